This design comes from an exercise in tuning for small area, a short achievable clock period and few clock cycles on the open sky130 flow, not from production work.
Only simulation tests tie the RTL to the original design; equivalence was not proved.
Runs are listed by start time; runs that overlapped did not see each other's results, and the first one shown may already differ from the original design.
The series may have gaps, and a smaller design here may also do less where the tests do not look.
Power figures rest on the tool's default switching activity, not on a simulated workload.

==> design/flow/design.v <==
module multicycle_processor #(
  parameter logic [31:0] RESET_PC  = 32'h0000_0000,
  parameter int          ENABLE_BL = 1
) (
  input  logic               clk,
  input  logic               reset,
  input  logic [31:0]        MemRD,
  output logic [31:0]        MemAdr,
  output logic [31:0]        MemWD,
  output logic               MemWE,
  output logic               InstrDone,
  input  logic [3:0]         DBtheReg,
  output logic [31:0]        DBtheRegVal
);
  typedef enum logic [3:0] {
    S_FETCH    = 4'd0,
    S_DECODE   = 4'd1,
    S_MEMADR   = 4'd2,
    S_MEMREAD  = 4'd3,
    S_MEMWB    = 4'd4,
    S_MEMWRITE = 4'd5,
    S_EXECUTER = 4'd6,
    S_EXECUTEI = 4'd7,
    S_ALUWB    = 4'd8,
    S_BRANCH   = 4'd9
  } state_t;
  localparam logic [1:0] ALU_ADD = 2'd0;
  localparam logic [1:0] ALU_SUB = 2'd1;
  localparam logic [1:0] ALU_AND = 2'd2;
  localparam logic [1:0] ALU_ORR = 2'd3;
  state_t      state_reg, state_next;
  logic [31:0] pc_reg, ir_reg, a_reg, wd_reg, aluout_reg, data_reg;
  logic [3:0]  nzcv_reg;
  logic [3:0] cond, cmd, rn, rd, rm;
  logic [1:0] op;
  logic       ibit, sbit, ubit, lbit, link;
  assign cond = ir_reg[31:28];
  assign op   = ir_reg[27:26];
  assign ibit = ir_reg[25];
  assign cmd  = ir_reg[24:21];
  assign link = ir_reg[24];
  assign ubit = ir_reg[23];
  assign sbit = ir_reg[20];
  assign lbit = ir_reg[20];
  assign rn   = ir_reg[19:16];
  assign rd   = ir_reg[15:12];
  assign rm   = ir_reg[3:0];
  logic [31:0] pc_plus4;
  assign pc_plus4 = pc_reg + 32'd4;
  logic [31:0] rf_q [0:14];
  logic        rf_we;
  logic [3:0]  rf_wa;
  logic [31:0] rf_wd;
  generate
    for (genvar gi = 0; gi < 15; gi++) begin : gen_rf
      logic [31:0] r_reg;
      always_ff @(posedge clk) begin
        if (reset)
          r_reg <= 32'd0;
        else if (rf_we && rf_wa == 4'(gi))
          r_reg <= rf_wd;
      end
      assign rf_q[gi] = r_reg;
    end
  endgenerate
  logic [3:0]  ra2;
  logic [31:0] rd1, rd2;
  assign ra2 = (op == 2'b01) ? rd : rm;
  assign rd1 = (rn == 4'd15) ? pc_plus4 : rf_q[rn];
  assign rd2 = (ra2 == 4'd15) ? pc_plus4 : rf_q[ra2];
  assign DBtheRegVal = (DBtheReg == 4'd15) ? pc_reg : rf_q[DBtheReg];
  logic [5:0]  rot;
  logic [31:0] imm8, rot_imm, imm12, br_off;
  assign rot     = {1'b0, ir_reg[11:8], 1'b0};
  assign imm8    = {24'd0, ir_reg[7:0]};
  assign rot_imm = (imm8 >> rot) | (imm8 << (6'd32 - rot));
  assign imm12   = {20'd0, ir_reg[11:0]};
  assign br_off  = {{6{ir_reg[23]}}, ir_reg[23:0], 2'b00};
  logic       dp_ok;
  logic [1:0] dp_ctl;
  always_comb begin
    dp_ok  = 1'b1;
    dp_ctl = ALU_ADD;
    case (cmd)
      4'b0100: dp_ctl = ALU_ADD;
      4'b0010: dp_ctl = ALU_SUB;
      4'b0000: dp_ctl = ALU_AND;
      4'b1100: dp_ctl = ALU_ORR;
      default: dp_ok  = 1'b0;
    endcase
  end
  logic cond_ok;
  always_comb begin
    case (cond)
      4'h0: cond_ok = nzcv_reg[2];
      4'h1: cond_ok = !nzcv_reg[2];
      4'h2: cond_ok = nzcv_reg[1];
      4'h3: cond_ok = !nzcv_reg[1];
      4'h4: cond_ok = nzcv_reg[3];
      4'h5: cond_ok = !nzcv_reg[3];
      4'h6: cond_ok = nzcv_reg[0];
      4'h7: cond_ok = !nzcv_reg[0];
      4'h8: cond_ok = nzcv_reg[1] && !nzcv_reg[2];
      4'h9: cond_ok = !nzcv_reg[1] || nzcv_reg[2];
      4'hA: cond_ok = nzcv_reg[3] == nzcv_reg[0];
      4'hB: cond_ok = nzcv_reg[3] != nzcv_reg[0];
      4'hC: cond_ok = !nzcv_reg[2] && (nzcv_reg[3] == nzcv_reg[0]);
      4'hD: cond_ok = nzcv_reg[2] || (nzcv_reg[3] != nzcv_reg[0]);
      4'hE: cond_ok = 1'b1;
      default: cond_ok = 1'b0;
    endcase
  end
  logic [31:0] alu_a, alu_b, alu_bx, alu_y;
  logic [1:0]  alu_ctl;
  logic [32:0] alu_sum;
  logic        alu_arith;
  logic [3:0]  alu_flags;
  always_comb begin
    alu_arith = (alu_ctl == ALU_ADD) || (alu_ctl == ALU_SUB);
    alu_bx    = (alu_ctl == ALU_SUB) ? ~alu_b : alu_b;
    alu_sum   = {1'b0, alu_a} + {1'b0, alu_bx} + {32'd0, (alu_ctl == ALU_SUB)};
    case (alu_ctl)
      ALU_AND: alu_y = alu_a & alu_b;
      ALU_ORR: alu_y = alu_a | alu_b;
      default: alu_y = alu_sum[31:0];
    endcase
    alu_flags = {alu_y[31], (alu_y == 32'd0), alu_arith & alu_sum[32],
                 alu_arith & ~(alu_a[31] ^ alu_bx[31]) & (alu_a[31] ^ alu_sum[31])};
  end
  logic        ir_load, pc_load, ab_load, aluout_load, flags_load, data_load;
  logic        adr_sel_alu, we, done;
  logic [31:0] pc_next;
  always_comb begin
    state_next  = state_reg;
    ir_load     = 1'b0;
    pc_load     = 1'b0;
    pc_next     = pc_plus4;
    ab_load     = 1'b0;
    aluout_load = 1'b0;
    flags_load  = 1'b0;
    data_load   = 1'b0;
    rf_we       = 1'b0;
    rf_wa       = rd;
    rf_wd       = aluout_reg;
    alu_a       = a_reg;
    alu_b       = wd_reg;
    alu_ctl     = ALU_ADD;
    adr_sel_alu = 1'b0;
    we          = 1'b0;
    done        = 1'b0;
    case (state_reg)
      S_FETCH: begin
        ir_load    = 1'b1;
        pc_load    = 1'b1;
        state_next = S_DECODE;
      end
      S_DECODE: begin
        ab_load = 1'b1;
        if (!cond_ok) begin
          done       = 1'b1;
          state_next = S_FETCH;
        end else begin
          case (op)
            2'b01: state_next = S_MEMADR;
            2'b00: begin
              if (!dp_ok) begin
                done       = 1'b1;
                state_next = S_FETCH;
              end else begin
                state_next = ibit ? S_EXECUTEI : S_EXECUTER;
              end
            end
            2'b10: state_next = S_BRANCH;
            default: begin
              done       = 1'b1;
              state_next = S_FETCH;
            end
          endcase
        end
      end
      S_MEMADR: begin
        alu_b       = imm12;
        alu_ctl     = ubit ? ALU_ADD : ALU_SUB;
        aluout_load = 1'b1;
        state_next  = lbit ? S_MEMREAD : S_MEMWRITE;
      end
      S_MEMREAD: begin
        adr_sel_alu = 1'b1;
        data_load   = 1'b1;
        state_next  = S_MEMWB;
      end
      S_MEMWB: begin
        done = 1'b1;
        if (rd == 4'd15) begin
          pc_load = 1'b1;
          pc_next = data_reg;
        end else begin
          rf_we = 1'b1;
          rf_wd = data_reg;
        end
        state_next = S_FETCH;
      end
      S_MEMWRITE: begin
        adr_sel_alu = 1'b1;
        we          = 1'b1;
        done        = 1'b1;
        state_next  = S_FETCH;
      end
      S_EXECUTER, S_EXECUTEI: begin
        alu_b       = (state_reg == S_EXECUTEI) ? rot_imm : wd_reg;
        alu_ctl     = dp_ctl;
        aluout_load = 1'b1;
        flags_load  = sbit;
        state_next  = S_ALUWB;
      end
      S_ALUWB: begin
        done = 1'b1;
        if (rd == 4'd15) begin
          pc_load = 1'b1;
          pc_next = aluout_reg;
        end else begin
          rf_we = 1'b1;
        end
        state_next = S_FETCH;
      end
      S_BRANCH: begin
        alu_a   = pc_plus4;
        alu_b   = br_off;
        pc_load = 1'b1;
        pc_next = alu_y;
        if (ENABLE_BL != 0 && link) begin
          rf_we = 1'b1;
          rf_wa = 4'd14;
          rf_wd = pc_reg;
        end
        done       = 1'b1;
        state_next = S_FETCH;
      end
      default: state_next = S_FETCH;
    endcase
  end
  always_ff @(posedge clk) begin
    if (reset) begin
      state_reg  <= S_FETCH;
      pc_reg     <= RESET_PC;
      ir_reg     <= 32'd0;
      nzcv_reg   <= 4'd0;
      a_reg      <= 32'd0;
      wd_reg     <= 32'd0;
      aluout_reg <= 32'd0;
      data_reg   <= 32'd0;
    end else begin
      state_reg <= state_next;
      if (ir_load)     ir_reg     <= MemRD;
      if (pc_load)     pc_reg     <= pc_next;
      if (ab_load)     a_reg      <= rd1;
      if (ab_load)     wd_reg     <= rd2;
      if (aluout_load) aluout_reg <= alu_y;
      if (flags_load)  nzcv_reg   <= alu_flags;
      if (data_load)   data_reg   <= MemRD;
    end
  end
  assign MemAdr    = adr_sel_alu ? aluout_reg : pc_reg;
  assign MemWD     = wd_reg;
  assign MemWE     = we & ~reset;
  assign InstrDone = done & ~reset;
endmodule
==> design/flow/run.sh <==
#!/bin/bash
# synth_recipe.tcl (not shown) runs the flow's synth.tcl, then flattens the netlist and writes it again
# the make line also repeats each setting of config.mk as NAME=value (left out here)
make -C /OpenROAD-flow-scripts/flow DESIGN_CONFIG=/design/flow/config.mk WORK_HOME=/design/flow/orfs CLKGATE_MAP_FILE= SYNTH_SCRIPT=/design/flow/synth_recipe.tcl finish
==> design/flow/config.mk <==
export PLATFORM = sky130hd
export DESIGN_NAME = multicycle_processor
export DESIGN_NICKNAME = multicycle_processor
export VERILOG_FILES = /design/flow/design.v
export SDC_FILE = /design/flow/constraint.sdc
export NUM_CORES = 4
export LEC_CHECK = 0
export CAP_MARGIN = 20
export CORE_MARGIN = 2
export CORE_UTILIZATION = 40
export SLEW_MARGIN = 20
==> design/flow/constraint.sdc <==
create_clock -name core_clock -period 10.0 [get_ports {clk}]
set_input_delay 2.0000 -clock core_clock [delete_from_list [all_inputs] [get_ports {clk}]]
set_output_delay 2.0000 -clock core_clock [all_outputs]
set_load 0.01 [all_outputs]
==> summary.txt, run 1 <==
Clock tree
  – CTS tree: built
  – CTS resizes: 0
  – Clock buffer depth: 3
  – CTS Buf Count: roughly 80
  – Worst-path clk slew: ~0.060 ns
  – # clock sinks: 680
  – Clock latency (worst-skew pair): about 0.66 ns
  – H-tree levels: 3
  – Hold Buf Count CTS: 0
  – CTS root buffer: clkbuf_16
  – Post-CTS Setup Inserts: 0

Worst setup path
  – CP Class: in2out
  – CP bufs+invs: 3
  – Cell mode on critical path: clkdlybuf4s50_1
  – Crit path arrival time: 6.19 ns
  – Crit path cell chain: clkdlybuf4s50_1 > nand2b_1 > nor2_4 > buf_4 > a22oi_1 > nand3_1 > nor3_1 > o21ai_0 > clkdlybuf4s50_1
  – CP delay by family, top: buffers and inverters
  – Slowest cell delay on critical path: between 0.8 and 0.9 ns
  – Slowest-stage cell, CP: clkdlybuf4s50_1
  – Worst-path fanout max: 22
  – CP startpoint kind: input pin
  – CP Capture Type: output pin
  – Worst Path Required: 8.00 ns

GRT
  – Largest net degree at the start of global routing: 140
  – First-pass GRT wire length: around 300000 um
  – Vias in the first global route: ~41000
  – GR Util All Layers: 0.402
  – Initial antenna violation count: 11
  – Overflow after GRT: 0

Synth
  – Mapped Cells: between 5000 and 6000
  – Mapped Nets: roughly 5000
  – Yosys reg bits: 680
  – Syn_area_per_cell: slightly below 8 um2
  – EDFF count, synth: 0
  – Top_reg_cell synth: dfxtp_1
  – Ys async rst share: 0
  – Warnings from Yosys: 2
  – Distinct cells, synth: between 80 and 90
  – Mapped cell area: 0.0391 mm2
  – Register area share after synthesis: 0.348

STA
  – Final Cycle Share: 0.819
  – Final setup skew: about 0.031 ns
  – Worst slew pin tran: around 1.3 ns
  – Final setup viols: 0
  – Fmax: between 100 and 150 MHz
  – Minimum clock period: between 8 and 9 ns
  – Slew margin rel.: 0.160
  – Sum Neg Setup Slack: 0 ns
  – Final Max Tran Viols: 0
  – Unrepaired setup endpoints after global routing: false
  – Hold slack: about 0.46 ns
  – Final WS setup: 1.81 ns
  – Fin. Hold Viols: 0

Place
  – Placement Setup Slack: 1.97 ns
  – Routability cong.: about 1.1
  – Post-detail-place hpwl: around 130000 um
  – IO buf count: between 100 and 150

Route
  – Post-Route WL: ~210000 um
  – DRT iter0 DRCs: roughly 8700
  – Vias per cell: slightly above 7
  – Pre-antenna DRT Iters: 15
  – Detail Route Antenna Nets: 0
  – Vias: around 45000
  – Avg WL per Cell: ~34 um
  – Number of remaining DRC errors: 0

Floorplan
  – Die height: approximately 320 um
  – Initial Utilization: 0.404
  – Row cnt: ~110
  – Die area: 0.100 mm2
  – I/O pins: between 100 and 150
  – Die X: about 320 um
  – Core area: 0.0969 mm2

Status
  – Status: complete, no violations

Layout
  – Fraction of layout cells with a size suffix above 1: 0.0880
  – Register area: around 0.014 mm2
  – Fillers: between 9000 and 10000
  – Multi-input gate area: between 0.02 and 0.025 mm2
  – Max FFs per register: 480
  – Area grow syn2layout: 13.5%
  – Nets: ~5000

Flow run
  – MaxCap Viol Count: 0

Hold path
  – Hold Path Class: reg2reg

Power and ir drop
  – Power Dens Cells: ~170 mW/mm2
  – Static leakage: approximately 0.014 uW
  – Maximum vdd drop: ~130 uV
-- report_power, final --
part	total, uW	switching, uW	internal (uW)
registers	2920	143	2780
clock network	3070	1270	1800
logic	1680	1210	472
total	7680	2630	5050
-- stage by stage --
step | std cells | utilization | power (uW) | area [um2]
2_1_floorplan | 5077 | - | 3790 | 39100
3_3_place_gp | 6100 | 0.431 | 4530 | 41700
3_5_place_dp | 6100 | 0.431 | 4530 | 41700
4_1_cts | 6241 | 0.459 | 7550 | 44400
5_1_grt | 6243 | 0.459 | 7820 | 44400
6_report | 6245 | 0.459 | 7680 | 44400
-- path summary, 6_finish.rpt --
path,startpoint,endpoint,slack [ns],cells past startpoint
worst max register to register,state_reg[2],nzcv_reg[2],2.49,18
worst max-delay path,DBtheReg[1],DBtheRegVal[17],1.81,9
worst min register to register,a_reg[4],a_reg[4],0.46,2
worst min-delay path,a_reg[4],a_reg[4],0.46,2
-- area by class of cell --
class / count / share of cell area
diodes: 4 / 0.000225
clock buffers: 102 / 0.0499
clock inverters: 39 / 0.0107
inverters: 37 / 0.00313
multi-input cells: 3830 / 0.539
flip-flops and latches: 680 / 0.306
well taps: 1276 / 0.0359
repair buffers: 277 / 0.0545
-- per-layer routing --
metal  up-vias  wire length, um  global-route usage
li1      18973                -                   -
met1     20818            77200               0.499
met2      3911            85200               0.586
met3      1207            29900               0.147
met4        16            17700               0.260
met5         -              184             0.00805
-- cells in the final DEF (no fill, tap or decap), drive strengths merged, types with 52 or more instances in the layout --
cell type / n
nor2: 800
dfxtp: 680
a211oi: 551
a22oi: 485
a21oi: 351
nand2: 343
o21ai: 156
buf: 143
nand3: 140
clkdlybuf4s50: 134
nand4: 111
nor3: 103
clkbuf: 102
a222oi: 92
o22ai: 87
xnor2: 54
a22o: 52
-- cells by family (layout without fill, tap and decap cells) --
family / Yosys count / count (layout) / synth area share
AOI/OAI and AO/OA: 1996 / 1996 / 0.360
and+or+nand+nor: 1625 / 1625 / 0.182
DFF: 680 / 680 / 0.348
buffers and inverters: 567 / 455 / 0.0549
xor gates and xnor gates: 82 / 82 / 0.0183
muxes: 80 / 80 / 0.0222
adders and majority gates: 47 / 47 / 0.0146
other: 0 / 4 / 0
-- synth_stat cells (all sizes together) (7+ instances only) --
master  number  area, um2
nand2      343       1290
o21a        10       75.1
and3        10       62.6
nand3      140        701
dfxtp      680      13600
nor2b        8       50.1
mux2        44        495
a22oi      485       3640
o31ai        7       52.6
nor2       800       3000
a21boi       9       71.3
inv         37        139
a21o        24        180
and2        10       62.6
xor2        28        245
nand2b      26        163
a22o        52        455
nor3b        8       60.1
nor3       103        515
a221oi      37        330
maj3         9       90.1
a222oi      92        921
o21bai      10       75.1
a21oi      351       1760
a311oi       7       61.3
buf         31        135
o21ai      156        785
a221o        9       90.1
xnor2       54        473
nand4      111        694
o22ai       87        544
ha          37        463
o211ai      30        225
a211oi     551       4140
a31oi        8       50.1
or4          8       60.1
or2          8       50.1
mux2i       35        350
clkbuf     499       1880
or3         10       62.6
o221ai      19        166
nor4        13       81.3
-- worst min-delay path, stage by stage (launching register included) --
cell	delay, ns
dfxtp_1	0.31
nand2_1	0.05
a21oi_1	0.05
Testbench counts, summed over its fixed seeds: cycles 56,017.
==> run 2: changes to the inputs <==
==> design/flow/design.v (replaced) <==
module multicycle_processor (
  input  logic               clk,
  input  logic               reset,
  input  logic [31:0]        MemRD,
  output logic [31:0]        MemAdr,
  output logic [31:0]        MemWD,
  output logic               MemWE,
  output logic               InstrDone,
  input  logic [3:0]         DBtheReg,
  output logic [31:0]        DBtheRegVal
);
  localparam logic [1:0] ALU_ADD = 2'd0;
  localparam logic [1:0] ALU_SUB = 2'd1;
  localparam logic [1:0] ALU_AND = 2'd2;
  localparam logic [1:0] ALU_ORR = 2'd3;
  function automatic logic cond_pass(input logic [3:0] c, input logic [3:0] f);
    logic n, z, cf, v, r;
    n = f[3]; z = f[2]; cf = f[1]; v = f[0];
    case (c)
      4'h0: r = z;
      4'h1: r = !z;
      4'h2: r = cf;
      4'h3: r = !cf;
      4'h4: r = n;
      4'h5: r = !n;
      4'h6: r = v;
      4'h7: r = !v;
      4'h8: r = cf && !z;
      4'h9: r = !cf || z;
      4'hA: r = n == v;
      4'hB: r = n != v;
      4'hC: r = !z && (n == v);
      4'hD: r = z || (n != v);
      4'hE: r = 1'b1;
      default: r = 1'b0;
    endcase
    cond_pass = r;
  endfunction
  logic [31:0] pc_reg;     
  logic [31:0] ir;
  logic        iv;         
  logic        ipred;      
  logic        mv;         
  logic        mload;
  logic [3:0]  mrd;
  logic [31:0] dadr;
  logic [3:0]  nzcv;
  logic [31:0] rf_q [0:14];
  logic        rf_we;
  logic [3:0]  rf_wa;
  logic [31:0] rf_wd, rf_wdm;
  assign rf_wdm = reset ? 32'd0 : rf_wd;
  generate
    for (genvar gi = 0; gi < 15; gi++) begin : gen_rf
      logic [31:0] r_reg;
      always_ff @(posedge clk) begin
        if (reset || (rf_we && rf_wa == 4'(gi)))
          r_reg <= rf_wdm;
      end
      assign rf_q[gi] = r_reg;
    end
  endgenerate
  logic [3:0] cond, cmd, rn, rd, rm;
  logic [1:0] op;
  logic       ibit, sbit, ubit, lbit, link;
  assign cond = ir[31:28];
  assign op   = ir[27:26];
  assign ibit = ir[25];
  assign cmd  = ir[24:21];
  assign link = ir[24];
  assign ubit = ir[23];
  assign sbit = ir[20];
  assign lbit = ir[20];
  assign rn   = ir[19:16];
  assign rd   = ir[15:12];
  assign rm   = ir[3:0];
  logic is_dp, is_ls, is_b;
  assign is_dp = (op == 2'b00);
  assign is_ls = (op == 2'b01);
  assign is_b  = (op == 2'b10);
  logic       dp_ok;
  logic [1:0] dp_ctl;
  always_comb begin
    dp_ok  = 1'b1;
    dp_ctl = ALU_ADD;
    case (cmd)
      4'b0100: dp_ctl = ALU_ADD;
      4'b0010: dp_ctl = ALU_SUB;
      4'b0000: dp_ctl = ALU_AND;
      4'b1100: dp_ctl = ALU_ORR;
      default: dp_ok  = 1'b0;
    endcase
  end
  logic e_act, cond_e, e_dp, e_ls, e_bfail, e_bl, e_redirect, e_ls15;
  assign e_act      = iv && !mv;
  assign cond_e     = cond_pass(cond, nzcv);
  assign e_dp       = e_act && cond_e && is_dp && dp_ok;
  assign e_ls       = e_act && cond_e && is_ls;
  assign e_bfail    = e_act && is_b && ipred && !cond_e;
  assign e_bl       = e_act && is_b && ipred && cond_e && link;
  assign e_redirect = (e_dp && rd == 4'd15) || e_bfail;
  assign e_ls15     = e_ls && rd == 4'd15;
  logic [31:0] pc_plus4, r15_e;
  assign pc_plus4 = pc_reg + 32'd4;
  assign r15_e    = is_b ? pc_reg : pc_plus4;
  logic [3:0]  ra2;
  logic [31:0] rd1, rd2;
  assign ra2 = mv ? mrd : rm;
  assign rd1 = (is_b || rn == 4'd15) ? r15_e : rf_q[rn];
  assign rd2 = (ra2 == 4'd15) ? pc_plus4 : rf_q[ra2];
  assign DBtheRegVal = (DBtheReg == 4'd15) ? pc_reg : rf_q[DBtheReg];
  logic [5:0]  rot;
  logic [31:0] imm8, rot_imm, imm12, br_back;
  assign rot     = {1'b0, ir[11:8], 1'b0};
  assign imm8    = {24'd0, ir[7:0]};
  assign rot_imm = (imm8 >> rot) | (imm8 << (6'd32 - rot));
  assign imm12   = {20'd0, ir[11:0]};
  assign br_back = {~{{6{ir[23]}}, ir[23:0]}, 2'b00};
  logic [31:0] alu_a, alu_b, alu_bx, alu_y;
  logic [1:0]  alu_ctl;
  logic [32:0] alu_sum;
  logic        alu_arith, alu_sub;
  logic [3:0]  alu_flags;
  always_comb begin
    alu_a = rd1;
    if (is_dp)      alu_b = ibit ? rot_imm : rd2;
    else if (is_ls) alu_b = imm12;
    else            alu_b = br_back;
    if (is_dp)      alu_ctl = dp_ctl;
    else if (is_ls) alu_ctl = ubit ? ALU_ADD : ALU_SUB;
    else            alu_ctl = ALU_ADD;
    alu_sub   = (alu_ctl == ALU_SUB);
    alu_arith = (alu_ctl == ALU_ADD) || alu_sub;
    alu_bx    = alu_sub ? ~alu_b : alu_b;
    alu_sum   = {1'b0, alu_a} + {1'b0, alu_bx} + {32'd0, alu_sub};
    case (alu_ctl)
      ALU_AND: alu_y = alu_a & alu_b;
      ALU_ORR: alu_y = alu_a | alu_b;
      default: alu_y = alu_sum[31:0];
    endcase
    alu_flags = {alu_y[31], (alu_y == 32'd0), alu_arith & alu_sum[32],
                 alu_arith & ~(alu_a[31] ^ alu_bx[31]) & (alu_a[31] ^ alu_sum[31])};
  end
  logic [3:0]  f_cond;
  logic        f_isb, f_flags_busy, f_take;
  logic [31:0] f_target;
  assign f_cond       = MemRD[31:28];
  assign f_isb        = (MemRD[27:26] == 2'b10);
  assign f_flags_busy = iv && is_dp && sbit;
  assign f_take       = f_isb &&
                        (f_flags_busy ? (f_cond != 4'hF) : cond_pass(f_cond, nzcv));
  assign f_target     = pc_reg + 32'd8 + {{6{MemRD[23]}}, MemRD[23:0], 2'b00};
  always_comb begin
    rf_we = 1'b0;
    rf_wa = rd;
    rf_wd = alu_y;
    if (mv) begin
      rf_we = mload && mrd != 4'd15;
      rf_wa = mrd;
      rf_wd = MemRD;
    end else if (e_dp) begin
      rf_we = (rd != 4'd15);
    end else if (e_bl) begin
      rf_we = 1'b1;
      rf_wa = 4'd14;
    end
  end
  always_ff @(posedge clk) begin
    dadr  <= alu_y;
    mrd   <= rd;
    mload <= lbit;
    if (reset) begin
      pc_reg <= 32'd0;
      iv     <= 1'b0;
      ipred  <= 1'b0;
      mv     <= 1'b0;
      nzcv   <= 4'd0;
    end else if (mv) begin
      mv <= 1'b0;
      if (mload && mrd == 4'd15) pc_reg <= MemRD;
    end else begin
      mv <= e_ls;
      if (e_dp && sbit) nzcv <= alu_flags;
      if (e_redirect) begin
        iv     <= 1'b0;
        pc_reg <= alu_y;
      end else if (e_ls15) begin
        iv     <= 1'b0;
      end else begin
        iv     <= 1'b1;
        ir     <= MemRD;
        ipred  <= f_take;
        pc_reg <= f_take ? f_target : pc_plus4;
      end
    end
  end
  assign MemAdr    = mv ? dadr : pc_reg;
  assign MemWD     = rd2;
  assign MemWE     = mv && !mload && !reset;
  assign InstrDone = !reset && (mv || (e_act && !e_ls));
endmodule
==> run 2 against run 1 <==
Net effect: still clean; die area decreased by 3.4%; wire length rose by 8.2%; clock power down 11%; clock-buffer cell count fell by 19; total power up 29%; global-route usage is 5.0 points higher; area after synthesis shrank 3.4%; maximum frequency fell by 7.9%; flip-flop and latch count fell by 92; clock skew rose by 0.0044 ns; hold slack lost 0.027 ns; highest routed layer unchanged.
==> summary.txt, run 2 <==
Synth
  – Yosys reg bits: 588 (-14%)
  – Adder-Cell Fraction of Synth Area: 0.0353 (+0.0207)
  – Distinct cells, synth: 95 (+8.0%)
  – Synth top area cells: edfxtp_1 41%, a22oi_1 6.7%, dfxtp_1 4.0%, a21oi_1 3.1%, ha_1 3.0%
  – Post-synthesis compound-gate area fraction: 0.277 (-0.0837)
  – Mux contribution to synthesized area: 0.0322 (+0.0100)
  – Register area share after synthesis: 0.447 (+0.0991)
  – Mapped Cells: 3890 (-23%)
  – Yosys top cell area share: 0.407 (+0.0589)
  – EDFF count, synth: 512 (+512)
  – Count leader, synth: edfxtp_1
  – Mapped Nets: 4020 (-22%)
  – Area leader, netlist: edfxtp_1
  – Ys async rst share: 0 (unchanged)
  – Commonest cells in the netlist: 512 x edfxtp_1, 339 x a22oi_1, 300 x nand2_1, 278 x nor2_1, 245 x clkbuf_1
  – Syn_area_per_cell: 9.72 um2 (+26%)
  – Xor and xnor fraction of the mapped netlist area: 0.0262 (+0.00783)
  – Largest family of logic cells by synthesized area: compound AO/OA/AOI/OAI gates
  – Mapped cell area: 0.0378 mm2 (-3.4%)
  – Top_reg_cell synth: edfxtp_1
  – Warnings from Yosys: 2 (unchanged)
  – Simple-gate share of the synthesized area: 0.143 (-0.0385)

Worst setup path
  – Worst-path fanout max: 21 (-4.5%)
  – CP startpoint kind: register
  – CP Capture Type: register
  – Crit path arrival time: 9.52 ns (+3.33 ns)
  – CP Class: reg2reg
  – Worst Path Required: 10.62 ns (+2.62 ns)

Layout
  – Most frequent cells in the layout: 512 x edfxtp_1, 338 x a22oi_1, 284 x nand2_1, 258 x nor2_1, 225 x a21oi_1
  – Design area: 0.0439 mm2 (-1.3%)
  – Fillers: 8836 (-7.2%)
  – Most common cell after layout, fill and taps aside: edfxtp_1
  – Core Util, Final: 0.469 (+0.0105)
  – Nets: 4101 (-18%)
  – Max FFs per register: 480 (unchanged)
  – Area grow syn2layout: 16.0%
  – Fraction of layout cells with a size suffix above 1: 0.114 (+0.0255)

Clock tree
  – CTS root buffer: clkbuf_16
  – # clock sinks: 588 (-14%)
  – H-tree levels: 3 (unchanged)
  – Post-CTS Setup Inserts: 0 (unchanged)
  – CTS resizes: 0 (unchanged)
  – CTS tree: built
  – Worst-path clk slew: 0.06 ns (about the same)
  – Clock buffer depth: 3 (unchanged)
  – CTS Buf Count: 69 (-12%)
  – Clock latency (worst-skew pair): 0.69 ns (+0.03 ns)
  – Hold Buf Count CTS: 0 (unchanged)

Flow run
  – MaxCap Viol Count: 0 (unchanged)

STA
  – Hold slack: 0.433 ns (-0.0269 ns)
  – Fin. Hold Viols: 0 (unchanged)
  – Sum Neg Setup Slack: 0 ns (unchanged)
  – Final Max Tran Viols: 0 (unchanged)
  – Unrepaired setup endpoints after global routing: false
  – Fmax: 112 MHz (-7.9%)
  – Final setup viols: 0 (unchanged)
  – Worst slew pin tran: 1.30 ns (+0.0377 ns)
  – Minimum clock period: 8.90 ns (+0.707 ns)
  – Final setup skew: 0.0357 ns (+0.00439 ns)
  – Final Cycle Share: 0.890 (+0.0707)
  – Slew margin rel.: 0.134 (-0.0260)

Floorplan
  – Row cnt: 112 (-1.8%)
  – Die area: 0.0970 mm2 (-3.4%)
  – I/O pins: 136 (unchanged)
  – Die X: 311 um (-1.7%)
  – Die height: 311 um (-1.7%)
  – Initial Utilization: 0.404 (about the same)
  – Core area: 0.0935 mm2 (-3.5%)

Place
  – Post-detail-place hpwl: 157000 um (+18%)
  – IO buf count: 135 (unchanged)
  – Routability cong.: 1.10 (+1.9%)
  – Placed inst area: 0.0414 mm2 (-0.76%)

GRT
  – First-pass GRT wire length: 308000 um (+3.3%)
  – Overflow after GRT: 0 (unchanged)
  – GR Util All Layers: 0.453 (+0.0505)
  – Initial antenna violation count: 14 (+3)
  – Vias in the first global route: 37422 (-9.4%)
  – Largest net degree at the start of global routing: 81 (-42%)

Route
  – Vias per cell: 7.65 (+6.3%)
  – Pre-antenna DRT Iters: 13 (-2)
  – Vias: 40481 (-9.9%)
  – DRT iter0 DRCs: 8610 (-0.93%)
  – Avg WL per Cell: 43.0 um (+28%)
  – Post-Route WL: 227000 um (+8.2%)
  – Detail Route Antenna Nets: 0 (unchanged)
  – Number of remaining DRC errors: 0 (unchanged)

Hold path
  – Hold Path Class: reg2reg

Power and ir drop
  – Static leakage: 0.0157 uW (+12%)
  – Power Dens Cells: 226 mW/mm2 (+31%)
  – Maximum vdd drop: 120 uV (-7.7%)

Status
  – Status: complete, no violations
==> run 2: path summary, 6_finish.rpt <==
check | from | to | slack [ns] | cells after the start
max | ir[2] | nzcv[2] | 1.10 | 22
min | ir[20] | mload | 0.43 | 0
max reg2reg | ir[2] | nzcv[2] | 1.10 | 22
min reg2reg | ir[20] | mload | 0.43 | 0
==> run 2: kinds of logic after synthesis <==
| logic type | after synthesis |
|---|---|
| fa+ha+maj | 109 |
| simple gates | 1111 |
| mux | 113 |
| buf+inv | 386 |
| flops | 588 |
| xor+xnor | 113 |
| compound gates | 1470 |
==> run 2: final cells by class <==
cell class,count,area (um2),area share
Inverter,78,293,0.00668
Sequential cell,588,16900,0.385
Antenna cell,15,37.5,0.000856
Tap cell,1254,1570,0.0358
Timing Repair Buffer,318,2780,0.0635
Clock buffer,83,1830,0.0417
Multi-Input combinational cell,2916,19900,0.453
Clock inverter,42,553,0.0126
==> run 2: metal layers <==
metal,wire length (um),vias up,share of wire,global-route usage
met3,37000,1131,0.16,0.211
li1,-,15638,-,-
met4,19200,18,0.084,0.290
met5,184,-,0.00081,0.0109
met1,80800,19501,0.36,0.558
met2,90300,4193,0.40,0.632
==> run 2: critical path: stages, from the launching register on <==
cell	delay (ns)
edfxtp_1	0.93
nor3b_1	0.81
nor2_4	0.04
nor2_2	0.98
a221oi_1	0.25
a31oi_1	0.69
a31oi_1	0.28
xnor2_1	0.18
ha_1	0.37
a21o_1	0.24
and2_1	0.20
nor4_1	0.45
a21oi_1	0.24
a311oi_1	0.30
buf_4	0.20
xnor2_1	0.09
a21oi_1	0.31
o2111ai_1	0.15
or4_1	0.52
or4_1	0.56
or4_1	0.55
nor4_1	0.31
a32o_1	0.17
==> run 2: metrics by stage <==
| stage | setup slack, ns | cells | power, uW |
|---|---|---|---|
| global route | 0.875 | 5281 | 10100 |
| detailed placement | 1.62 | 5154 | 6950 |
| global placement | 1.69 | 5154 | 6990 |
| finish | 1.10 | 5294 | 9920 |
| floorplan | 2.90 | 3890 | 5340 |
| CTS | 1.58 | 5279 | 9650 |
==> run 2: report_power, final <==
group	internal [uW]	total, uW	switching, uW
Clock	1580	2730	1150
Combinational	979	3040	2060
Sequential	3470	4150	676
Testbench counts for the RTL of run 2, summed over its fixed seeds: cycles 19,026.
==> run 3: changes to the inputs <==
--- a/design/flow/design.v
+++ b/design/flow/design.v
@@ -91,14 +91,13 @@
       default: dp_ok  = 1'b0;
     endcase
   end
-  logic e_act, cond_e, e_dp, e_ls, e_bfail, e_bl, e_redirect, e_ls15;
+  logic e_act, cond_e, e_dp, e_ls, e_bl, e_redirect, e_ls15;
   assign e_act      = iv && !mv;
   assign cond_e     = cond_pass(cond, nzcv);
   assign e_dp       = e_act && cond_e && is_dp && dp_ok;
   assign e_ls       = e_act && cond_e && is_ls;
-  assign e_bfail    = e_act && is_b && ipred && !cond_e;
-  assign e_bl       = e_act && is_b && ipred && cond_e && link;
-  assign e_redirect = (e_dp && rd == 4'd15) || e_bfail;
+  assign e_bl       = e_act && is_b && ipred && link;
+  assign e_redirect = e_dp && rd == 4'd15;
   assign e_ls15     = e_ls && rd == 4'd15;
   logic [31:0] pc_plus4, r15_e;
   assign pc_plus4 = pc_reg + 32'd4;
@@ -142,13 +141,13 @@
                  alu_arith & ~(alu_a[31] ^ alu_bx[31]) & (alu_a[31] ^ alu_sum[31])};
   end
   logic [3:0]  f_cond;
-  logic        f_isb, f_flags_busy, f_take;
+  logic        f_isb, f_take;
+  logic [3:0]  nzcv_next;
   logic [31:0] f_target;
+  assign nzcv_next    = (e_dp && sbit) ? alu_flags : nzcv;
   assign f_cond       = MemRD[31:28];
   assign f_isb        = (MemRD[27:26] == 2'b10);
-  assign f_flags_busy = iv && is_dp && sbit;
-  assign f_take       = f_isb &&
-                        (f_flags_busy ? (f_cond != 4'hF) : cond_pass(f_cond, nzcv));
+  assign f_take       = f_isb && cond_pass(f_cond, nzcv_next);
   assign f_target     = pc_reg + 32'd8 + {{6{MemRD[23]}}, MemRD[23:0], 2'b00};
   always_comb begin
     rf_we = 1'b0;
@@ -180,7 +179,7 @@
       if (mload && mrd == 4'd15) pc_reg <= MemRD;
     end else begin
       mv <= e_ls;
-      if (e_dp && sbit) nzcv <= alu_flags;
+      nzcv <= nzcv_next;
       if (e_redirect) begin
         iv     <= 1'b0;
         pc_reg <= alu_y;
--- a/design/flow/config.mk
+++ b/design/flow/config.mk
@@ -8,4 +8,5 @@
 export CAP_MARGIN = 20
 export CORE_MARGIN = 2
 export CORE_UTILIZATION = 40
+export SETUP_SLACK_MARGIN = 4
 export SLEW_MARGIN = 20
==> run 3 against run 2 <==
Net effect: die area grew 1.9%; wire length is 14% higher; hold slack better by 0.072 ns; largest cell class unchanged; total power increased by 7.0%; still clean.
==> summary.txt, run 3 <==
Layout
  – Core Util, Final: 0.527 (+0.0579)
  – Nets: 4533 (+11%)
  – Max FFs per register: 480 (unchanged)
  – Area grow syn2layout: 30.3%
  – Most frequent cells in the layout: 512 x edfxtp_1, 381 x buf_4, 349 x a22oi_1, 270 x nand2_1, 245 x nor2_1
  – Multi-input gate area: 0.0225 mm2 (+13%)
  – Register area: 0.0169 mm2 (+0.11%)
  – Fillers: 8670 (-1.9%)
  – Fraction of layout cells with a size suffix above 1: 0.253 (+0.140)
  – Most common cell after layout, fill and taps aside: edfxtp_1

STA
  – Final Cycle Share: 0.807 (-0.0825)
  – Worst slew pin tran: 1.26 ns (-0.0340 ns)
  – Unrepaired setup endpoints after global routing: true
  – Minimum clock period: 8.07 ns (-0.825 ns)
  – Final setup viols: 0 (unchanged)
  – Fmax: 124 MHz (+10%)
  – Final Max Tran Viols: 0 (unchanged)
  – Slew margin rel.: 0.152 (+0.0171)
  – Fin. Hold Viols: 0 (unchanged)
  – Final setup skew: 0.0347 ns (-0.00103 ns)
  – Sum Neg Setup Slack: 0 ns (unchanged)

Floorplan
  – Row cnt: 113 (+0.89%)
  – Die X: 314 um (+0.97%)
  – Die height: 314 um (+0.97%)
  – Die area: 0.0989 mm2 (+1.9%)
  – I/O pins: 136 (unchanged)
  – Core area: 0.0953 mm2 (+2.0%)
  – Initial Utilization: 0.405 (about the same)

Clock tree
  – Worst-path clk slew: 0.06 ns (about the same)
  – CTS Buf Count: 71 (+2.9%)
  – # clock sinks: 588 (unchanged)
  – H-tree levels: 3 (unchanged)
  – Hold Buf Count CTS: 0 (unchanged)
  – Clock latency (worst-skew pair): 0.69 ns (about the same)
  – CTS tree: built
  – CTS root buffer: clkbuf_16
  – Clock buffer depth: 3 (unchanged)

GRT
  – Largest net degree at the start of global routing: 76 (-6.2%)
  – Vias in the first global route: 40228 (+7.5%)
  – Overflow after GRT: 0 (unchanged)
  – First-pass GRT wire length: 344000 um (+12%)
  – GR Util All Layers: 0.506 (+0.0536)
  – Initial antenna violation count: 27 (+13)

Synth
  – Ys async rst share: 0 (unchanged)
  – Commonest cells in the netlist: 512 x edfxtp_1, 352 x a22oi_1, 287 x nand2_1, 280 x nor2_1, 254 x a21oi_1
  – Area leader, netlist: edfxtp_1
  – Yosys reg bits: 588 (unchanged)
  – Syn_area_per_cell: 9.64 um2 (-0.78%)
  – Mapped cell area: 0.0386 mm2 (+2.0%)
  – Distinct cells, synth: 108 (+14%)
  – Yosys top cell area share: 0.399 (-0.00788)
  – Register area share after synthesis: 0.438 (-0.00866)
  – Warnings from Yosys: 2 (unchanged)
  – Count leader, synth: edfxtp_1
  – Mapped Nets: 4128 (+2.7%)
  – Synth top area cells: edfxtp_1 40%, a22oi_1 6.9%, dfxtp_1 3.9%, a21oi_1 3.3%, ha_1 2.9%
  – Top_reg_cell synth: edfxtp_1
  – EDFF count, synth: 512 (unchanged)
  – Mapped Cells: 3998 (+2.8%)

Place
  – Post-detail-place hpwl: 174000 um (+11%)
  – IO buf count: 135 (unchanged)
  – Routability cong.: 1.08 (-1.6%)

Worst setup path
  – Crit path arrival time: 8.63 ns (-0.89 ns)
  – Worst Path Required: 10.55 ns (-0.07 ns)
  – CP startpoint kind: register
  – Slowest cell delay on critical path: 0.70 ns (-0.28 ns)
  – CP Capture Type: register
  – CP Class: reg2reg
  – Worst-path fanout max: 42 (+100%)
  – Reg2reg setup slack: 1.93 ns (+0.82 ns)
  – Slowest-stage cell, CP: and2_1
  – R2R cell count: 28 (+27%)
  – CP startpoint: ir[18]
  – RR Endpoint: pc_reg[13]
  – Cell mode on critical path: o21ai_2
  – Worst r2r src: ir[18]
  – Worst setup path end: pc_reg[13]

Flow run
  – MaxCap Viol Count: 0 (unchanged)

Route
  – Post-Route WL: 259000 um (+14%)
  – Avg WL per Cell: 45.2 um (+5.2%)
  – Pre-antenna DRT Iters: 14 (+1)
  – Vias per cell: 7.66 (+0.14%)
  – Vias: 43936 (+8.5%)
  – Number of remaining DRC errors: 0 (unchanged)
  – Detail Route Antenna Nets: 0 (unchanged)
  – DRT iter0 DRCs: 9464 (+9.9%)

Hold path
  – Hold Path Class: reg2reg

Power and ir drop
  – Static leakage: 0.0183 uW (+16%)
  – Power Dens Cells: 211 mW/mm2 (-6.6%)
  – Maximum vdd drop: 180 uV (+50%)

Status
  – Status: complete, no violations
[run 3: changes by cell type in the layout (fill, tap and decap cells not counted), moves of 37 or more]
| cell | before | now |
|---|---|---|
| buf_4 | 178 | 381 |
| clkdlybuf4s50_1 | 134 | 91 |
| nor3_1 | 93 | 56 |
| o21ai_1 | 3 | 42 |
| buf_12 | 5 | 53 |
| o21ai_0 | 201 | 148 |
| buf_6 | 0 | 64 |
[run 3: cells by family after synthesis]
| logic type | synth area share |
|---|---|
| buffers and inverters | 0.0433 |
| AOI/OAI and AO/OA | 0.280 |
| muxes | 0.0307 |
| DFF | 0.438 |
| and+or+nand+nor | 0.150 |
| adders and majority gates | 0.0331 |
| xor gates and xnor gates | 0.0248 |
[run 3: where the power goes]
part           internal, uW  switching [uW]  total (uW)  leakage, uW
clock network          1540            1180        2710      0.00116
logic                  1370            2470        3840       0.0113
registers              3430             623        4050      0.00584
total                  6340            4260       10600       0.0183
[run 3: final cells by class]
| cell class | count | share of cell area |
|---|---|---|
| antenna | 15 | 0.000747 |
| clock buffer | 88 | 0.0381 |
| clock inverter | 40 | 0.00967 |
| inverter | 96 | 0.00737 |
| multi-input combinational | 2991 | 0.447 |
| sequential | 588 | 0.337 |
| tap | 1265 | 0.0315 |
| timing repair buffer | 655 | 0.128 |
[run 3: repair_timing]
action	in CTS	in global routing
pin swaps	132	103
endpoints found under the setup margin	524	346
setup buffers	194	41
resized for setup	516	178
cloned	13	5
[run 3: per-stage QoR]
step	power [uW]	instance area (um2)	setup slack, ns	cells	hold WS, ns
finish	10600	50200	1.93	5738	0.505
global route	10800	50200	1.79	5731	0.541
detailed placement	7050	42800	1.03	5342	0.490
CTS	10100	49100	2.28	5677	0.505
floorplan	5310	38800	2.91	3998	0.394
global placement	7100	42800	1.13	5342	0.494
[run 3: layer usage]
layer	global-route usage	wire, um	share of wire	vias up
li1	-	-	-	16753
met1	0.609	89500	0.35	21235
met2	0.686	99100	0.38	4524
met3	0.265	43500	0.17	1392
met4	0.363	26100	0.10	32
met5	0.0145	1050	0.0040	-
[run 3: critical path, delay by kind of cell (launching register included)]
family / cells / cell delay, ns
compound gates: 15 / 3.07
flops: 1 / 0.56
buf+inv: 4 / 0.85
mux: 2 / 0.51
fa+ha+maj: 1 / 0.35
simple gates: 6 / 2.57
[run 3: how the worst min path moves through the flow]
| stage | start | endpoint | depth (start not counted) |
|---|---|---|---|
| final | ipred | ipred | 2 |
| after global routing | ir[20] | mload | 1 |
| after CTS | ipred | ipred | 2 |
| after detailed placement | ipred | ipred | 2 |
| after global placement | ipred | ipred | 2 |
| after floorplan | ir[14] | mrd[2] | 0 |
Testbench counts for the RTL of run 3, summed over its fixed seeds: cycles 18,694.
==> run 4: changes to the inputs <==
--- a/design/flow/design.v
+++ b/design/flow/design.v
@@ -91,13 +91,14 @@
       default: dp_ok  = 1'b0;
     endcase
   end
-  logic e_act, cond_e, e_dp, e_ls, e_bl, e_redirect, e_ls15;
+  logic e_act, cond_e, e_dp, e_ls, e_bfail, e_bl, e_redirect, e_ls15;
   assign e_act      = iv && !mv;
   assign cond_e     = cond_pass(cond, nzcv);
   assign e_dp       = e_act && cond_e && is_dp && dp_ok;
   assign e_ls       = e_act && cond_e && is_ls;
-  assign e_bl       = e_act && is_b && ipred && link;
-  assign e_redirect = e_dp && rd == 4'd15;
+  assign e_bfail    = e_act && is_b && ipred && !cond_e;
+  assign e_bl       = e_act && is_b && ipred && cond_e && link;
+  assign e_redirect = (e_dp && rd == 4'd15) || e_bfail;
   assign e_ls15     = e_ls && rd == 4'd15;
   logic [31:0] pc_plus4, r15_e;
   assign pc_plus4 = pc_reg + 32'd4;
@@ -141,13 +142,13 @@
                  alu_arith & ~(alu_a[31] ^ alu_bx[31]) & (alu_a[31] ^ alu_sum[31])};
   end
   logic [3:0]  f_cond;
-  logic        f_isb, f_take;
-  logic [3:0]  nzcv_next;
+  logic        f_isb, f_flags_busy, f_take;
   logic [31:0] f_target;
-  assign nzcv_next    = (e_dp && sbit) ? alu_flags : nzcv;
   assign f_cond       = MemRD[31:28];
   assign f_isb        = (MemRD[27:26] == 2'b10);
-  assign f_take       = f_isb && cond_pass(f_cond, nzcv_next);
+  assign f_flags_busy = iv && is_dp && sbit;
+  assign f_take       = f_isb &&
+                        (f_flags_busy ? (f_cond != 4'hF) : cond_pass(f_cond, nzcv));
   assign f_target     = pc_reg + 32'd8 + {{6{MemRD[23]}}, MemRD[23:0], 2'b00};
   always_comb begin
     rf_we = 1'b0;
@@ -179,7 +180,7 @@
       if (mload && mrd == 4'd15) pc_reg <= MemRD;
     end else begin
       mv <= e_ls;
-      nzcv <= nzcv_next;
+      if (e_dp && sbit) nzcv <= alu_flags;
       if (e_redirect) begin
         iv     <= 1'b0;
         pc_reg <= alu_y;
--- a/design/flow/config.mk
+++ b/design/flow/config.mk
@@ -5,6 +5,7 @@
 export SDC_FILE = /design/flow/constraint.sdc
 export NUM_CORES = 4
 export LEC_CHECK = 0
+export ABC_AREA = 1
 export CAP_MARGIN = 20
 export CORE_MARGIN = 2
 export CORE_UTILIZATION = 40
==> run 4 against run 3 <==
Net effect: still clean on timing, DRC and antenna; synthesized cell count up 17%; total power fell by 7.4%; sequential power shrank 7.7%; area after synthesis shrank 2.7%; combinational power fell by 13%; non-clock buffer count shrank 210; global-route usage decreased by 6.4 points; first-iteration DRC count is 18% lower; core utilization decreased by 2.6 points; flip-flop and latch count did not move; sequential share of layout area up 2.5 points; critical path type is now in2out; highest routed layer unchanged.
==> summary.txt, run 4 <==
STA
  – Final Max Tran Viols: 0 (unchanged)
  – Final setup viols: 0 (unchanged)
  – Worst slew pin tran: 1.21 ns (-0.0516 ns)
  – Final WS setup: 3.93 ns (+2.00 ns)
  – Minimum clock period: 6.07 ns (-2.00 ns)
  – Unrepaired setup endpoints after global routing: true
  – Fin. Hold Viols: 0 (unchanged)
  – Sum Neg Setup Slack: 0 ns (unchanged)
  – Final setup skew: 0.0329 ns (-0.00176 ns)
  – Fmax: 165 MHz (+33%)
  – Final Cycle Share: 0.607 (-0.200)
  – Slew margin rel.: 0.189 (+0.0379)

Floorplan
  – Row cnt: 112 (-0.88%)
  – Die area: 0.0962 mm2 (-2.7%)
  – I/O pins: 136 (unchanged)
  – Initial Utilization: 0.402 (-0.00214)
  – Die X: 310 um (-1.4%)
  – Die height: 310 um (-1.4%)
  – Core area: 0.0932 mm2 (-2.2%)

Layout
  – Design area: 0.0467 mm2 (-7.0%)
  – Multi-input gate area: 0.0189 mm2 (-16%)
  – Cell Count, Final, Fillers Out: 6315 (+10%)
  – Register area: 0.0169 mm2 (-0.10%)
  – Most frequent cells in the layout: 1073 x nand2_1, 586 x inv_1, 512 x edfxtp_1, 325 x o21ai_0, 304 x o22ai_1
  – Area grow syn2layout: 24.5%
  – Nets: 5120 (+13%)
  – Fraction of layout cells with a size suffix above 1: 0.155 (-0.0981)
  – Max FFs per register: 480 (unchanged)
  – Fillers: 9056 (+4.5%)
  – Most common cell after layout, fill and taps aside: nand2_1

Synth
  – Register area share after synthesis: 0.451 (+0.0123)
  – Yosys top cell area share: 0.410 (+0.0112)
  – Ys async rst share: 0 (unchanged)
  – Mapped cell area: 0.0375 mm2 (-2.7%)
  – Top_reg_cell synth: edfxtp_1
  – Syn_area_per_cell: 8.03 um2 (-17%)
  – Distinct cells, synth: 65 (-40%)
  – Count leader, synth: nand2_1
  – Mapped Cells: 4671 (+17%)
  – Warnings from Yosys: 2 (unchanged)
  – Synth top area cells: edfxtp_1 41%, nand2_1 11%, inv_1 6.1%, o22ai_1 5.3%, o21ai_0 5.2%
  – Mapped Nets: 4801 (+16%)
  – Commonest cells in the netlist: 1104 x nand2_1, 610 x inv_1, 512 x edfxtp_1, 390 x o21ai_0, 320 x o22ai_1
  – Yosys reg bits: 588 (unchanged)
  – Area leader, netlist: edfxtp_1
  – EDFF count, synth: 512 (unchanged)

Place
  – IO buf count: 135 (unchanged)
  – Routability cong.: 1.04 (-3.6%)
  – Post-detail-place hpwl: 145000 um (-17%)
  – Placed inst area: 0.0409 mm2 (-4.5%)
  – Dpl cells: 6001 (+12%)
  – Placement Setup Slack: 1.68 ns (+0.652 ns)

Route
  – Avg WL per Cell: 34.5 um (-24%)
  – Vias: 42023 (-4.4%)
  – Detail Route Antenna Nets: 0 (unchanged)
  – Vias per cell: 6.65 (-13%)
  – DRT iter0 DRCs: 7759 (-18%)
  – Number of remaining DRC errors: 0 (unchanged)
  – Pre-antenna DRT Iters: 10 (-4)
  – Post-Route WL: 218000 um (-16%)

Worst setup path
  – Crit path cell chain: buf_12 > clkinv_8 > nand2_4 > buf_6 > nor2_4 > buf_6 > clkinvlp_4 > buf_12 > buf_12 > buf_4 > o22ai_1 > nor3_2 > nand3_2 > o21ai_2 > o21ai_0 > clkbuf_2
  – CP startpoint: DBtheReg[3]
  – Worst setup path end: DBtheRegVal[1]
  – Cell mode on critical path: buf_12
  – Worst r2r src: ir[19]
  – Slowest-stage cell, CP: clkbuf_2
  – CP Capture Type: output pin
  – Worst Path Required: 8.00 ns (-2.55 ns)
  – Reg2reg setup slack: 4.01 ns (+2.08 ns)
  – CP startpoint kind: input pin
  – R2R cell count: 30 (+7.1%)
  – Slowest cell delay on critical path: 0.21 ns (-0.49 ns)
  – Crit path arrival time: 4.07 ns (-4.56 ns)
  – RR Endpoint: gen_rf[10].r_reg[30]
  – Worst-path fanout max: 5 (-88%)
  – CP Class: in2out

GRT
  – Initial antenna violation count: 16 (-41%)
  – First-pass GRT wire length: 294000 um (-14%)
  – Overflow after GRT: 0 (unchanged)
  – Largest net degree at the start of global routing: 75 (-1.3%)
  – GR Util All Layers: 0.442 (-0.0643)
  – Vias in the first global route: 37682 (-6.3%)

Clock tree
  – H-tree levels: 3 (unchanged)
  – Clock latency (worst-skew pair): 0.68 ns (about the same)
  – CTS root buffer: clkbuf_16
  – Clock buffer depth: 3 (unchanged)
  – Worst-path clk slew: 0.06 ns (about the same)
  – Hold Buf Count CTS: 0 (unchanged)
  – CTS Buf Count: 72 (+1.4%)
  – CTS tree: built
  – # clock sinks: 588 (unchanged)

Hold path
  – Hold Path Class: reg2reg

Status
  – Status: complete, no violations

Power and ir drop
  – Total power: 9820 uW (-7.4%)
  – Static leakage: 0.0190 uW (+3.7%)
  – Maximum vdd drop: 150 uV (-16%)
  – Power Dens Cells: 210 mW/mm2 (-0.44%)

Flow run
  – MaxCap Viol Count: 0 (unchanged)
run 4: changes by cell type in the layout (fill, tap and decap cells not counted), sizes merged, moves of 52 or more:
cell and delta:
nand2 +857, buf -197, o22ai +238, a21oi -65, a22o -68, a222oi -56
xnor2 -69, mux2i -52, inv +513, mux2 -57, o21ai +178, a22oi -344
run 4: cell families (layout without fill, tap and decap cells):
kind of cell             after synthesis  count (layout)  share of synthesized area
other                                  0              14                          0
XOR/XNOR                              81              81                     0.0189
buffers and inverters                835            1209                     0.0859
AND/OR/NAND/NOR                     1857            1859                      0.213
flip-flops                           588             588                      0.451
AO/OA/AOI/OAI                       1218            1218                      0.200
adder cells (fa/ha/maj)               92              92                     0.0311
run 4: power by group:
| part | internal [uW] | total, uW | switching (uW) |
|---|---|---|---|
| combinational | 935 | 3330 | 2400 |
| sequential | 3410 | 3740 | 334 |
| clock | 1570 | 2740 | 1170 |
run 4: stage by stage:
| stage | util | hold slack [ns] |
|---|---|---|
| floorplan | - | 0.348 |
| global placement | 0.439 | 0.351 |
| detailed placement | 0.439 | 0.353 |
| CTS | 0.485 | 0.366 |
| global route | 0.501 | 0.372 |
| finish | 0.501 | 0.365 |
run 4: what timing repair did:
| item | in CTS | in global routing |
|---|---|---|
| hold endpoints to repair | 0 | 0 |
| setup buffers | 92 | 71 |
| setup endpoints to repair | 516 | 367 |
| gates cloned | 5 | 1 |
| pin swaps | 54 | 66 |
| gates resized for setup | 370 | 228 |
run 4: routing by layer:
metal	track usage	vias to the layer above	wire, um
met5	0	-	67
met4	0.254	10	16400
met3	0.188	1049	37000
met2	0.597	3929	83500
met1	0.586	19861	81000
li1	-	17174	-
run 4: area by class of cell:
class,count,share of cell area
timing repair buffer,445,0.0936
sequential,588,0.362
clock inverter,43,0.0104
multi-input combinational,3250,0.404
tap,1254,0.0336
clock buffer,88,0.0412
inverter,632,0.0541
antenna,14,0.000750
timing repair inverter,1,0.000241
run 4: worst min path at each step:
stage | startpoint | endpoint | slack (ns) | depth (start not counted)
floorplan | ir[13] | mrd[1] | 0.35 | 0
global placement | ir[14] | mrd[2] | 0.35 | 0
detailed placement | ir[15] | mrd[3] | 0.35 | 0
CTS | ir[15] | mrd[3] | 0.37 | 0
global route | ir[13] | mrd[1] | 0.37 | 0
finish | ir[15] | mrd[3] | 0.37 | 0
run 4: worst max-delay path: cells and delay by family:
| family | cells | cell delay [ns] |
|---|---|---|
| buffers and inverters | 9 | 1.22 |
| AO/OA/AOI/OAI | 3 | 0.42 |
| AND/OR/NAND/NOR | 4 | 0.41 |
Testbench counts for the RTL of run 4, summed over its fixed seeds: cycles 19,026.
==> run 5: changes to the inputs <==
==> design/flow/flow/run.sh (new file) <==
#!/bin/bash
# The standard layout (standard.sh), with one change: the buffers that the flow puts on
# every input and output port are plain sky130_fd_sc_hd__buf_2 cells instead of the delay
# buffers buffer_ports picks by default. make's full output goes to flow_make.log here; each
# ORFS step also keeps its own log under orfs/logs/.
set -euo pipefail
export BUFFER_PORTS_ARGS="-buffer_cell sky130_fd_sc_hd__buf_2"
bash standard.sh > flow_make.log 2>&1
==> design/flow/standard.sh (new file) <==
#!/bin/bash
# synth_recipe.tcl (not shown) runs the flow's synth.tcl, then flattens the netlist and writes it again
# the make line also repeats each setting of config.mk as NAME=value (left out here)
make -C /OpenROAD-flow-scripts/flow DESIGN_CONFIG=/design/flow/config.mk WORK_HOME=/design/flow/orfs CLKGATE_MAP_FILE= SYNTH_SCRIPT=/design/flow/synth_recipe.tcl "${@:-finish}"
removed: design/flow/run.sh
==> run 5 against run 4 <==
Net effect: combinational power is 3% lower; global-route usage is 1.8 points lower; total power is 2.0% lower; core utilization is 0.69 points lower; maximum frequency is 3.1% lower; flip-flop and latch count stayed put; non-clock buffer count is 4 lower; sequential power hardly changed; critical path depth is 2 lower; highest routed layer unchanged.
==> summary.txt, run 5 <==
Clock tree
  – Clock buffer depth: 3 (unchanged)
  – Worst-path clk slew: 0.06 ns (about the same)
  – CTS root buffer: clkbuf_16
  – H-tree levels: 3 (unchanged)
  – CTS Buf Count: 69 (-4.2%)
  – Clock latency (worst-skew pair): 0.66 ns (-0.02 ns)
  – CTS tree: built
  – # clock sinks: 588 (unchanged)

Status
  – Status: complete, no violations

Worst setup path
  – CP Capture Type: output pin
  – CP bufs+invs: 7 (-2)
  – Crit path arrival time: 4.26 ns (+0.19 ns)
  – Slowest cell delay on critical path: 0.44 ns (+0.23 ns)
  – Reg2reg setup slack: 4.02 ns (about the same)
  – Worst r2r src: ir[17]
  – Cell mode on critical path: buf_4
  – Crit path cell chain: buf_12 > inv_8 > buf_4 > nor2_2 > inv_2 > nor2_4 > buf_4 > inv_12 > o22ai_1 > a221oi_1 > nand4_1 > o211ai_1 > o21ai_2 > buf_2
  – Slowest-stage cell, CP: nand4_1
  – RR Endpoint: gen_rf[0].r_reg[28]
  – CP delay by family, top: buffers and inverters
  – Worst-path fanout max: 13 (+8)
  – CP startpoint: DBtheReg[3]
  – CP Class: in2out
  – R2R cell count: 31 (+3.3%)
  – CP startpoint kind: input pin
  – Worst Path Required: 8.00 ns (about the same)

Route
  – Pre-antenna DRT Iters: 9 (-1)
  – Number of remaining DRC errors: 0 (unchanged)
  – DRT iter0 DRCs: 8252 (+6.4%)
  – Post-Route WL: 215000 um (-1.4%)
  – Avg WL per Cell: 34.1 um (-1.3%)
  – Vias: 42388 (+0.87%)
  – Detail Route Antenna Nets: 0 (unchanged)
  – Vias per cell: 6.72 (+1.0%)

Power and ir drop
  – Clock Power Share: 0.273 (-0.006)
  – Power Dens Cells: 209 mW/mm2 (-0.62%)
  – Internal Dissipation: 5790 uW (-2.1%)
  – Share of power burned in registers: 0.390 (+0.009)
  – Static leakage: 0.0190 uW (+0.44%)
  – Maximum vdd drop: 146 uV (-3.0%)
  – Switching Share: 0.398 (+0.000624)
  – Combinational share of power: 0.337 (-0.003)
  – Psw: 3830 uW (-1.8%)

Synth
  – Mapped Cells: 4671 (unchanged)
  – Warnings from Yosys: 2 (unchanged)
  – Yosys reg bits: 588 (unchanged)
  – Ys async rst share: 0 (unchanged)
  – Syn_area_per_cell: 8.03 um2 (unchanged)
  – Register area share after synthesis: 0.451 (unchanged)
  – Synth top area cells: edfxtp_1 41%, nand2_1 11%, inv_1 6.1%, o22ai_1 5.3%, o21ai_0 5.2%
  – Mapped cell area: 0.0375 mm2 (unchanged)
  – Area leader, netlist: edfxtp_1
  – Mapped Nets: 4801 (unchanged)
  – Yosys top cell area share: 0.410 (unchanged)
  – Commonest cells in the netlist: 1104 x nand2_1, 610 x inv_1, 512 x edfxtp_1, 390 x o21ai_0, 320 x o22ai_1
  – Distinct cells, synth: 65 (unchanged)
  – Count leader, synth: nand2_1
  – EDFF count, synth: 512 (unchanged)
  – Top_reg_cell synth: edfxtp_1

Layout
  – Most common cell after layout, fill and taps aside: nand2_1
  – Area grow syn2layout: 22.8%
  – Fraction of layout cells with a size suffix above 1: 0.170 (+0.0150)
  – Nets: 5114 (-0.12%)
  – Fillers: 8971 (-0.94%)
  – Most frequent cells in the layout: 1080 x nand2_1, 583 x inv_1, 512 x edfxtp_1, 327 x o21ai_0, 308 x o22ai_1
  – Max FFs per register: 480 (unchanged)

Floorplan
  – Initial Utilization: 0.402 (unchanged)
  – Die area: 0.0962 mm2 (unchanged)
  – Die height: 310 um (unchanged)
  – Row cnt: 112 (unchanged)
  – Die X: 310 um (unchanged)
  – I/O pins: 136 (unchanged)
  – Core area: 0.0932 mm2 (unchanged)

STA
  – Fin. Hold Viols: 0 (unchanged)
  – Unrepaired setup endpoints after global routing: true
  – Final setup viols: 0 (unchanged)
  – Slew margin rel.: 0.254 (+0.0647)
  – Minimum clock period: 6.26 ns (+0.192 ns)
  – Final setup skew: 0.0411 ns (+0.00824 ns)
  – Hold slack: 0.371 ns (+0.00564 ns)
  – Sum Neg Setup Slack: 0 ns (unchanged)
  – Worst slew pin tran: 1.11 ns (-0.0967 ns)
  – Final Max Tran Viols: 0 (unchanged)
  – Fmax: 160 MHz (-3.1%)
  – Final Cycle Share: 0.626 (+0.0192)

Hold path
  – Min-Delay Path Depth: 0 (unchanged)
  – Hold Crit Endpoint: mrd[1]
  – Hold Path Class: reg2reg
  – Min-Delay Startpoint: ir[13]

GRT
  – First-pass GRT wire length: 284000 um (-3.3%)
  – Initial antenna violation count: 12 (-4)
  – GR Util All Layers: 0.425 (-0.0175)
  – Overflow after GRT: 0 (unchanged)
  – Vias in the first global route: 37149 (-1.4%)
  – Largest net degree at the start of global routing: 88 (+17%)

Place
  – Post-detail-place hpwl: 139000 um (-4.4%)
  – IO buf count: 135 (unchanged)
  – Routability cong.: 1.06 (+1.6%)

Flow run
  – MaxCap Viol Count: 0 (unchanged)
run 5: cell families after synthesis:
group | after synthesis | share of synthesized area
buffers and inverters | 835 | 0.0859
xor gates and xnor gates | 81 | 0.0189
DFF | 588 | 0.451
adders and majority gates | 92 | 0.0311
and+or+nand+nor | 1857 | 0.213
AOI/OAI and AO/OA | 1218 | 0.200
run 5: timing repair:
item | in CTS | in global routing
hold buffers | 0 | 0
setup buffers | 54 | 111
gates resized for setup | 215 | 263
cloned | 7 | 11
setup endpoints to repair | 519 | 389
pin swaps | 25 | 63
run 5: metal layers:
layer / share of wire / GRT usage / up-vias
li1: - / - / 17172
met5: 0.00090 / 0.00354 / -
met4: 0.079 / 0.257 / 20
met1: 0.36 / 0.555 / 19743
met2: 0.38 / 0.568 / 4321
met3: 0.18 / 0.191 / 1132
run 5: worst reg2reg max path, delay by kind of cell, from the launching register on:
kind	cells	cell delay [ns]
AND/OR/NAND/NOR	18	2.54
buffers and inverters	7	1.39
AO/OA/AOI/OAI	5	1.07
flip-flops	1	0.50
adder cells (fa/ha/maj)	1	0.33
run 5: worst max path at each step:
| stage | end | slack [ns] | cells past startpoint |
|---|---|---|---|
| detailed placement | DBtheRegVal[20] | 1.94 | 12 |
| global route | DBtheRegVal[18] | 3.81 | 15 |
| finish | DBtheRegVal[24] | 3.74 | 14 |
| floorplan | DBtheRegVal[0] | 4.40 | 10 |
| CTS | DBtheRegVal[18] | 3.94 | 12 |
| global placement | DBtheRegVal[20] | 2.04 | 12 |
run 5: through the flow:
stage	util	std cells	total power [uW]	instance area, um2	worst slack, ns
final	0.494	6306	9620	46100	3.74
after global placement	0.430	5984	6560	40100	2.04
after global routing	0.494	6292	9860	46000	3.81
after floorplan	-	4671	5210	37500	4.40
after CTS	0.470	6170	9230	43800	3.94
after detailed placement	0.430	5984	6560	40100	1.94
run 5: layout make-up:
| class | count | area [um2] | area share |
|---|---|---|---|
| diodes | 14 | 35.0 | 0.000761 |
| clock buffers | 87 | 1830 | 0.0396 |
| clock inverters | 38 | 449 | 0.00975 |
| inverters | 632 | 2540 | 0.0553 |
| multi-input cells | 3251 | 18800 | 0.408 |
| flip-flops and latches | 588 | 16900 | 0.367 |
| well taps | 1254 | 1570 | 0.0341 |
| repair buffers | 441 | 3950 | 0.0857 |
| repair inverters | 1 | 11.3 | 0.000245 |
run 5: power groups by stage:
stage / clock network (uW) / registers [uW] / logic (uW)
floorplan: 0 / 3640 / 1560
global placement: 0 / 3760 / 2800
detailed placement: 0 / 3760 / 2800
CTS: 2620 / 3720 / 2890
global route: 2720 / 3790 / 3350
finish: 2630 / 3750 / 3240
==> run 6: changes to the inputs <==
==> design/flow/run.sh (new file) <==
#!/bin/bash
# synth_recipe.tcl (not shown) runs the flow's synth.tcl, then flattens the netlist and writes it again
# the make line also repeats each setting of config.mk as NAME=value (left out here)
make -C /OpenROAD-flow-scripts/flow DESIGN_CONFIG=/design/flow/config.mk WORK_HOME=/design/flow/orfs CLKGATE_MAP_FILE= SYNTH_SCRIPT=/design/flow/synth_recipe.tcl finish
--- a/design/flow/config.mk
+++ b/design/flow/config.mk
@@ -9,5 +9,8 @@
 export CAP_MARGIN = 20
 export CORE_MARGIN = 2
 export CORE_UTILIZATION = 40
+export CTS_BUF_LIST = sky130_fd_sc_hd__clkbuf_16
+export CTS_CLUSTER_DIAMETER = 80
+export CTS_CLUSTER_SIZE = 25
 export SETUP_SLACK_MARGIN = 4
 export SLEW_MARGIN = 20
removed: design/flow/flow/run.sh
removed: design/flow/standard.sh
==> run 6 against run 5 <==
Net effect: final area decreased by 0.93%; wire length increased by 0.97%; maximum frequency rose by 2.2%; die area unchanged; area after synthesis stayed put; critical path type unchanged; largest cell class unchanged.
==> summary.txt, run 6 <==
Route
  – Met2 wire len: 83300 um (+2.3%)
  – Met1 WL: 81300 um (+3.8%)
  – Detail Route Antenna Nets: 0 (unchanged)
  – Avg WL per Cell: 34.8 um (+2.0%)
  – WL met3: 36700 um (-3.7%)
  – Max layer used: met5
  – Vias: 41528 (-2.0%)
  – Pre-antenna DRT Iters: 9 (unchanged)
  – Number of remaining DRC errors: 0 (unchanged)
  – DRT iter0 DRCs: 7430 (-10%)
  – Vias per cell: 6.66 (-0.99%)
  – Post-Route WL: 217000 um (+0.97%)

Clock tree
  – Worst-path clk slew: 0.08 ns (+0.02 ns)
  – CTS tree: built
  – Clock buffer depth: 3 (unchanged)
  – # clock sinks: 588 (unchanged)
  – Hold Buf Count CTS: 0 (unchanged)
  – Clock latency (worst-skew pair): 0.68 ns (+0.02 ns)
  – CTS root buffer: clkbuf_16
  – H-tree levels: 2 (-1)
  – CTS Buf Count: 43 (-38%)

STA
  – Final WS setup: 3.87 ns (+0.134 ns)
  – Final Cycle Share: 0.613 (-0.0134)
  – Final setup viols: 0 (unchanged)
  – Minimum clock period: 6.13 ns (-0.134 ns)
  – Sum Neg Setup Slack: 0 ns (unchanged)
  – Slew margin rel.: 0.192 (-0.0618)
  – Final Max Tran Viols: 0 (unchanged)
  – Fin. Hold Viols: 0 (unchanged)
  – Final setup skew: 0.0485 ns (+0.00734 ns)
  – Unrepaired setup endpoints after global routing: true
  – Worst slew pin tran: 1.20 ns (+0.0841 ns)
  – Fmax: 163 MHz (+2.2%)

GRT
  – Initial antenna violation count: 11 (-1)
  – Vias in the first global route: 37304 (+0.42%)
  – GR Util All Layers: 0.437 (+0.0124)
  – Overflow after GRT: 0 (unchanged)
  – First-pass GRT wire length: 291000 um (+2.4%)
  – Largest net degree at the start of global routing: 75 (-15%)

Flow run
  – MaxCap Viol Count: 0 (unchanged)

Hold path
  – Hold Crit Endpoint: mrd[3]
  – Min-Delay Startpoint: ir[15]
  – Min-Delay Path Depth: 0 (unchanged)
  – Hold Path Class: reg2reg

Layout
  – Area grow syn2layout: 21.7%
  – Register area: 0.0169 mm2 (unchanged)
  – Fillers: 9133 (+1.8%)
  – Most common cell after layout, fill and taps aside: nand2_1
  – Fraction of layout cells with a size suffix above 1: 0.144 (-0.0267)
  – Nets: 5081 (-0.65%)
  – Max FFs per register: 480 (unchanged)
  – Design area: 0.0456 mm2 (-0.93%)
  – Multi-input gate area: 0.0188 mm2 (+0.15%)
  – Most frequent cells in the layout: 1077 x nand2_1, 588 x inv_1, 512 x edfxtp_1, 326 x o21ai_0, 304 x o22ai_1

Place
  – IO buf count: 135 (unchanged)
  – Placed inst area: 0.0409 mm2 (+2.1%)
  – Routability cong.: 1.04 (-1.6%)
  – Placement Setup Slack: 1.68 ns (-0.259 ns)
  – Post-detail-place hpwl: 145000 um (+4.6%)

Worst setup path
  – Reg2reg setup slack: 3.99 ns (-0.03 ns)
  – RR Endpoint: gen_rf[8].r_reg[28]
  – Worst Path Required: 8.00 ns (about the same)
  – Worst r2r src: ir[18]
  – CP Class: in2out
  – Crit path arrival time: 4.13 ns (-0.13 ns)
  – CP Capture Type: output pin
  – CP startpoint kind: input pin
  – R2R cell count: 30 (-3.2%)
  – Worst-path fanout max: 7 (-6)

Synth
  – Distinct cells, synth: 65 (unchanged)
  – Yosys top cell area share: 0.410 (unchanged)
  – Yosys reg bits: 588 (unchanged)
  – Ys async rst share: 0 (unchanged)
  – Commonest cells in the netlist: 1104 x nand2_1, 610 x inv_1, 512 x edfxtp_1, 390 x o21ai_0, 320 x o22ai_1
  – Mapped Nets: 4801 (unchanged)
  – Register area share after synthesis: 0.451 (unchanged)
  – EDFF count, synth: 512 (unchanged)
  – Top_reg_cell synth: edfxtp_1
  – Mapped Cells: 4671 (unchanged)
  – Syn_area_per_cell: 8.03 um2 (unchanged)
  – Mapped cell area: 0.0375 mm2 (unchanged)
  – Warnings from Yosys: 2 (unchanged)
  – Count leader, synth: nand2_1
  – Area leader, netlist: edfxtp_1
  – Synth top area cells: edfxtp_1 41%, nand2_1 11%, inv_1 6.1%, o22ai_1 5.3%, o21ai_0 5.2%

Power and ir drop
  – Total power: 9060 uW (-5.8%)
  – Static leakage: 0.0185 uW (-3.1%)
  – Power Dens Cells: 199 mW/mm2 (-4.9%)
  – Maximum vdd drop: 165 uV (+13%)

Floorplan
  – Die X: 310 um (unchanged)
  – Initial Utilization: 0.402 (unchanged)
  – Die height: 310 um (unchanged)
  – I/O pins: 136 (unchanged)
  – Die area: 0.0962 mm2 (unchanged)
  – Core area: 0.0932 mm2 (unchanged)
  – Row cnt: 112 (unchanged)

Status
  – Status: complete, no violations
## run 6: cell types whose count changed in the layout (fill, tap and decap cells not counted), moves of 7 or more
cell,change
diode_2,-8
buf_12,-9
clkinv_2,-8
dlygate4sd2_1,+8
clkdlybuf4s50_1,+96
clkbuf_1,-16
buf_6,+7
a221oi_2,-8
clkbuf_16,-32
clkinv_1,-10
bufinv_16,-8
a221oi_1,+8
buf_2,-114
## run 6: how the worst max path moves through the flow
stage | startpoint | to | slack (ns)
2_1_floorplan | DBtheReg[1] | DBtheRegVal[0] | 4.40
3_3_place_gp | DBtheReg[1] | DBtheRegVal[18] | 1.81
5_1_grt | ir[18] | gen_rf[6].r_reg[30] | 3.88
3_5_place_dp | DBtheReg[1] | DBtheRegVal[18] | 1.68
4_1_cts | DBtheReg[1] | DBtheRegVal[18] | 3.96
6_report | DBtheReg[0] | DBtheRegVal[10] | 3.87
## run 6: worst max-delay path, cell delays in order
cell and delay (ns):
buf_12 0.13, nor2_1 0.14, buf_6 0.18, buf_8 0.16
nand2_8 0.07, buf_12 0.15, buf_12 0.15, buf_4 0.15
o22ai_1 0.15, nor3_1 0.07, nand4_1 0.19, o211ai_1 0.17
o21ai_2 0.20, buf_2 0.21
## run 6: area by class of cell
cell class | count | share of cell area
clock inverter | 31 | 0.0101
tap | 1254 | 0.0344
sequential | 588 | 0.370
timing repair buffer | 435 | 0.0934
inverter | 632 | 0.0555
timing repair inverter | 1 | 0.000247
clock buffer | 43 | 0.0236
multi-input combinational | 3250 | 0.412
antenna | 6 | 0.000329
## run 6: cell families (layout without fill, tap and decap cells)
kind of cell	count (synthesis)	after routing	share of synthesized area
XOR/XNOR	81	81	0.0189
adder cells (fa/ha/maj)	92	92	0.0311
other	0	6	0
buffers and inverters	835	1142	0.0859
flip-flops	588	588	0.451
AND/OR/NAND/NOR	1857	1859	0.213
AO/OA/AOI/OAI	1218	1218	0.200
## run 6: through the flow
step | utilization | std cells | hold slack [ns]
3_5_place_dp | 0.439 | 6001 | 0.353
6_report | 0.490 | 6240 | 0.367
4_1_cts | 0.474 | 6162 | 0.367
3_3_place_gp | 0.439 | 6001 | 0.351
5_1_grt | 0.489 | 6234 | 0.378
2_1_floorplan | - | 4671 | 0.348
## run 6: power breakdown
group	internal [uW]	switching, uW
logic	929	2390
registers	3400	332
clock network	878	1130
total	5210	3850
## run 6: layer usage
metal / vias to the layer above / GRT usage
li1: 17040 / -
met1: 19780 / 0.582
met2: 3816 / 0.591
met3: 886 / 0.180
met4: 6 / 0.250
met5: - / 0
## run 6: repair_timing
item,4_1_cts,5_1_grt
setup buffers,82,69
gates resized for setup,359,211
endpoints found under the setup margin,516,361
pin swaps,57,68
cloned,5,3
==> run 7: changes to the inputs <==
==> design/flow/flow/run.sh (new file) <==
#!/bin/bash
# The standard layout (standard.sh), with one change: the buffers that the flow puts on
# every input and output port are plain sky130_fd_sc_hd__buf_2 cells instead of the delay
# buffers buffer_ports picks by default. make's full output goes to flow_make.log here; each
# ORFS step also keeps its own log under orfs/logs/.
set -euo pipefail
export BUFFER_PORTS_ARGS="-buffer_cell sky130_fd_sc_hd__buf_2"
bash standard.sh > flow_make.log 2>&1
==> design/flow/standard.sh (new file) <==
#!/bin/bash
# synth_recipe.tcl (not shown) runs the flow's synth.tcl, then flattens the netlist and writes it again
# the make line also repeats each setting of config.mk as NAME=value (left out here)
make -C /OpenROAD-flow-scripts/flow DESIGN_CONFIG=/design/flow/config.mk WORK_HOME=/design/flow/orfs CLKGATE_MAP_FILE= SYNTH_SCRIPT=/design/flow/synth_recipe.tcl "${@:-finish}"
removed: design/flow/run.sh
==> run 7 against run 6 <==
Net effect: clock power is essentially flat; largest cell class unchanged; maximum frequency shrank 1.3%; clock-buffer cell count shrank 2.
==> summary.txt, run 7 <==
Status
  – Status: complete, no violations

Worst setup path
  – CP delay by family, top: simple AND/OR/NAND/NOR gates
  – Worst Path Required: 8.00 ns (about the same)
  – Cell mode on critical path: buf_4
  – CP startpoint kind: input pin
  – CP bufs+invs: 4 (-3)
  – CP Capture Type: output pin
  – Worst-path fanout max: 12 (+5)
  – Crit path cell chain: buf_4 > inv_4 > nor2_4 > buf_4 > nand2_4 > o22ai_1 > nor3_2 > nand4_1 > o211ai_1 > o21ai_2 > buf_2
  – Slowest-stage cell, CP: nand2_4
  – R2R cell count: 26 (-13%)
  – CP Class: in2out
  – Stages on worst setup path: 11 (-3)
  – Slowest cell delay on critical path: 0.35 ns (+0.14 ns)
  – Crit path arrival time: 4.21 ns (+0.08 ns)

GRT
  – GR Util met3: 0.180 (-0.000204)
  – Initial antenna violation count: 16 (+5)
  – Overflow after GRT: 0 (unchanged)
  – GR Util All Layers: 0.424 (-0.0134)
  – Most used routing layer: met2
  – Vias in the first global route: 36958 (-0.93%)
  – Met1 GRT Util: 0.557 (-0.0251)
  – Global routing met2 resource utilization: 0.573 (-0.0182)
  – Largest net degree at the start of global routing: 88 (+17%)
  – First-pass GRT wire length: 284000 um (-2.6%)

Synth
  – Yosys top cell area share: 0.410 (unchanged)
  – Commonest cells in the netlist: 1104 x nand2_1, 610 x inv_1, 512 x edfxtp_1, 390 x o21ai_0, 320 x o22ai_1
  – Count leader, synth: nand2_1
  – Mapped Cells: 4671 (unchanged)
  – Area leader, netlist: edfxtp_1
  – Synth top area cells: edfxtp_1 41%, nand2_1 11%, inv_1 6.1%, o22ai_1 5.3%, o21ai_0 5.2%
  – EDFF count, synth: 512 (unchanged)
  – Register area share after synthesis: 0.451 (unchanged)
  – Yosys reg bits: 588 (unchanged)
  – Ys async rst share: 0 (unchanged)
  – Warnings from Yosys: 2 (unchanged)
  – Syn_area_per_cell: 8.03 um2 (unchanged)
  – Mapped Nets: 4801 (unchanged)
  – Top_reg_cell synth: edfxtp_1
  – Distinct cells, synth: 65 (unchanged)
  – Mapped cell area: 0.0375 mm2 (unchanged)

Place
  – Placement Setup Slack: 1.94 ns (+0.259 ns)
  – Routability cong.: 1.06 (+1.6%)
  – Post-detail-place hpwl: 139000 um (-4.4%)
  – IO buf count: 135 (unchanged)

Power and ir drop
  – Clock Power Share: 0.223 (about the same)
  – Psw: 3820 uW (-0.81%)
  – Maximum vdd drop: 180 uV (+9.6%)
  – Combinational share of power: 0.361 (-0.005)
  – Internal Dissipation: 5170 uW (-0.69%)
  – Share of power burned in registers: 0.416 (+0.004)
  – Power Dens Cells: 199 mW/mm2 (+0.10%)
  – Static leakage: 0.0186 uW (+0.61%)
  – Switching Share: 0.425 (about the same)

Floorplan
  – Die height: 310 um (unchanged)
  – I/O pins: 136 (unchanged)
  – Die X: 310 um (unchanged)
  – Die area: 0.0962 mm2 (unchanged)
  – Core area: 0.0932 mm2 (unchanged)
  – Initial Utilization: 0.402 (unchanged)
  – Row cnt: 112 (unchanged)

Route
  – Post-Route WL: 215000 um (-0.98%)
  – Avg WL per Cell: 34.4 um (-1.0%)
  – Detail Route Antenna Nets: 0 (unchanged)
  – DRT iter0 DRCs: 8473 (+14%)
  – Vias: 42271 (+1.8%)
  – Pre-antenna DRT Iters: 9 (unchanged)
  – Number of remaining DRC errors: 0 (unchanged)
  – Vias per cell: 6.77 (+1.8%)

Layout
  – Most frequent cells in the layout: 1077 x nand2_1, 586 x inv_1, 512 x edfxtp_1, 325 x o21ai_0, 301 x o22ai_1
  – Area grow syn2layout: 20.6%
  – Nets: 5075 (-0.12%)
  – Max FFs per register: 480 (unchanged)
  – Fraction of layout cells with a size suffix above 1: 0.167 (+0.0235)
  – Most common cell after layout, fill and taps aside: nand2_1

Clock tree
  – CTS root buffer: clkbuf_16
  – # clock sinks: 588 (unchanged)
  – Clock buffer depth: 3 (unchanged)
  – Clock latency (worst-skew pair): 0.68 ns (about the same)
  – Worst-path clk slew: 0.08 ns (about the same)
  – H-tree levels: 2 (unchanged)
  – CTS tree: built
  – Hold Buf Count CTS: 0 (unchanged)
  – CTS Buf Count: 41 (-4.7%)

STA
  – Unrepaired setup endpoints after global routing: true
  – Final setup skew: 0.0464 ns (-0.00210 ns)
  – Minimum clock period: 6.21 ns (+0.0794 ns)
  – Slew margin rel.: 0.204 (+0.0112)
  – Fin. Hold Viols: 0 (unchanged)
  – Sum Neg Setup Slack: 0 ns (unchanged)
  – Final Max Tran Viols: 0 (unchanged)
  – Final setup viols: 0 (unchanged)
  – Worst slew pin tran: 1.19 ns (-0.00535 ns)
  – Final Cycle Share: 0.621 (+0.00794)
  – Final WS setup: 3.79 ns (-0.0794 ns)
  – Fmax: 161 MHz (-1.3%)

Hold path
  – Min-Delay Path Depth: 0 (unchanged)
  – Hold Path Class: reg2reg

Flow run
  – MaxCap Viol Count: 0 (unchanged)
-- run 7: cell counts after synthesis --
Identical to the previous run, type by type.
-- run 7: power by group through the flow --
stage	clock network (uW)	logic (uW)	registers [uW]
final	2010	3250	3740
after global routing	2070	3360	3780
after CTS	1990	2900	3710
after detailed placement	0	2800	3760
after global placement	0	2800	3760
after floorplan	0	1560	3640
-- run 7: path summary, 6_finish.rpt --
path / startpoint / end / slack, ns
min: ir[13] / mrd[1] / 0.38
max: DBtheReg[1] / DBtheRegVal[10] / 3.79
min reg2reg: ir[13] / mrd[1] / 0.38
max reg2reg: ir[17] / gen_rf[13].r_reg[28] / 3.95
-- run 7: cells by family after synthesis --
family / Yosys count / share of synthesized area
simple gates: 1857 / 0.213
buf+inv: 835 / 0.0859
compound gates: 1218 / 0.200
flops: 588 / 0.451
xor+xnor: 81 / 0.0189
fa+ha+maj: 92 / 0.0311
-- run 7: per-layer routing --
metal	vias to the layer above	wire length (um)
li1	17068	-
met1	19780	77300
met4	15	17500
met2	4252	81000
met3	1156	38900
met5	-	198
-- run 7: final cells by class --
cell class	count	area [um2]
diodes	14	35.0
clock buffers	41	1030
clock inverters	31	508
fillers	9017	48000
inverters	632	2530
multi-input cells	3251	18900
flip-flops and latches	588	16900
well taps	1254	1570
repair buffers	430	3760
repair inverters	1	11.3
-- run 7: metrics by stage --
stage	std cells	cell area [um2]	utilization	power (uW)	hold slack (ns)
finish	6242	45200	0.485	8990	0.378
floorplan	4671	37500	-	5210	0.348
detailed placement	5984	40100	0.430	6560	0.355
CTS	6128	43200	0.463	8610	0.373
global placement	5984	40100	0.430	6560	0.354
global route	6228	45200	0.485	9210	0.395
-- run 7: repair_timing --
action / 4_1_cts / 5_1_grt
endpoints found under the hold margin: 0 / 0
setup endpoints to repair: 535 / 315
pin swaps: 36 / 81
resized for setup: 229 / 267
cloned: 6 / 10
setup buffers: 66 / 90
==> run 8: changes to the inputs <==
--- a/design/flow/design.v
+++ b/design/flow/design.v
@@ -147,9 +147,17 @@
   assign f_cond       = MemRD[31:28];
   assign f_isb        = (MemRD[27:26] == 2'b10);
   assign f_flags_busy = iv && is_dp && sbit;
+  logic f_sub_busy, f_z;
+  assign f_sub_busy   = f_flags_busy && cmd == 4'b0010;
+  assign f_z          = cond_e ? (alu_a == alu_b) : nzcv[2];
   assign f_take       = f_isb &&
-                        (f_flags_busy ? (f_cond != 4'hF) : cond_pass(f_cond, nzcv));
-  assign f_target     = pc_reg + 32'd8 + {{6{MemRD[23]}}, MemRD[23:0], 2'b00};
+                        (!f_flags_busy                  ? cond_pass(f_cond, nzcv) :
+                         f_sub_busy && f_cond == 4'h0   ? f_z :
+                         f_sub_busy && f_cond == 4'h1   ? !f_z :
+                                                          (f_cond != 4'hF));
+  logic [29:0] f_word;
+  assign f_word       = pc_plus4[31:2] + {{6{MemRD[23]}}, MemRD[23:0]} + 30'd1;
+  assign f_target     = {f_word, pc_reg[1:0]};
   always_comb begin
     rf_we = 1'b0;
     rf_wa = rd;
==> design/flow/run.sh (new file) <==
#!/bin/bash
# synth_recipe.tcl (not shown) runs the flow's synth.tcl, then flattens the netlist and writes it again
# the make line also repeats each setting of config.mk as NAME=value (left out here)
make -C /OpenROAD-flow-scripts/flow DESIGN_CONFIG=/design/flow/config.mk WORK_HOME=/design/flow/orfs CLKGATE_MAP_FILE= SYNTH_SCRIPT=/design/flow/synth_recipe.tcl finish
removed: design/flow/flow/run.sh
removed: design/flow/standard.sh
==> run 8 against run 7 <==
Net effect: still clean; total power shrank 0.40%; via count fell by 4.9%; sequential power down 3%; final area up 1.5%; combinational power grew 9.8%; wire length is 6.4% lower; area after synthesis down 0.72%; critical path type is now reg2out; largest cell class unchanged.
==> summary.txt, run 8 <==
Status
  – Status: complete, no violations

Worst setup path
  – CP Capture Type: output pin
  – Reg2reg setup slack: 3.92 ns (-0.03 ns)
  – Worst r2r src: ir[16]
  – Crit path arrival time: 4.20 ns (about the same)
  – Crit path cell chain: inv_1 > nor3_4 > nand2_2 > nor4_2 > nand4_1 > nor2_2 > nand4_2 > nor3_4 > xor2_2 > nor2_1 > a41oi_2 > clkdlybuf4s50_1
  – Worst-path fanout max: 4 (-8)
  – RR Endpoint: nzcv[2]
  – CP startpoint: pc_reg[3]
  – Cell mode on critical path: nor3_4
  – R2R cell count: 30 (+15%)
  – Slowest-stage cell, CP: clkdlybuf4s50_1
  – CP Class: reg2out
  – Worst setup path end: MemWD[23]
  – Slowest cell delay on critical path: 0.67 ns (+0.32 ns)
  – CP startpoint kind: register
  – Worst Path Required: 8.00 ns (about the same)

Power and ir drop
  – Maximum vdd drop: 190 uV (+5.1%)
  – Clock Power Share: 0.195 (-0.028)
  – Total power: 8960 uW (-0.40%)
  – Share of power burned in registers: 0.406 (-0.010)
  – Internal Dissipation: 5160 uW (-0.17%)
  – Psw: 3800 uW (-0.70%)
  – Static leakage: 0.0185 uW (-0.59%)
  – Switching Share: 0.424 (-0.00131)
  – Power Dens Cells: 195 mW/mm2 (-1.9%)
  – Combinational share of power: 0.399 (+0.038)

Synth
  – Syn_area_per_cell: 8.48 um2 (+5.7%)
  – Adder-Cell Fraction of Synth Area: 0.0434 (+0.0123)
  – Simple-gate share of the synthesized area: 0.154 (-0.0597)
  – Distinct cells, synth: 70 (+7.7%)
  – Synth top area cells: edfxtp_1 41%, o22ai_1 7.6%, inv_1 7.4%, nand2_1 6.5%, o21ai_0 4.5%
  – Ys async rst share: 0 (unchanged)
  – Commonest cells in the netlist: 735 x inv_1, 641 x nand2_1, 512 x edfxtp_1, 450 x o22ai_1, 335 x o21ai_0
  – Area leader, netlist: edfxtp_1
  – Register area share after synthesis: 0.454 (+0.00327)
  – Mapped Cells: 4389 (-6.0%)
  – Mapped Nets: 4555 (-5.1%)
  – Yosys top cell area share: 0.413 (+0.00298)
  – Post-synthesis compound-gate area fraction: 0.231 (+0.0304)
  – Count leader, synth: inv_1
  – EDFF count, synth: 512 (unchanged)
  – Largest family of logic cells by synthesized area: compound AO/OA/AOI/OAI gates
  – Mapped cell area: 0.0372 mm2 (-0.72%)
  – Warnings from Yosys: 2 (unchanged)
  – Top_reg_cell synth: edfxtp_1
  – Mux contribution to synthesized area: 0 (unchanged)
  – Xor and xnor fraction of the mapped netlist area: 0.0190 (+0.0000701)
  – Yosys reg bits: 588 (unchanged)

Route
  – Number of remaining DRC errors: 0 (unchanged)
  – Vias per cell: 6.78 (+0.15%)
  – Post-Route WL: 201000 um (-6.4%)
  – DRT iter0 DRCs: 8159 (-3.7%)
  – Vias: 40184 (-4.9%)
  – Pre-antenna DRT Iters: 9 (unchanged)
  – Avg WL per Cell: 33.9 um (-1.4%)
  – Detail Route Antenna Nets: 0 (unchanged)

Clock tree
  – # clock sinks: 588 (unchanged)
  – Hold Buf Count CTS: 0 (unchanged)
  – CTS root buffer: clkbuf_16
  – Worst-path clk slew: 0.09 ns (about the same)
  – Clock buffer depth: 3 (unchanged)
  – Clock latency (worst-skew pair): 0.66 ns (-0.02 ns)
  – H-tree levels: 2 (unchanged)
  – CTS Buf Count: 37 (-9.8%)
  – CTS tree: built

STA
  – Fin. Hold Viols: 0 (unchanged)
  – Final Cycle Share: 0.620 (-0.00104)
  – Sum Neg Setup Slack: 0 ns (unchanged)
  – Worst slew pin tran: 1.23 ns (+0.0400 ns)
  – Final setup skew: 0.0681 ns (+0.0217 ns)
  – Unrepaired setup endpoints after global routing: true
  – Minimum clock period: 6.20 ns (-0.0103 ns)
  – Final setup viols: 0 (unchanged)
  – Hold slack: 0.420 ns (+0.0428 ns)
  – Fmax: 161 MHz (+0.17%)
  – Final Max Tran Viols: 0 (unchanged)
  – Slew margin rel.: 0.169 (-0.0345)

Place
  – Routability cong.: 1.11 (+4.3%)
  – Post-detail-place hpwl: 134000 um (-3.3%)
  – IO buf count: 135 (unchanged)

Layout
  – Most frequent cells in the layout: 705 x inv_1, 606 x nand2_1, 512 x edfxtp_1, 435 x o22ai_1, 236 x o21ai_0
  – Area grow syn2layout: 23.4%
  – Multi-input gate area: 0.0188 mm2 (-0.35%)
  – Register area: 0.0169 mm2 (about the same)
  – Nets: 4815 (-5.1%)
  – Most common cell after layout, fill and taps aside: inv_1
  – Fillers: 8544 (-5.2%)
  – Max FFs per register: 480 (unchanged)
  – Fraction of layout cells with a size suffix above 1: 0.182 (+0.0147)

Floorplan
  – Die area: 0.0955 mm2 (-0.71%)
  – Initial Utilization: 0.405 (+0.00253)
  – Row cnt: 111 (-0.89%)
  – Core area: 0.0919 mm2 (-1.3%)
  – I/O pins: 136 (unchanged)
  – Die X: 309 um (-0.36%)
  – Die height: 309 um (-0.36%)

GRT
  – Vias in the first global route: 36331 (-1.7%)
  – First-pass GRT wire length: 272000 um (-4.1%)
  – Largest net degree at the start of global routing: 58 (-34%)
  – Overflow after GRT: 0 (unchanged)
  – GR Util All Layers: 0.405 (-0.0191)
  – Initial antenna violation count: 12 (-4)

Hold path
  – Hold Path Class: reg2reg

Flow run
  – MaxCap Viol Count: 0 (unchanged)
==> run 8: cell count changes after synthesis, sizes merged, moves of 15 or more <==
cell,previous run,this run
o22ai,320,450
clkbuf,152,168
ha,90,126
nand4,88,43
o221ai,15,36
nor2,290,234
nand2,1143,676
a41oi,12,27
nand3,193,176
inv,619,755
o21ai,406,351
a221oi,94,137
==> run 8: how the worst min path moves through the flow <==
stage	end	startpoint	depth (start not counted)
floorplan	mload	ir[20]	0
global placement	mload	ir[20]	0
detailed placement	mload	ir[20]	0
CTS	mload	ir[20]	0
global route	mload	ir[20]	0
finish	mload	ir[20]	0
==> run 8: metrics by stage <==
step / instance area (um2) / std cells / utilization / setup slack (ns)
2_1_floorplan: 37200 / 4389 / - / 4.61
3_3_place_gp: 40600 / 5680 / 0.441 / 2.09
3_5_place_dp: 40600 / 5680 / 0.441 / 1.99
4_1_cts: 44100 / 5830 / 0.480 / 3.88
5_1_grt: 45900 / 5915 / 0.499 / 3.73
6_report: 45900 / 5925 / 0.500 / 3.80
==> run 8: timing repair <==
| action | 4_1_cts | 5_1_grt |
|---|---|---|
| endpoints found under the setup margin | 557 | 381 |
| setup buffers | 82 | 79 |
| resized for setup | 476 | 260 |
| pin swaps | 62 | 85 |
| cloned | 7 | 4 |
==> run 8: power by group through the flow <==
| stage | Combinational, uW | Sequential [uW] | Clock [uW] |
|---|---|---|---|
| 6_report | 3570 | 3640 | 1740 |
| 5_1_grt | 3660 | 3690 | 1800 |
| 4_1_cts | 3140 | 3620 | 1720 |
| 3_5_place_dp | 2950 | 3660 | 0 |
| 3_3_place_gp | 2940 | 3650 | 0 |
| 2_1_floorplan | 1560 | 3580 | 0 |
==> run 8: layout make-up <==
cell class              instances  share of cell area
repair inverters                1            0.000245
clock inverters                23             0.00591
diodes                         11            0.000599
inverters                     762              0.0657
clock buffers                  38              0.0207
multi-input cells            2824               0.410
flip-flops and latches        588               0.368
repair buffers                435              0.0948
well taps                    1243              0.0339
==> run 8: logic make-up after synthesis <==
logic type / Yosys count
AO/OA/AOI/OAI: 1345
AND/OR/NAND/NOR: 1272
XOR/XNOR: 79
adder cells (fa/ha/maj): 128
buffers and inverters: 977
flip-flops: 588
==> run 8: layer usage <==
layer / vias to the layer above / GRT usage / part of all wire
li1: 16338 / - / -
met1: 18791 / 0.504 / 0.34
met2: 3882 / 0.564 / 0.39
met3: 1163 / 0.168 / 0.17
met4: 10 / 0.283 / 0.10
met5: - / 0 / 0.00097
==> run 8: critical path, delay by kind of cell, from the launching register on <==
family,cells,cell delay [ns]
xor gates and xnor gates,1,0.31
AOI/OAI and AO/OA,1,0.61
and+or+nand+nor,8,1.48
buffers and inverters,2,0.83
DFF,1,0.38
Testbench counts for the RTL of run 8, summed over its fixed seeds: cycles 18,726.
==> run 9: changes to the inputs <==
--- a/design/flow/design.v
+++ b/design/flow/design.v
@@ -147,14 +147,8 @@
   assign f_cond       = MemRD[31:28];
   assign f_isb        = (MemRD[27:26] == 2'b10);
   assign f_flags_busy = iv && is_dp && sbit;
-  logic f_sub_busy, f_z;
-  assign f_sub_busy   = f_flags_busy && cmd == 4'b0010;
-  assign f_z          = cond_e ? (alu_a == alu_b) : nzcv[2];
   assign f_take       = f_isb &&
-                        (!f_flags_busy                  ? cond_pass(f_cond, nzcv) :
-                         f_sub_busy && f_cond == 4'h0   ? f_z :
-                         f_sub_busy && f_cond == 4'h1   ? !f_z :
-                                                          (f_cond != 4'hF));
+                        (f_flags_busy ? (f_cond != 4'hF) : cond_pass(f_cond, nzcv));
   logic [29:0] f_word;
   assign f_word       = pc_plus4[31:2] + {{6{MemRD[23]}}, MemRD[23:0]} + 30'd1;
   assign f_target     = {f_word, pc_reg[1:0]};
==> run 9 against run 8 <==
Net effect: final area fell by 2.3%; first-iteration DRC count barely moved; synthesized cell count rose by 5.3%; via count rose by 2.3%; sequential share of layout area rose by 0.85 points; setup slack barely moved; critical endpoint is now nzcv[2]; hold slack got worse by 0.033 ns; clock-buffer cell count rose by 3; final cell count rose by 3.8%; still clean on timing, DRC and antenna.
==> summary.txt, run 9 <==
Synth
  – Area leader, netlist: edfxtp_1
  – Mapped Cells: 4621 (+5.3%)
  – Yosys reg bits: 588 (unchanged)
  – Warnings from Yosys: 2 (unchanged)
  – Synth top area cells: edfxtp_1 41%, nand2_1 10%, o22ai_1 6.5%, inv_1 6.3%, o21ai_0 4.7%
  – Top_reg_cell synth: edfxtp_1
  – EDFF count, synth: 512 (unchanged)
  – Count leader, synth: nand2_1
  – Mapped Nets: 4723 (+3.7%)
  – Register area share after synthesis: 0.453 (about the same)
  – Syn_area_per_cell: 8.06 um2 (-4.9%)
  – Mapped cell area: 0.0373 mm2 (about the same)
  – Ys async rst share: 0 (unchanged)
  – Distinct cells, synth: 69 (-1.4%)
  – Yosys top cell area share: 0.413 (about the same)
  – Commonest cells in the netlist: 993 x nand2_1, 630 x inv_1, 512 x edfxtp_1, 386 x o22ai_1, 348 x o21ai_0

Worst setup path
  – Crit path arrival time: 6.75 ns (+2.55 ns)
  – CP Capture Type: register
  – Worst Path Required: 10.55 ns (+2.55 ns)
  – CP startpoint kind: register
  – Slowest cell delay on critical path: 0.44 ns (-0.23 ns)
  – Slowest-stage cell, CP: dfxtp_4
  – Cell mode on critical path: nand3_1
  – CP bufs+invs: 3 (+1)
  – CP delay by family, top: simple AND/OR/NAND/NOR gates
  – Worst-path fanout max: 18 (+14)
  – CP Class: reg2reg

Layout
  – Area grow syn2layout: 20.4%
  – Most common cell after layout, fill and taps aside: nand2_1
  – Design area: 0.0449 mm2 (-2.3%)
  – Nets: 4982 (+3.5%)
  – Most frequent cells in the layout: 964 x nand2_1, 609 x inv_1, 512 x edfxtp_1, 371 x o22ai_1, 280 x o21ai_0
  – Fillers: 8918 (+4.4%)
  – Fraction of layout cells with a size suffix above 1: 0.146 (-0.0355)
  – Max FFs per register: 480 (unchanged)

Floorplan
  – Initial Utilization: 0.405 (about the same)
  – Die X: 309 um (about the same)
  – Die area: 0.0956 mm2 (about the same)
  – Die height: 309 um (about the same)
  – Row cnt: 111 (unchanged)
  – I/O pins: 136 (unchanged)
  – Core area: 0.0919 mm2 (unchanged)

Status
  – Status: complete, no violations

STA
  – Slew margin rel.: 0.187 (+0.0175)
  – Worst slew pin tran: 1.21 ns (-0.0244 ns)
  – Sum Neg Setup Slack: 0 ns (unchanged)
  – Fmax: 161 MHz (about the same)
  – Hold slack: 0.387 ns (-0.0331 ns)
  – Unrepaired setup endpoints after global routing: true
  – Final Cycle Share: 0.620 (about the same)
  – Final setup skew: 0.0546 ns (-0.0135 ns)
  – Final WS setup: 3.80 ns (-0.000420 ns)
  – Final setup viols: 0 (unchanged)
  – Final Max Tran Viols: 0 (unchanged)
  – Minimum clock period: 6.20 ns (+0.000420 ns)
  – Fin. Hold Viols: 0 (unchanged)

GRT
  – First-pass GRT wire length: 282000 um (+3.7%)
  – Overflow after GRT: 0 (unchanged)
  – Initial antenna violation count: 8 (-4)
  – Vias in the first global route: 36749 (+1.2%)
  – GR Util All Layers: 0.422 (+0.0179)
  – Largest net degree at the start of global routing: 69 (+19%)

Route
  – Vias per cell: 6.68 (-1.5%)
  – Post-Route WL: 210000 um (+4.3%)
  – Number of remaining DRC errors: 0 (unchanged)
  – Pre-antenna DRT Iters: 12 (+3)
  – Avg WL per Cell: 34.1 um (+0.46%)
  – Detail Route Antenna Nets: 0 (unchanged)
  – DRT iter0 DRCs: 8155 (-0.049%)
  – Vias: 41115 (+2.3%)

Clock tree
  – CTS Buf Count: 39 (+5.4%)
  – CTS tree: built
  – Clock latency (worst-skew pair): 0.65 ns (about the same)
  – Hold Buf Count CTS: 0 (unchanged)
  – Clock buffer depth: 3 (unchanged)
  – CTS root buffer: clkbuf_16
  – Worst-path clk slew: 0.08 ns (about the same)
  – # clock sinks: 588 (unchanged)
  – H-tree levels: 2 (unchanged)

Power and ir drop
  – Power Dens Cells: 196 mW/mm2 (+0.31%)
  – Total power: 8780 uW (-2.0%)
  – Static leakage: 0.0181 uW (-1.8%)
  – Maximum vdd drop: 177 uV (-6.7%)

Place
  – Routability cong.: 1.05 (-5.3%)
  – Placement Setup Slack: 2.04 ns (+0.0489 ns)
  – IO buf count: 135 (unchanged)
  – Placed inst area: 0.0405 mm2 (-0.29%)
  – Post-detail-place hpwl: 138000 um (+2.6%)

Flow run
  – MaxCap Viol Count: 0 (unchanged)

Hold path
  – Hold Path Class: reg2reg
-- run 9: changes by cell type in the layout (fill, tap and decap cells not counted), sizes merged, moves of 11 or more --
| cell | before | now |
|---|---|---|
| a21oi | 182 | 229 |
| o221ai | 36 | 15 |
| ha | 126 | 62 |
| a221oi | 137 | 61 |
| o211ai | 28 | 40 |
| a41oi | 27 | 11 |
| o22ai | 450 | 386 |
| nor2 | 234 | 306 |
| a22o | 17 | 6 |
| nand2 | 676 | 1041 |
| o21ai | 351 | 390 |
| inv | 750 | 643 |
| nand4 | 43 | 68 |
-- run 9: area by class of cell --
type / count / area, um2 / share of cell area
Antenna cell: 6 / 15.0 / 0.000335
Clock buffer: 41 / 1030 / 0.0229
Clock inverter: 23 / 297 / 0.00661
Inverter: 657 / 2580 / 0.0576
Multi-Input combinational cell: 3169 / 18300 / 0.409
Sequential cell: 588 / 16900 / 0.377
Tap cell: 1243 / 1560 / 0.0347
Timing Repair Buffer: 425 / 4150 / 0.0925
-- run 9: cell families after synthesis --
| kind of cell | share of synthesized area |
|---|---|
| AND/OR/NAND/NOR | 0.204 |
| buffers and inverters | 0.0926 |
| AO/OA/AOI/OAI | 0.208 |
| XOR/XNOR | 0.0195 |
| adder cells (fa/ha/maj) | 0.0219 |
| flip-flops | 0.453 |
-- run 9: routing by layer --
layer | track usage | vias up | part of all wire
met5 | 0 | - | 0.0013
met4 | 0.249 | 12 | 0.079
met3 | 0.195 | 1060 | 0.18
met2 | 0.568 | 4035 | 0.38
met1 | 0.550 | 19219 | 0.36
li1 | - | 16789 | -
-- run 9: stage by stage --
| step | std cells | utilization |
|---|---|---|
| 6_report | 6152 | 0.488 |
| 2_1_floorplan | 4621 | - |
| 4_1_cts | 6093 | 0.476 |
| 5_1_grt | 6146 | 0.488 |
| 3_5_place_dp | 5924 | 0.440 |
| 3_3_place_gp | 5924 | 0.440 |
-- run 9: worst reg2reg max path: cells and delay by family (launching register included) --
kind                     cells  cell delay, ns
adder cells (fa/ha/maj)      1            0.39
buffers and inverters        3            0.57
AO/OA/AOI/OAI                9            1.61
AND/OR/NAND/NOR             19            2.91
XOR/XNOR                     1            0.19
flip-flops                   1            0.44
-- run 9: repair_timing --
action	4_1_cts	5_1_grt
endpoints found under the hold margin	0	0
endpoints found under the setup margin	347	265
pin swaps	38	53
resized for setup	368	185
cloned	6	4
setup buffers	99	49
-- run 9: where the power goes --
group	total, uW	switching, uW	internal [uW]
combinational	3240	2340	907
clock	1860	1020	839
sequential	3680	300	3380
-- run 9: path summary, 6_finish.rpt --
path           from       to  slack, ns  cells after the start
max              mv  nzcv[2]       3.80                     33
min          ir[14]   mrd[2]       0.39                      0
max reg2reg      mv  nzcv[2]       3.80                     33
min reg2reg  ir[14]   mrd[2]       0.39                      0
Testbench counts for the RTL of run 9, summed over its fixed seeds: cycles 19,026.
==> run 10: changes to the inputs <==
--- a/design/flow/design.v
+++ b/design/flow/design.v
@@ -108,7 +108,7 @@
   assign ra2 = mv ? mrd : rm;
   assign rd1 = (is_b || rn == 4'd15) ? r15_e : rf_q[rn];
   assign rd2 = (ra2 == 4'd15) ? pc_plus4 : rf_q[ra2];
-  assign DBtheRegVal = (DBtheReg == 4'd15) ? pc_reg : rf_q[DBtheReg];
+  assign DBtheRegVal = rf_q[(DBtheReg == 4'd15) ? 4'd14 : DBtheReg];
   logic [5:0]  rot;
   logic [31:0] imm8, rot_imm, imm12, br_back;
   assign rot     = {1'b0, ir[11:8], 1'b0};
==> run 10 against run 9 <==
Net effect: largest cell class unchanged; maximum frequency rose by 1.2%; sequential share of layout area rose by 1.1 points; die area fell by 0.37%; clock power barely moved.
==> summary.txt, run 10 <==
Status
  – Status: complete, no violations

Worst setup path
  – Reg2reg setup slack: 3.88 ns (+0.07 ns)
  – CP startpoint: ir[19]
  – Crit path arrival time: 6.68 ns (-0.07 ns)
  – R2R cell count: 26 (-21%)
  – Worst r2r src: ir[19]
  – RR Endpoint: nzcv[2]
  – CP startpoint kind: register
  – Worst Path Required: 10.56 ns (about the same)
  – CP Capture Type: register
  – Worst-path fanout max: 22 (+4)
  – CP Class: reg2reg

Floorplan
  – Die X: 309 um (-0.19%)
  – Initial Utilization: 0.404 (-0.000927)
  – Row cnt: 111 (unchanged)
  – Core area: 0.0918 mm2 (-0.15%)
  – Die height: 309 um (-0.19%)
  – Die area: 0.0953 mm2 (-0.37%)
  – I/O pins: 136 (unchanged)

Clock tree
  – CTS root buffer: clkbuf_16
  – Worst-path clk slew: 0.10 ns (+0.02 ns)
  – CTS tree: built
  – # clock sinks: 588 (unchanged)
  – H-tree levels: 2 (unchanged)
  – Hold Buf Count CTS: 0 (unchanged)
  – Clock buffer depth: 3 (unchanged)
  – CTS Buf Count: 39 (unchanged)
  – Clock latency (worst-skew pair): 0.67 ns (+0.02 ns)

Power and ir drop
  – Psw: 3620 uW (-0.93%)
  – Power Dens Cells: 199 mW/mm2 (+1.9%)
  – Combinational share of power: 0.358 (-0.012)
  – Internal Dissipation: 5060 uW (-1.2%)
  – Clock Power Share: 0.211 (about the same)
  – Maximum vdd drop: 133 uV (-25%)
  – Share of power burned in registers: 0.431 (+0.012)
  – Switching Share: 0.417 (+0.000676)
  – Static leakage: 0.0174 uW (-3.8%)

STA
  – Final setup skew: 0.0584 ns (+0.00383 ns)
  – Final WS setup: 3.88 ns (+0.0742 ns)
  – Unrepaired setup endpoints after global routing: true
  – Sum Neg Setup Slack: 0 ns (unchanged)
  – Final setup viols: 0 (unchanged)
  – Worst slew pin tran: 1.21 ns (-0.00212 ns)
  – Slew margin rel.: 0.187 (+0.000347)
  – Final Cycle Share: 0.612 (-0.00742)
  – Fmax: 163 MHz (+1.2%)
  – Final Max Tran Viols: 0 (unchanged)
  – Fin. Hold Viols: 0 (unchanged)
  – Minimum clock period: 6.12 ns (-0.0742 ns)

Route
  – Detail Route Antenna Nets: 0 (unchanged)
  – Vias per cell: 6.53 (-2.3%)
  – Post-Route WL: 205000 um (-2.2%)
  – DRT iter0 DRCs: 7335 (-10%)
  – Avg WL per Cell: 33.4 um (-2.0%)
  – Pre-antenna DRT Iters: 10 (-2)
  – Vias: 40107 (-2.5%)
  – Number of remaining DRC errors: 0 (unchanged)

Synth
  – EDFF count, synth: 512 (unchanged)
  – Area leader, netlist: edfxtp_1
  – Warnings from Yosys: 2 (unchanged)
  – Top_reg_cell synth: edfxtp_1
  – Yosys top cell area share: 0.414 (+0.00157)
  – Distinct cells, synth: 67 (-2.9%)
  – Register area share after synthesis: 0.455 (+0.00173)
  – Count leader, synth: nand2_1
  – Yosys reg bits: 588 (unchanged)
  – Ys async rst share: 0 (unchanged)
  – Commonest cells in the netlist: 1303 x nand2_1, 569 x inv_1, 512 x edfxtp_1, 303 x o21ai_0, 267 x nor2_1
  – Synth top area cells: edfxtp_1 41%, nand2_1 13%, inv_1 5.8%, dfxtp_1 4.1%, o21ai_0 4.1%
  – Mapped Nets: 4779 (+1.2%)
  – Mapped Cells: 4677 (+1.2%)
  – Syn_area_per_cell: 7.94 um2 (-1.6%)
  – Mapped cell area: 0.0371 mm2 (-0.38%)

Layout
  – Register area: 0.0169 mm2 (about the same)
  – Design area: 0.0436 mm2 (-2.9%)
  – Fillers: 8965 (+0.53%)
  – Most common cell after layout, fill and taps aside: nand2_1
  – Fraction of layout cells with a size suffix above 1: 0.111 (-0.0348)
  – Area grow syn2layout: 17.4%
  – Multi-input gate area: 0.0182 mm2 (-0.89%)
  – Max FFs per register: 480 (unchanged)
  – Nets: 4963 (-0.38%)
  – Most frequent cells in the layout: 1281 x nand2_1, 559 x inv_1, 512 x edfxtp_1, 272 x o21ai_0, 241 x nor2_1

GRT
  – Overflow after GRT: 0 (unchanged)
  – Initial antenna violation count: 8 (unchanged)
  – GR Util All Layers: 0.419 (-0.00371)
  – Largest net degree at the start of global routing: 56 (-19%)
  – First-pass GRT wire length: 278000 um (-1.3%)
  – Vias in the first global route: 36280 (-1.3%)

Place
  – IO buf count: 135 (unchanged)
  – Post-detail-place hpwl: 136000 um (-1.3%)
  – Placement Setup Slack: 2.05 ns (+0.00933 ns)
  – Routability cong.: 1.06 (+0.75%)
  – Placed inst area: 0.0404 mm2 (about the same)

Flow run
  – MaxCap Viol Count: 0 (unchanged)

Hold path
  – Hold Path Class: reg2reg
  – Hold Crit Endpoint: mload
  – Min-Delay Path Depth: 0 (unchanged)
  – Min-Delay Startpoint: ir[20]
[run 10: how the worst max path moves through the flow]
stage | to | depth (start not counted) | slack (ns)
floorplan | DBtheRegVal[2] | 10 | 4.26
global placement | DBtheRegVal[18] | 10 | 2.15
detailed placement | DBtheRegVal[18] | 10 | 2.05
CTS | nzcv[2] | 33 | 3.82
global route | nzcv[2] | 34 | 3.78
finish | nzcv[2] | 26 | 3.88
[run 10: cells by family (layout without fill, tap and decap cells)]
group / after synthesis / in the layout / share of synthesized area
buffers and inverters: 798 / 1010 / 0.0846
other: 0 / 7 / 0
DFF: 588 / 588 / 0.455
xor gates and xnor gates: 84 / 84 / 0.0200
adders and majority gates: 64 / 64 / 0.0220
AOI/OAI and AO/OA: 1101 / 1101 / 0.184
and+or+nand+nor: 2042 / 2043 / 0.234
[run 10: final cells by class]
cell class                      count  area share
Timing Repair Buffer              349      0.0747
Sequential cell                   588       0.388
Tap cell                         1243      0.0357
Clock buffer                       39      0.0224
Multi-Input combinational cell   3292       0.417
Clock inverter                     31     0.00816
Antenna cell                        7    0.000402
Inverter                          591      0.0535
[run 10: power groups by stage]
stage / combinational (uW) / sequential, uW / clock, uW
floorplan: 1510 / 3660 / 0
global placement: 2810 / 3790 / 0
detailed placement: 2810 / 3770 / 0
CTS: 2850 / 3720 / 1810
global route: 3230 / 3790 / 1890
finish: 3110 / 3750 / 1830
[run 10: metal layers]
| metal | GRT usage | wire (um) | vias up |
|---|---|---|---|
| met3 | 0.158 | 34800 | 980 |
| met1 | 0.555 | 74400 | 18589 |
| met2 | 0.560 | 77800 | 3863 |
| li1 | - | - | 16669 |
| met5 | 0 | 31 | - |
| met4 | 0.287 | 18200 | 6 |
[run 10: metrics by stage]
stage               hold slack (ns)  utilization  total power [uW]  cells
CTS                           0.428        0.465              8390   6096
detailed placement            0.409        0.440              6590   5982
floorplan                     0.370            -              5170   4677
global placement              0.411        0.440              6600   5982
global route                  0.456        0.474              8910   6134
finish                        0.435        0.475              8680   6140
[run 10: repair_timing]
item | 4_1_cts | 5_1_grt
cloned | 1 | 2
gates resized for setup | 176 | 134
setup buffers | 43 | 35
endpoints found under the setup margin | 552 | 457
endpoints found under the hold margin | 0 | 0
pin swaps | 22 | 25
[run 10: worst max-delay path: stages, from the launching register on]
cell	delay, ns
edfxtp_1	0.50
nor2_1	0.30
nand2_1	0.08
nand2_1	0.07
buf_4	0.48
inv_1	0.32
buf_4	0.34
o21ai_1	0.68
nand2_1	0.11
nand3_1	0.17
inv_1	0.08
ha_1	0.38
nand2_1	0.16
nor4_2	0.36
a21oi_1	0.16
o21bai_1	0.20
xnor2_1	0.14
nor2_1	0.09
a21oi_4	0.27
nand3_1	0.11
nor2_1	0.11
nand2_1	0.06
nor2_1	0.14
nand3_1	0.22
nor2_1	0.22
nand3_2	0.10
a21oi_2	0.13
Testbench counts for the RTL of run 10, summed over its fixed seeds: cycles 19,026.
==> run 11: changes to the inputs <==
--- a/design/flow/design.v
+++ b/design/flow/design.v
@@ -149,9 +149,7 @@
   assign f_flags_busy = iv && is_dp && sbit;
   assign f_take       = f_isb &&
                         (f_flags_busy ? (f_cond != 4'hF) : cond_pass(f_cond, nzcv));
-  logic [29:0] f_word;
-  assign f_word       = pc_plus4[31:2] + {{6{MemRD[23]}}, MemRD[23:0]} + 30'd1;
-  assign f_target     = {f_word, pc_reg[1:0]};
+  assign f_target     = pc_reg + 32'd8 + {{6{MemRD[23]}}, MemRD[23:0], 2'b00};
   always_comb begin
     rf_we = 1'b0;
     rf_wa = rd;
==> run 11 against run 10 <==
Net effect: critical path depth increased by 1; via count rose by 2.5%; sequential power is essentially flat; core utilization is 0.56 points higher; global-route usage grew 0.17 points; still clean; combinational power rose by 6.4%; hold slack better by 0.056 ns; clock power increased by 2%; critical path type unchanged; clock-buffer cell count did not move; total power rose by 2.7%; maximum frequency increased by 0.98%; largest cell class unchanged.
==> summary.txt, run 11 <==
Place
  – Post-detail-place hpwl: 140000 um (+3.0%)
  – Placed inst area: 0.0412 mm2 (+1.8%)
  – IO buf count: 135 (unchanged)
  – Routability cong.: 1.06 (+0.15%)
  – Dpl cells: 6086 (+1.7%)

Layout
  – Most frequent cells in the layout: 1282 x nand2_1, 564 x inv_1, 512 x edfxtp_1, 288 x nor2_1, 247 x o22ai_1
  – Area grow syn2layout: 18.6%
  – Fraction of layout cells with a size suffix above 1: 0.123 (+0.0117)
  – Cell Count, Final, Fillers Out: 6286 (+2.4%)
  – Max FFs per register: 480 (unchanged)
  – Most common cell after layout, fill and taps aside: nand2_1
  – Design area: 0.0450 mm2 (+3.2%)
  – Nets: 5132 (+3.4%)

Floorplan
  – Die X: 312 um (+1.0%)
  – Die area: 0.0972 mm2 (+2.1%)
  – Core area: 0.0936 mm2 (+2.0%)
  – Initial Utilization: 0.405 (+0.000463)
  – Row cnt: 112 (+0.90%)
  – I/O pins: 136 (unchanged)
  – Die height: 312 um (+1.0%)

Synth
  – Mapped Nets: 4905 (+2.6%)
  – Top_reg_cell synth: edfxtp_1
  – Distinct cells, synth: 66 (-1.5%)
  – Syn_area_per_cell: 7.94 um2 (about the same)
  – Commonest cells in the netlist: 1305 x nand2_1, 574 x inv_1, 512 x edfxtp_1, 308 x nor2_1, 274 x o21ai_0
  – Mapped cell area: 0.0379 mm2 (+2.1%)
  – Ys async rst share: 0 (unchanged)
  – Register area share after synthesis: 0.446 (-0.00930)
  – Yosys top cell area share: 0.406 (-0.00846)
  – Warnings from Yosys: 2 (unchanged)
  – Count leader, synth: nand2_1
  – Mapped Cells: 4775 (+2.1%)
  – Area leader, netlist: edfxtp_1
  – Yosys reg bits: 588 (unchanged)
  – EDFF count, synth: 512 (unchanged)
  – Synth top area cells: edfxtp_1 41%, nand2_1 13%, inv_1 5.7%, o22ai_1 4.3%, dfxtp_1 4.0%

GRT
  – GR Util All Layers: 0.421 (+0.00175)
  – GR Util met3: 0.150 (-0.00819)
  – Vias in the first global route: 37263 (+2.7%)
  – Largest net degree at the start of global routing: 46 (-18%)
  – Initial antenna violation count: 10 (+2)
  – Most used routing layer: met2
  – Met1 GRT Util: 0.556 (+0.00123)
  – Global routing met2 resource utilization: 0.570 (+0.00983)
  – Overflow after GRT: 0 (unchanged)
  – First-pass GRT wire length: 289000 um (+3.7%)

STA
  – Fin. Hold Viols: 0 (unchanged)
  – Final setup skew: 0.0514 ns (-0.00699 ns)
  – Worst slew pin tran: 1.16 ns (-0.0439 ns)
  – Hold slack: 0.491 ns (+0.0559 ns)
  – Fmax: 165 MHz (+0.98%)
  – Unrepaired setup endpoints after global routing: true
  – Minimum clock period: 6.06 ns (-0.0597 ns)
  – Slew margin rel.: 0.225 (+0.0378)
  – Sum Neg Setup Slack: 0 ns (unchanged)
  – Final Cycle Share: 0.606 (-0.00597)
  – Final Max Tran Viols: 0 (unchanged)
  – Final setup viols: 0 (unchanged)

Route
  – Avg WL per Cell: 33.8 um (+1.2%)
  – Vias: 41129 (+2.5%)
  – Detail Route Antenna Nets: 0 (unchanged)
  – Pre-antenna DRT Iters: 7 (-3)
  – Number of remaining DRC errors: 0 (unchanged)
  – Vias per cell: 6.54 (+0.17%)
  – Post-Route WL: 213000 um (+3.7%)
  – DRT iter0 DRCs: 7223 (-1.5%)

Hold path
  – Min-Delay Path Depth: 0 (unchanged)
  – Hold Crit Endpoint: mrd[2]
  – Min-Delay Startpoint: ir[14]
  – Hold Path Class: reg2reg

Worst setup path
  – RR Endpoint: nzcv[2]
  – CP startpoint kind: register
  – Worst-path fanout max: 27 (+23%)
  – R2R cell count: 27 (+3.8%)
  – Worst r2r src: ir[17]
  – Crit path arrival time: 6.65 ns (-0.03 ns)
  – Worst Path Required: 10.58 ns (+0.02 ns)
  – Reg2reg setup slack: 3.94 ns (+0.06 ns)
  – CP Capture Type: register
  – CP startpoint: ir[17]
  – CP Class: reg2reg

Clock tree
  – CTS tree: built
  – CTS Buf Count: 38 (-2.6%)
  – H-tree levels: 2 (unchanged)
  – CTS root buffer: clkbuf_16
  – Clock latency (worst-skew pair): 0.69 ns (+0.02 ns)
  – Clock buffer depth: 3 (unchanged)
  – Worst-path clk slew: 0.10 ns (about the same)
  – # clock sinks: 588 (unchanged)

Power and ir drop
  – Static leakage: 0.0183 uW (+4.6%)
  – Maximum vdd drop: 128 uV (-3.6%)
  – Power Dens Cells: 198 mW/mm2 (-0.49%)

Status
  – Status: complete, no violations

Flow run
  – MaxCap Viol Count: 0 (unchanged)
## run 11: per-layer routing
layer  wire length (um)  vias up
met3              34600      912
met5                290        -
met1              77500    19404
li1                   -    17066
met2              82100     3733
met4              18200       14
## run 11: worst max path at each step
stage,end
floorplan,DBtheRegVal[3]
global placement,DBtheRegVal[30]
detailed placement,DBtheRegVal[30]
CTS,MemWD[28]
global route,nzcv[2]
finish,nzcv[2]
## run 11: critical path, cell delays in order, from the launching register on
cell and delay (ns):
edfxtp_1 0.56, inv_1 0.15, nand2_1 0.10, nor2_2 0.11, buf_4 0.52, clkinvlp_4 0.59, o211ai_1 0.35, o32ai_2 0.18
nand2_1 0.13, o211ai_1 0.31, inv_1 0.19, ha_1 0.32, nand2_1 0.27, o21ai_0 0.23, a21oi_1 0.20, nand3_1 0.16
or2_2 0.30, nand3_1 0.10, nand3_2 0.20, nor2_1 0.15, nand4_1 0.10, nor2_1 0.18, nand2_1 0.08, nor2_1 0.09
nand2_1 0.06, nor2_2 0.09, nand3_2 0.08, a21oi_2 0.11
## run 11: cell families after synthesis
group | synth area share
compound gates | 0.175
xor+xnor | 0.0192
fa+ha+maj | 0.0308
buf+inv | 0.0853
flops | 0.446
simple gates | 0.244
## run 11: layout make-up
cell class,instances,area (um2)
Antenna cell,4,10.0
Fill cell,9280,48700
Clock inverter,27,369
Timing Repair Buffer,389,3780
Clock buffer,39,976
Sequential cell,588,16900
Multi-Input combinational cell,3384,19000
Tap cell,1254,1570
Inverter,600,2350
Timing Repair inverter,1,8.76
## run 11: repair_timing
action                                 4_1_cts  5_1_grt
pin swaps                                   30       38
hold buffers                                 0        0
endpoints found under the hold margin        0        0
gates resized for setup                    239      118
setup endpoints to repair                  498      326
cloned                                       4        1
setup buffers                               79       46
## run 11: report_power, final
part           switching [uW]  total (uW)  internal [uW]
clock network            1040        1870            824
registers                 333        3740           3410
logic                    2420        3310            895
## run 11: stage by stage
stage,util,power (uW),worst slack [ns]
floorplan,-,5220,4.42
global placement,0.439,6730,1.95
global route,0.480,9120,3.80
finish,0.480,8920,3.94
CTS,0.470,8600,3.96
detailed placement,0.440,6720,1.95
Testbench counts for the RTL of run 11, summed over its fixed seeds: cycles 19,026.

==> static timing again, ports no longer ideal <==
The results above use ideal ports. As a check the final layouts listed here were re-extracted and re-timed, cells and wires unchanged.
Step 1 (the two cells are an assumption about what drives the block):
set clk [get_ports {clk}]
set_driving_cell -lib_cell sky130_fd_sc_hd__clkbuf_16 $clk
set_driving_cell -lib_cell sky130_fd_sc_hd__buf_2 [delete_from_list [all_inputs] $clk]
Step 2 also shifts input and output timing later by t, the mid clock arrival at the registers, as if the neighbouring blocks saw the same clock.
Three values: ideal, step 1, step 2; two values: the first two.
run | shift t [ns] | slack for setup (ns) | clock arrival spread, ns | worst register clock-pin slew, ns | worst data-port slew with drivers (ns)
run 1 | 0.720 | 1.808 / 1.746 / 1.746 | 0.032 / 0.032 | 0.07 / 0.07 | 0.06
run 2 | 0.743 | 1.101 / 1.101 / 1.101 | 0.035 / 0.036 | 0.07 / 0.07 | 0.05
run 3 | 0.748 | 1.925 / 1.925 / 1.925 | 0.035 / 0.035 | 0.07 / 0.07 | 0.06
run 4 | 0.742 | 3.929 / 3.853 / 3.538 | 0.033 / 0.033 | 0.07 / 0.07 | 0.09
run 5 | 0.720 | 3.738 / 3.689 / 3.689 | 0.041 / 0.041 | 0.07 / 0.07 | 0.07
run 6 | 0.732 | 3.871 / 3.818 / 3.601 | 0.049 / 0.048 | 0.11 / 0.11 | 0.09
run 7 | 0.723 | 3.792 / 3.755 / 3.755 | 0.046 / 0.046 | 0.11 / 0.11 | 0.06
run 8 | 0.697 | 3.802 / 3.727 / 3.694 | 0.068 / 0.068 | 0.11 / 0.11 | 0.16
run 9 | 0.708 | 3.802 / 3.802 / 3.530 | 0.054 / 0.055 | 0.11 / 0.11 | 0.06
run 10 | 0.718 | 3.876 / 3.862 / 3.686 | 0.059 / 0.058 | 0.11 / 0.11 | 0.09
run 11 | 0.739 | 3.936 / 3.918 / 3.502 | 0.052 / 0.052 | 0.12 / 0.12 | 0.06
After both steps setup and hold are still met in every run listed. For run 11, which loses most, drivers alone change the setup slack by -0.018 ns; drivers and shift together by -0.434 ns.
